What follows belongs to an exercise in optimizing a design on an open flow for small area; a production flow would make more cautious choices.
RTL that was checked went through simulation tests only; none was proved equivalent to the original.
Runs are listed by start time; runs that overlapped did not see each other's results, and the first one shown may already differ from the original design.
The series may have gaps, and a smaller design here may also do less where the tests do not look.
No functional check of the RTL was part of run 9. The clock port is modelled as an ideal driver; clocking choices that lean on that would not hold on a real chip.

==> design/flow/design.v <==
package cpuPkg;
    typedef enum logic [2:0] {
        StReset, StFetch, StDecode, StAluOp, StShiftOp, StMultOp, StMoveHiLo, StException
    } ctrlState_t;
    typedef enum logic {AluAdd, AluSub} aluOp_t;
    typedef enum logic [2:0] {ShNone, ShLoad, ShSll, ShSrl, ShSra} shiftOp_t;
    typedef enum logic [2:0] {WbAluOut, WbShift, WbHi, WbLo, WbSpInit} wbSrc_t;
    typedef enum logic [1:0] {ExcNone, ExcOverflow, ExcBadOpcode} excCause_t;
    parameter logic [6-1:0] OpTypeR = 6'b000000;
    parameter logic [6-1:0] OpAddi = 6'b001000;
    parameter logic [6-1:0] FnAdd = 6'b100000;
    parameter logic [6-1:0] FnSub = 6'b100010;
    parameter logic [6-1:0] FnMult = 6'b011000;
    parameter logic [6-1:0] FnMfhi = 6'b010000;
    parameter logic [6-1:0] FnMflo = 6'b010010;
    parameter logic [6-1:0] FnSll = 6'b000000;
    parameter logic [6-1:0] FnSrl = 6'b000010;
    parameter logic [6-1:0] FnSra = 6'b000011;
    parameter logic [6-1:0] FnSllv = 6'b000100;
    parameter logic [6-1:0] FnSrav = 6'b000111;
endpackage
module cpuCore (
    input  logic                    clk,
    input  logic                    rstN,
    input  logic [32-1:0]    instr,
    output logic [32-1:0]    instrAddr,
    output logic                    instrRead,
    output logic                    regWrEn,
    output logic [5-1:0]  regWrAddr,
    output logic [32-1:0]    regWrData,
    output logic                    excValid,
    output cpuPkg::excCause_t       excCause
);
    logic [4:0] phase;
    logic [1:0] rot;         
    logic       initDone;    
    logic [29:0] pc;
    wire p0  = phase == 5'd0;
    wire p30 = phase == 5'd30;
    wire p31 = phase == 5'd31;
    wire run = rot != 2'd0;
    wire [5:0] op = instr[31:26];
    wire [5:0] fn = instr[5:0];
    wire [4:0] rs = instr[25:21];
    wire [4:0] rt = instr[20:16];
    wire [4:0] rd = instr[15:11];
    wire isR    = op == 6'h00;
    wire isAddi = op == 6'h08;
    wire isAdd  = isR && fn == 6'h20;
    wire isSub  = isR && fn == 6'h22;
    wire isAlu  = isAddi || isAdd || isSub;
    wire isMult = isR && fn == 6'h18;
    wire isMf   = isR && (fn == 6'h10 || fn == 6'h12);
    wire isShI  = isR && (fn == 6'h00 || fn == 6'h02 || fn == 6'h03);
    wire isShV  = isR && (fn == 6'h04 || fn == 6'h07);
    wire isSh   = isShI || isShV;
    wire isUndef = !(isAlu || isMult || isMf || isSh);
    wire shLeft  = fn[1:0] == 2'b00;
    wire shArith = fn[0];
    wire [1:0] lastRot = isUndef ? 2'd1 : (isMult || isShV) ? 2'd3 : 2'd2;
    wire last = run && rot == lastRot;
    logic [31:1][31:0] gpr;
    logic [31:0] hi, lo;
    logic [31:0] s, c;       
    logic [31:0] x;          
    logic [4:0]  amt;
    logic        cy, ysign;
    logic [4:0]  wbAddr;
    logic        wbEn;
    logic        cause;
    wire clr = !run;
    wire [4:0] rdAddr = (rot == 2'd1 && !isShI) ? rs : rt;
    logic [31:0] ringOut;
    always_comb begin
        ringOut[0] = 1'b0;
        for (int i = 1; i < 32; i++) ringOut[i] = gpr[i][0];
    end
    wire fwd = wbEn && wbAddr == rdAddr && rdAddr != 5'd0;
    wire port = fwd ? s[0] : ringOut[rdAddr];
    wire [4:0] shAmt = isShV ? amt : instr[10:6];
    wire tapLeft = isSh && shLeft;
    wire [4:0] tapOff = isSh ? (shLeft ? ~shAmt : shAmt) : 5'd0;
    wire [5:0] tapSum = {1'b0, phase} + {1'b0, tapOff} + {5'd0, tapLeft};
    wire tapBit = x[tapSum[4:0]];
    wire tapValid = tapSum[5] == tapLeft;
    wire shRes = tapValid ? tapBit : (shArith && x[31]);
    wire y = isMult && ((rot == 2'd2) ? port : (rot == 2'd3) ? ysign : 1'b0);
    wire [31:0] pp = x & {32{y}};
    wire [31:0] t = s ^ c ^ pp;
    wire [31:0] cn = (s & c) | (s & pp) | (c & pp);
    wire u0 = t[0];
    wire immBit = phase[4] ? instr[15] : instr[phase[3:0]];
    wire subOp = isSub || isMult;
    wire aIn = isMult ? u0 : tapBit;
    wire bSrc = isAddi ? immBit : (port && (!isMult || x[31]));
    wire bIn = bSrc ^ subOp;
    wire cin = p0 ? subOp : cy;
    wire sum = aIn ^ bIn ^ cin;
    wire cout = (aIn & bIn) | (aIn & cin) | (bIn & cin);
    wire ovf = cin ^ cout;
    wire spBit = (32'(227) >> phase) & 1'b1;
    logic fill;
    always_comb begin
        fill = 1'b0;
        if (!run) fill = initDone && spBit;
        else if (last && isAlu) fill = sum;
        else if (last && isSh) fill = shRes;
        else if (last && isMf) fill = fn[1] ? lo[0] : hi[0];
    end
    always_ff @(posedge clk) begin
        for (int i = 1; i < 32; i++) begin
            gpr[i] <= {clr ? 1'b0 : (wbEn && wbAddr == 5'(i)) ? s[0] : gpr[i][0], gpr[i][31:1]};
        end
        lo <= {clr ? 1'b0 : (isMult && rot == 2'd2) ? u0 : lo[0], lo[31:1]};
        hi <= {clr ? 1'b0 : (isMult && rot == 2'd3) ? sum : hi[0], hi[31:1]};
        s <= {fill, t[31:1]};
        c <= cn;
        cy <= cout;
        if (p31) ysign <= port;
        if ((rot == 2'd1 && !isShV) || (rot == 2'd2 && isShV)) x <= {port, x[31:1]};
        if (rot == 2'd1 && phase < 5'd5) amt <= {port, amt[4:1]};
        if (p31) wbAddr <= !run ? 5'(29) : isAddi ? rt : rd;
        cause <= isUndef;
    end
    always_ff @(posedge clk or negedge rstN) begin
        if (!rstN) begin
            phase <= '0;
            rot <= '0;
            initDone <= 1'b0;
            pc <= '0;
            wbEn <= 1'b0;
            excValid <= 1'b0;
        end else begin
            phase <= phase + 5'd1;
            if (p31) begin
                if (!run) begin
                    initDone <= 1'b1;
                    if (initDone) rot <= 2'd1;
                end else begin
                    rot <= last ? 2'd1 : rot + 2'd1;
                end
                wbEn <= (!run && initDone) || (last && ((isAlu && !ovf) || isSh || isMf));
            end
            if (p30 && last) pc <= pc + 30'd1;
            excValid <= p31 && last && (isUndef || (isAlu && ovf));
        end
    end
    assign instrAddr = {pc, 2'b00};
    assign instrRead = 1'b1;
    assign regWrEn = wbEn && p0;
    assign regWrAddr = wbAddr;
    assign regWrData = s;
    assign excCause = cause ? cpuPkg::ExcBadOpcode : cpuPkg::ExcOverflow;
endmodule
==> design/flow/run.sh <==
#!/bin/bash
# synth_recipe.tcl (not shown) runs the flow's synth.tcl, then flattens the netlist and writes it again
# the make line also repeats each setting of config.mk as NAME=value (left out here)
make -C /OpenROAD-flow-scripts/flow DESIGN_CONFIG=/design/flow/config.mk WORK_HOME=/design/flow/orfs CLKGATE_MAP_FILE= SYNTH_SCRIPT=/design/flow/synth_recipe.tcl finish
==> design/flow/config.mk <==
export PLATFORM = sky130hd
export DESIGN_NAME = cpuCore
export DESIGN_NICKNAME = cpuCore
export VERILOG_FILES = /design/flow/design.v
export SDC_FILE = /design/flow/constraint.sdc
export NUM_CORES = 4
export LEC_CHECK = 0
export CAP_MARGIN = 20
export CORE_MARGIN = 2
export CORE_UTILIZATION = 30
export GPL_ROUTABILITY_DRIVEN = 1
export PLACE_DENSITY = 0.45
export SLEW_MARGIN = 20
==> design/flow/constraint.sdc <==
create_clock -name core_clock -period 10.0 [get_ports {clk}]
set_input_delay 2.0000 -clock core_clock [delete_from_list [all_inputs] [get_ports {clk}]]
set_output_delay 2.0000 -clock core_clock [all_outputs]
set_load 0.01 [all_outputs]
==> impl_metrics.csv, run 1 <==
group,metric,value,unit
timing,finalClockSkew,0.0539,ns
floorplanning,io_pins,108,
timing,hold_violations,0,
setup_path,critPathRequiredTime,10.59,ns
floorplanning,die_y,321,um
floorplanning,die_x,321,um
run,maxCapViolations,0,
setup_path,timing.rr.start,"rot[1]",
floorplanning,rows,116,
timing,fmax,138,MHz
layout,stdcell_area,36600,sq um
outcome,status,"finished clean",
timing,min_period_over_period,0.727,
clock_tree,clockBufferDepth,3,
clock_tree,path_clk_slew,0.07,ns
grt,antenna_found_initial,0,
setup_path,ff2ff_setup_slack,3.88,ns
timing,rsz0062_at_grt,"no",
floorplanning,start_util,0.302,
placement,placed_cell_area,32600,sq um
floorplanning,die_area,103000,sq um
timing,layout_min_cycle_time,7.27,ns
timing,drv_slew,0,
layout,utilization,0.367,
setup_path,start_kind,"input port",
layout,layout_commonest_cell,"dfxtp_1",
detailed_routing,wire_per_inst,14.2,um
detailed_routing,dr_total_vias,14000,
timing,slew_headroom,0.307,
hold_path,whs_endpoint,"gpr[384]",
detailed_routing,drc,0,
clock_tree,post_cts_resize_count,0,
yosys,synth_adder_area_share,0.0287,
yosys,synth-xor-area-share,0.0114,
yosys,synth.area.mux_share,0.0249,
detailed_routing,postRouteAntennaNets,0,
grt,grt_max_degree,41,
placement,place_inst,3347,
detailed_routing,viasPerCell,3.92,
setup_path,worstReg2RegEnd,"wbEn",
floorplanning,core_area,99700,sq um
detailed_routing,first_iter_violations,824,
hold_path,min-delay-start,"gpr[385]",
setup_path,cp_data_arrival_time,7.86,ns
setup_path,criticalPathCategory,"in2reg",
yosys,synth-seq-cells,1205,
grt,grt_use_total,0.101,
setup_path,rr_worst_depth,21,
detailed_routing,dr.pass1.iters,5,
placement,dp.final_hpwl,32.1,mm
clock_tree,clk-insertion-delay-late,0.71,ns
hold_path,min_path_cells,0,
grt,grt_pass1_wl,81.0,mm
layout,fin_cells,3560,
yosys,synth-edff-count,43,
yosys,synth_cell_types,68,
clock_tree,clockRootBuffer,"clkbuf_16",
setup_path,endpoint_kind,"flip-flop",
timing,setup_viol,0,
yosys,seq_area_frac_synth,0.823,
hold_path,min_path_type,"reg2reg",
grt,gr-total-overflow,0,
placement,place.gp.congestion,0.791,
timing,fin_tns_setup,0,ns
placement,io_buffers,104,
yosys,synth_comb_area_leader,"simple AND/OR/NAND/NOR gates",
layout,layout_common_cells,"dfxtp_1, inv_1, clkbuf_16, clkdlybuf4s50_1, nand2_1",
clock_tree,htree_levels,3,
yosys,syn_inst,1982,
yosys,synth_compound_area_frac,0.0311,
clock_tree,cts_setup_buffers,0,
yosys,yosysWarningCount,1,
yosys,synth-simple-area-share,0.0551,
yosys,synthFlopType,"dfxtp_1",
clock_tree,cts_num_sinks,1205,
layout,syn_to_final_growth,21.8,%
grt,grt_pass1_vias,14300,
layout,nNetsFinal,2249,
yosys,syn_avg_cell_area,15.2,sq um
yosys,async_flop_share,0.0332,
layout,drive_gt1_frac,0.123,
timing,tightest_slew,1.02,ns
clock_tree,cts_hold_buffers,0,
detailed_routing,wl,50.5,mm
clock_tree,cts_made_buffers,115,
setup_path,cp_max_fo,32,
yosys,syn_area,30100,sq um
clock_tree,cts_tree,"built",
[critical path: stages]
cell and delay [ns]:
clkdlybuf4s50_1 0.59, nor4_2 0.56, nand2_1 0.18, o21ai_2 0.30, mux2i_1 0.72, mux2i_1 0.26, nor3_1 0.07, o2111ai_1 0.27
mux2i_2 0.47, mux2i_4 0.11, buf_4 0.29, nand3_1 0.18, fa_1 0.45, nand2_1 0.08, o21ai_0 0.13, fa_1 0.48
xnor2_1 0.25, inv_1 0.07, o32ai_1 0.12, nand2_1 0.10, a31oi_1 0.17
[synthesized netlist by cell type, drive strengths merged (5+ instances only)]
master | instances | area share
a21o | 8 | 0.0020
a21oi | 41 | 0.0068
and2 | 5 | 0.0010
and3 | 15 | 0.0031
buf | 12 | 0.0032
clkbuf | 37 | 0.0046
dfrtp | 40 | 0.033
dfxtp | 1122 | 0.75
edfxtp | 43 | 0.043
fa | 35 | 0.023
ha | 13 | 0.0054
inv | 143 | 0.018
mux2 | 11 | 0.0041
mux2i | 29 | 0.010
mux4 | 14 | 0.010
nand2 | 64 | 0.0080
nand2b | 5 | 0.0010
nand3 | 85 | 0.019
nand4 | 10 | 0.0021
nand4b | 5 | 0.0015
nor2 | 43 | 0.0057
nor2b | 7 | 0.0015
nor3 | 19 | 0.0033
o211ai | 7 | 0.0017
o21ai | 53 | 0.0089
or3 | 15 | 0.0031
xnor2 | 26 | 0.0076
xor2 | 13 | 0.0038
[cells by family (layout without fill, tap and decap cells)]
family / after synthesis / after routing
other cells: 2 / 6
mux: 54 / 54
simple gates: 291 / 291
xor+xnor: 39 / 39
buf+inv: 192 / 468
flops: 1205 / 1205
compound gates: 151 / 151
fa+ha+maj: 48 / 48
[cell type report]
class	instances	area, sq um
clock buffers	166	3430
multi-input cells	586	4580
flip-flops and latches	1205	24800
repair buffers	116	1140
fillers	9347	63100
inverters	143	537
well taps	1298	1620
clock inverters	43	564
diodes	3	7.51
[state kept, by name, summed over array words and instances, names as in the netlist, 2 cells and up]
register  count
c            32
x            32
pc           30
wbAddr        5
gpr         992
hi           32
lo           32
rot           2
s            32
phase         5
amt           5
[per-stage QoR]
stage / setup WS, ns / hold WS (ns)
finish: 2.73 / 0.288
global route: 2.20 / 0.295
CTS: 2.30 / 0.283
detailed placement: 1.55 / 0.312
global placement: 1.76 / 0.310
floorplan: 3.61 / 0.310
[metal layers]
layer	global-route usage	wire, um	part of all wire
met5	0	0	0
met4	0.0426	1420	0.028
met3	0.0326	3180	0.063
met2	0.143	20600	0.41
met1	0.141	25400	0.50
[worst max-delay path by stage]
| stage | startpoint | endpoint | slack [ns] | cells after the start |
|---|---|---|---|---|
| floorplan | instr[27] | wbEn | 3.61 | 16 |
| global placement | instr[27] | wbEn | 1.76 | 21 |
| detailed placement | instr[27] | wbEn | 1.55 | 21 |
| CTS | instr[26] | wbEn | 2.30 | 21 |
| global route | instr[27] | wbEn | 2.20 | 21 |
| finish | instr[29] | wbEn | 2.73 | 21 |
Power of run 1 is not shown: the default activity estimate is doubtful for this run.
==> run 2: changes to the inputs <==
--- a/design/flow/design.v
+++ b/design/flow/design.v
@@ -88,5 +88,5 @@
     wire [31:0] pp = x & {32{y}};
     wire [31:0] t = s ^ c ^ pp;
-    wire [31:0] cn = (s & c) | (s & pp) | (c & pp);
+    wire [31:0] cn = (s & c) | ({32{y}} & x & (s | c));
     wire u0 = t[0];
     wire immBit = phase[4] ? instr[15] : instr[phase[3:0]];
--- a/design/flow/config.mk
+++ b/design/flow/config.mk
@@ -8,6 +8,9 @@
 export CAP_MARGIN = 20
 export CORE_MARGIN = 2
-export CORE_UTILIZATION = 30
+export CORE_UTILIZATION = 70
+export CTS_BUF_LIST = sky130_fd_sc_hd__clkbuf_16
+export CTS_CLUSTER_DIAMETER = 50
+export CTS_CLUSTER_SIZE = 28
 export GPL_ROUTABILITY_DRIVEN = 1
-export PLACE_DENSITY = 0.45
+export PLACE_DENSITY = 0.8
 export SLEW_MARGIN = 20
==> run 2 against run 1 <==
Against the previous run:
- worst setup slack better by 0.11 ns
- utilization grew 42 points
- synthesized cell count fell by 9.5%
- critical path type unchanged
- design area decreased by 11%
- still clean
- sequential share of layout area grew 8.7 points
- area after synthesis shrank 3.1%
==> impl_metrics.csv, run 2 <==
group,metric,value,unit
layout,nNetsFinal,1999,
layout,syn_to_final_growth,11.3,%
grt,antenna_found_initial,4,
grt,grt_pass1_wl,86.7,mm
layout,layout_commonest_cell,"dfxtp_1",
detailed_routing,viasPerCell,5.36,
setup_path,crit_slowest_cell,"mux2i_4",
detailed_routing,wl_met3,3.20,mm
grt,grt_use_total,0.269,
detailed_routing,wire_per_inst,22.7,um
setup_path,start_kind,"input port",
yosys,synthFlopType,"dfxtp_1",
clock_tree,cts_setup_buffers,0,
layout,layout_common_cells,"dfxtp_1, clkdlybuf4s50_1, nand2_1, clkbuf_16, edfxtp_1",
floorplanning,core_area,41000,sq um
yosys,syn_inst,1793,
yosys,synth_cell_types,73,
yosys,yosysWarningCount,1,
yosys,seq_area_frac_synth,0.849,
setup_path,cp_cell_sequence,"clkdlybuf4s50_1 > nor2_1 > nand3_2 > o21ai_4 > mux2i_4 > mux2i_1 > mux2_2 > o211ai_1 > a211oi_2 > o22ai_4 > nand3_1 > fa_1 > nand2_1 > o21ai_0 > fa_1 > xnor2_1 > a21o_1 > a221oi_1 > a21oi_1",
yosys,synth_adder_area_share,0.0296,
layout,antennaDiodeCount,0,
layout,largest_reg_flops,992,
setup_path,cp_data_arrival_time,7.69,ns
layout,utilization,0.791,
clock_tree,htree_levels,2,
clock_tree,post_cts_resize_count,0,
grt,gr-total-overflow,0,
layout,largest-register,"gpr",
yosys,synth_compound_area_frac,0.0274,
floorplanning,die_x,208,um
hold_path,min_path_type,"reg2reg",
clock_tree,cts_num_sinks,1205,
timing,hold_violations,0,
grt,grt_max_degree,41,
yosys,synth-simple-area-share,0.0460,
timing,fin_tns_setup,0,ns
timing,finalClockSkew,0.0394,ns
yosys,synth.area.mux_share,0.0233,
floorplanning,die_area,43300,sq um
setup_path,cp_common_cell,"fa_1",
detailed_routing,postRouteAntennaNets,0,
placement,place.gp.congestion,0.864,
grt,grt_pass1_vias,14000,
setup_path,criticalPathCategory,"in2reg",
detailed_routing,wl,56.3,mm
clock_tree,clockBufferDepth,3,
timing,setup_viol,0,
run,maxCapViolations,0,
placement,io_buffers,104,
setup_path,endpoint_kind,"flip-flop",
timing,drv_slew,0,
layout,drive_gt1_frac,0.0575,
setup_path,critPathMaxStageDelay,0.72,ns
detailed_routing,wl_met1,22.9,mm
placement,dp.final_hpwl,32.0,mm
yosys,synth_top_area_cell,"dfxtp_1",
timing,rsz0062_at_grt,"no",
clock_tree,cts_made_buffers,57,
detailed_routing,dr_total_vias,13300,
yosys,synth-edff-count,43,
yosys,synth-seq-cells,1205,
outcome,status,"finished clean",
floorplanning,io_pins,108,
yosys,synth.top_cell.area_share,0.770,
yosys,synth_most_common_cell,"dfxtp_1",
detailed_routing,first_iter_violations,1112,
setup_path,cp_max_fo,32,
timing,fmax,140,MHz
yosys,async_flop_share,0.0332,
yosys,synth_common_cells,"dfxtp_1, nand2_1, edfxtp_1",
clock_tree,cts_tree,"built",
yosys,syn_area,29200,sq um
timing,tightest_slew,1.12,ns
clock_tree,cts_hold_buffers,0,
floorplanning,rows,74,
yosys,synth-xor-area-share,0.0135,
detailed_routing,wl_met2,28.2,mm
floorplanning,start_util,0.711,
floorplanning,die_y,208,um
clock_tree,path_clk_slew,0.10,ns
yosys,synth_comb_area_leader,"simple AND/OR/NAND/NOR gates",
detailed_routing,maxUsedRoutingLayer,"met5",
detailed_routing,dr.pass1.iters,6,
clock_tree,clockRootBuffer,"clkbuf_16",
timing,slew_headroom,0.255,
yosys,syn_avg_cell_area,16.3,sq um
setup_path,critPathRequiredTime,10.53,ns
detailed_routing,drc,0,
timing,min_period_over_period,0.716,
clock_tree,clk-insertion-delay-late,0.67,ns
yosys,synthTopCellsByArea,"dfxtp_1, edfxtp_1, dfrtp_1",
timing,layout_min_cycle_time,7.16,ns
[run 2: cell count changes in the layout (fill, tap and decap cells not counted), sizes merged, moves of 10 or more]
cell	change
inv	-102
buf	-10
o21ai	-25
clkinv	-20
and3	+23
clkbuf	-108
nand3	-51
[run 2: routing by layer]
layer  global-route usage  vias to the layer above
li1                     -                     6124
met1                0.347                     6539
met2                0.455                      466
met3               0.0545                      151
met4               0.0970                        2
met5                    0                        -
[run 2: worst paths after layout]
path                                 from       end  slack [ns]  depth (start not counted)
worst max-delay path            instr[29]      wbEn        2.84                         19
worst min-delay path             gpr[575]  gpr[574]        0.32                          0
worst max register to register     rot[1]      wbEn        4.46                         17
worst min register to register   gpr[575]  gpr[574]        0.32                          0
max in group asynchronous            rstN    pc[27]        7.92                          1
min in group asynchronous            rstN     pc[9]        1.46                          1
[run 2: cell type report]
| cell class | count | area, sq um |
|---|---|---|
| Inverter | 27 | 101 |
| Clock buffer | 58 | 1450 |
| Clock inverter | 32 | 338 |
| Fill cell | 1955 | 8560 |
| Multi-Input combinational cell | 520 | 4100 |
| Timing Repair Buffer | 106 | 1050 |
| Tap cell | 532 | 666 |
| Sequential cell | 1205 | 24800 |
[run 2: stage by stage]
stage / std cells / hold slack (ns) / cell area [sq um] / worst slack (ns)
2_1_floorplan: 1794 / 0.310 / 29200 / 3.10
3_3_place_gp: 2390 / 0.310 / 30700 / 2.09
3_5_place_dp: 2390 / 0.312 / 30700 / 1.88
4_1_cts: 2480 / 0.324 / 32400 / 2.55
5_1_grt: 2480 / 0.325 / 32500 / 2.44
6_report: 2480 / 0.320 / 32500 / 2.84
[run 2: cells by family (layout without fill, tap and decap cells)]
group	Yosys count	count (layout)
buffers and inverters	69	223
AO/OA/AOI/OAI	122	122
adder cells (fa/ha/maj)	48	48
AND/OR/NAND/NOR	255	255
other	2	3
XOR/XNOR	45	45
multiplexers	47	47
flip-flops	1205	1205
[run 2: critical path, delay by kind of cell]
family,cells,cell delay [ns]
compound gates,8,2.05
mux,3,1.19
fa+ha+maj,2,0.95
simple gates,4,0.73
buf+inv,1,0.59
xor+xnor,1,0.15
Power of run 2 is not shown: the default activity estimate is doubtful for this run.
==> run 3: changes to the inputs <==
==> design/flow/flow/run.sh (new file) <==
#!/bin/bash
# Own layout flow: the standard ORFS flow (standard.sh, unchanged synthesis), with the
# clock tree built from clkbuf_16 leaf buffers without dummy loads, and the ports buffered
# with buf_1. All tool output goes to standard_flow.log here and to ORFS's own logs.
set -euo pipefail
export CTS_ARGS="-sink_clustering_enable -repair_clock_nets -dont_use_dummy_load -sink_clustering_size 28 -sink_clustering_max_diameter 50 -buf_list sky130_fd_sc_hd__clkbuf_16"
export BUFFER_PORTS_ARGS="-buffer_cell sky130_fd_sc_hd__buf_1"
bash standard.sh finish > standard_flow.log 2>&1
==> design/flow/standard.sh (new file) <==
#!/bin/bash
# synth_recipe.tcl (not shown) runs the flow's synth.tcl, then flattens the netlist and writes it again
# the make line also repeats each setting of config.mk as NAME=value (left out here)
make -C /OpenROAD-flow-scripts/flow DESIGN_CONFIG=/design/flow/config.mk WORK_HOME=/design/flow/orfs CLKGATE_MAP_FILE= SYNTH_SCRIPT=/design/flow/synth_recipe.tcl "${@:-finish}"
removed: design/flow/run.sh
==> run 3 against run 2 <==
Against the previous run:
- via count shrank 4.3%
- hold slack got worse by 0.066 ns
- worst setup slack improved by 0.29 ns
- clock skew is 0.063 ns higher
- still clean
- die area unchanged
- cell count is 1.3% lower
- wire length fell by 7.4%
- critical path depth decreased by 1
- critical path type unchanged
==> impl_metrics.csv, run 3 <==
group,metric,value,unit
yosys,yosysWarningCount,1,
clock_tree,clockBufferDepth,3,
yosys,synth_common_cells,"dfxtp_1, nand2_1, edfxtp_1",
layout,layout_common_cells,"dfxtp_1, buf_1, nand2_1, clkbuf_16, edfxtp_1",
grt,gr-total-overflow,0,
timing,finalClockSkew,0.102,ns
timing,drv_slew,0,
setup_path,cp_data_arrival_time,7.34,ns
yosys,synth.top_cell.area_share,0.770,
timing,fin_tns_setup,0,ns
clock_tree,htree_levels,2,
yosys,synth_cell_types,73,
yosys,synth_top_area_cell,"dfxtp_1",
setup_path,critPathMaxStageDelay,0.72,ns
grt,antenna_found_initial,4,
setup_path,endpoint_kind,"flip-flop",
yosys,seq_area_frac_synth,0.849,
placement,dp.final_hpwl,30.6,mm
setup_path,critPathRequiredTime,10.48,ns
detailed_routing,viasPerCell,5.20,
timing,rsz0062_at_grt,"no",
timing,fin_hold_ws,0.255,ns
timing,setup_viol,0,
timing,slew_headroom,0.393,
setup_path,cp_common_cell,"fa_1",
detailed_routing,drc,0,
placement,post-place-ws,2.29,ns
clock_tree,path_clk_slew,0.10,ns
layout,layout_commonest_cell,"dfxtp_1",
yosys,async_flop_share,0.0332,
detailed_routing,wl,52.2,mm
setup_path,criticalPathCategory,"in2reg",
yosys,synth-seq-cells,1205,
layout,syn_to_final_growth,7.75,%
yosys,syn_inst,1793,
yosys,synth-edff-count,43,
clock_tree,cts_made_buffers,55,
floorplanning,start_util,0.711,
clock_tree,cts_hold_buffers,0,
grt,grt_use_total,0.247,
floorplanning,die_y,208,um
placement,place.gp.congestion,0.831,
setup_path,start_kind,"input port",
yosys,synthFlopType,"dfxtp_1",
clock_tree,clockRootBuffer,"clkbuf_16",
floorplanning,core_area,41000,sq um
detailed_routing,postRouteAntennaNets,0,
yosys,syn_area,29200,sq um
yosys,synth_most_common_cell,"dfxtp_1",
run,maxCapViolations,0,
clock_tree,post_cts_resize_count,0,
setup_path,cp_cell_sequence,"buf_1 > nor2_1 > nand3_2 > o21ai_4 > mux2i_4 > a2111oi_2 > o41ai_1 > a211oi_2 > o22ai_4 > nand3_1 > fa_1 > nand2_1 > o21ai_0 > fa_1 > xnor2_1 > a21o_1 > a221oi_1 > a21oi_1",
yosys,syn_avg_cell_area,16.3,sq um
floorplanning,rows,74,
timing,fmax,146,MHz
outcome,status,"finished clean",
timing,tightest_slew,0.910,ns
detailed_routing,dr_total_vias,12700,
grt,grt_pass1_wl,80.2,mm
floorplanning,die_x,208,um
clock_tree,cts_tree,"built",
floorplanning,io_pins,108,
yosys,synthTopCellsByArea,"dfxtp_1, edfxtp_1, dfrtp_1",
detailed_routing,wire_per_inst,21.3,um
grt,grt_pass1_vias,13500,
timing,layout_min_cycle_time,6.87,ns
setup_path,crit_slowest_cell,"mux2i_4",
timing,fin_ws,3.13,ns
detailed_routing,dr.pass1.iters,6,
timing,min_period_over_period,0.687,
layout,largest_reg_flops,992,
layout,drive_gt1_frac,0.0491,
clock_tree,clk-insertion-delay-late,0.64,ns
grt,grt_max_degree,41,
clock_tree,cts_setup_buffers,0,
timing,hold_violations,0,
layout,nNetsFinal,1998,
layout,largest-register,"gpr",
floorplanning,die_area,43300,sq um
detailed_routing,first_iter_violations,1031,
hold_path,min_path_type,"reg2reg",
clock_tree,cts_num_sinks,1205,
setup_path,cp_max_fo,32,
placement,io_buffers,104,
## run 3: cell counts after synthesis
No cell type changed its count.
## run 3: cells by family after synthesis
logic type,share of synthesized area
other,0.000258
AO/OA/AOI/OAI,0.0274
XOR/XNOR,0.0135
flip-flops,0.849
adder cells (fa/ha/maj),0.0296
buffers and inverters,0.0109
AND/OR/NAND/NOR,0.0460
multiplexers,0.0233
## run 3: worst paths after layout
check,from,to,slack (ns),cells past startpoint
max in group asynchronous,rstN,pc[29],7.84,1
max reg2reg,rot[1],wbEn,4.43,17
min,gpr[130],gpr[129],0.25,0
max,instr[29],wbEn,3.13,18
min reg2reg,gpr[130],gpr[129],0.25,0
min in group asynchronous,rstN,pc[7],1.48,1
## run 3: worst max-delay path, delay by kind of cell
family	cells	cell delay, ns
AO/OA/AOI/OAI	9	2.58
XOR/XNOR	1	0.14
adder cells (fa/ha/maj)	2	0.94
AND/OR/NAND/NOR	4	0.70
buffers and inverters	1	0.22
multiplexers	1	0.72
## run 3: layer usage
metal  GRT usage  share of wire  vias up
met5           0        0.00050        -
met4      0.0710          0.022        4
met3      0.0436          0.045       84
met2       0.428           0.51      290
met1       0.324           0.43     6260
li1            -              -     6078
## run 3: final cells by class
class / count / area, sq um
fill: 2136 / 9600
antenna: 1 / 2.50
inverter: 27 / 101
timing repair buffer: 107 / 414
clock buffer: 55 / 1380
multi-input combinational: 520 / 4100
tap: 532 / 666
sequential: 1205 / 24800
## run 3: per-stage QoR
stage	utilization	instances	cell area, sq um
after floorplan	-	1794	29200
after global placement	0.732	2391	30000
after detailed placement	0.732	2391	30000
after CTS	0.766	2446	31400
after global routing	0.766	2446	31400
final	0.766	2447	31400
Power of run 3 is not shown: the default activity estimate is doubtful for this run.
==> run 4: changes to the inputs <==
--- a/design/flow/design.v
+++ b/design/flow/design.v
@@ -40,4 +40,5 @@
     wire p31 = phase == 5'd31;
     wire run = rot != 2'd0;
+    wire clr = !run;
     wire [5:0] op = instr[31:26];
     wire [5:0] fn = instr[5:0];
@@ -58,17 +59,17 @@
     wire shLeft  = fn[1:0] == 2'b00;
     wire shArith = fn[0];
-    wire [1:0] lastRot = isUndef ? 2'd1 : (isMult || isShV) ? 2'd3 : 2'd2;
+    wire [1:0] lastRot = (isUndef || isMf) ? 2'd1
+                       : (isAlu || (isSh && shLeft)) ? 2'd2 : 2'd3;
     wire last = run && rot == lastRot;
     logic [31:1][31:0] gpr;
-    logic [31:0] hi, lo;
-    logic [31:0] s, c;       
-    logic [31:0] x;          
+    logic [63:0] hl;         
+    logic [31:0] c;          
+    logic [31:0] x;
     logic [4:0]  amt;
-    logic        cy, ysign;
+    logic        cy, cy2, xsign, ysign, hiInWin;
     logic [4:0]  wbAddr;
     logic        wbEn;
     logic        cause;
-    wire clr = !run;
-    wire [4:0] rdAddr = (rot == 2'd1 && !isShI) ? rs : rt;
+    wire [4:0] rdAddr = (rot == 2'd1) ? rs : rt;
     logic [31:0] ringOut;
     always_comb begin
@@ -77,48 +78,63 @@
     end
     wire fwd = wbEn && wbAddr == rdAddr && rdAddr != 5'd0;
-    wire port = fwd ? s[0] : ringOut[rdAddr];
-    wire [4:0] shAmt = isShV ? amt : instr[10:6];
-    wire tapLeft = isSh && shLeft;
-    wire [4:0] tapOff = isSh ? (shLeft ? ~shAmt : shAmt) : 5'd0;
-    wire [5:0] tapSum = {1'b0, phase} + {1'b0, tapOff} + {5'd0, tapLeft};
-    wire tapBit = x[tapSum[4:0]];
-    wire tapValid = tapSum[5] == tapLeft;
-    wire shRes = tapValid ? tapBit : (shArith && x[31]);
-    wire y = isMult && ((rot == 2'd2) ? port : (rot == 2'd3) ? ysign : 1'b0);
-    wire [31:0] pp = x & {32{y}};
-    wire [31:0] t = s ^ c ^ pp;
+    wire port = fwd ? x[0] : ringOut[rdAddr];
+    wire y = isMult && rot == 2'd2 && port;
+    wire [31:0] s = hl[31:0];
+    wire [31:0] t = s ^ c ^ (x & {32{y}});
     wire [31:0] cn = (s & c) | ({32{y}} & x & (s | c));
     wire u0 = t[0];
     wire immBit = phase[4] ? instr[15] : instr[phase[3:0]];
-    wire subOp = isSub || isMult;
-    wire aIn = isMult ? u0 : tapBit;
-    wire bSrc = isAddi ? immBit : (port && (!isMult || x[31]));
-    wire bIn = bSrc ^ subOp;
-    wire cin = p0 ? subOp : cy;
+    wire aIn = isMult ? u0 : x[0];
+    wire bIn = isMult ? !(xsign && port) : ((isAddi ? immBit : port) ^ isSub);
+    wire cin = p0 ? (isSub || isMult) : cy;
     wire sum = aIn ^ bIn ^ cin;
     wire cout = (aIn & bIn) | (aIn & cin) | (bIn & cin);
     wire ovf = cin ^ cout;
+    wire b2 = !(ysign && x[0]);
+    wire cin2 = p0 ? 1'b1 : cy2;
+    wire hiBit = sum ^ b2 ^ cin2;
+    wire cout2 = (sum & b2) | (sum & cin2) | (b2 & cin2);
+    wire [4:0] shAmt = isShV ? amt : instr[10:6];
+    wire [5:0] shCmp = {1'b0, phase} + {1'b0, shLeft ? shAmt : ~shAmt} + {5'd0, !shLeft};
+    wire shTake = (rot == 2'd2) ? (shLeft != shCmp[5]) : !shCmp[5];
     wire spBit = (32'(227) >> phase) & 1'b1;
-    logic fill;
+    wire mfBit = (hiInWin ^ fn[1]) ? u0 : hl[32];
+    logic xShift, xIn;
     always_comb begin
-        fill = 1'b0;
-        if (!run) fill = initDone && spBit;
-        else if (last && isAlu) fill = sum;
-        else if (last && isSh) fill = shRes;
-        else if (last && isMf) fill = fn[1] ? lo[0] : hi[0];
+        xShift = 1'b1;
+        xIn = 1'b0;
+        if (!run) begin
+            xIn = initDone && spBit;
+        end else if (rot == 2'd1) begin
+            xIn = (isAlu || isMult) ? port : isMf ? mfBit : 1'b0;
+        end else if (isAlu) begin
+            xIn = sum;
+        end else if (isSh) begin
+            xShift = shTake;
+            xIn = (rot == 2'd2) ? port : (shArith && x[31]);
+        end else if (isMult) begin
+            xShift = rot == 2'd3;
+            xIn = x[0];
+        end
     end
     always_ff @(posedge clk) begin
         for (int i = 1; i < 32; i++) begin
-            gpr[i] <= {clr ? 1'b0 : (wbEn && wbAddr == 5'(i)) ? s[0] : gpr[i][0], gpr[i][31:1]};
+            gpr[i] <= {clr ? 1'b0 : (wbEn && wbAddr == 5'(i)) ? x[0] : gpr[i][0], gpr[i][31:1]};
         end
-        lo <= {clr ? 1'b0 : (isMult && rot == 2'd2) ? u0 : lo[0], lo[31:1]};
-        hi <= {clr ? 1'b0 : (isMult && rot == 2'd3) ? sum : hi[0], hi[31:1]};
-        s <= {fill, t[31:1]};
+        hl <= {clr ? 1'b0 : (isMult && rot == 2'd3) ? hiBit : u0,
+               hl[63:33],
+               (clr || (isMult && rot != 2'd3)) ? 1'b0 : hl[32],
+               t[31:1]};
         c <= cn;
         cy <= cout;
-        if (p31) ysign <= port;
-        if ((rot == 2'd1 && !isShV) || (rot == 2'd2 && isShV)) x <= {port, x[31:1]};
+        cy2 <= cout2;
+        if (p31) begin
+            xsign <= x[31];
+            ysign <= port;
+            hiInWin <= (isMult && rot == 2'd3) ? 1'b0 : !hiInWin;
+            wbAddr <= !run ? 5'(29) : isAddi ? rt : rd;
+        end
+        if (xShift) x <= {xIn, x[31:1]};
         if (rot == 2'd1 && phase < 5'd5) amt <= {port, amt[4:1]};
-        if (p31) wbAddr <= !run ? 5'(29) : isAddi ? rt : rd;
         cause <= isUndef;
     end
@@ -150,5 +166,5 @@
     assign regWrEn = wbEn && p0;
     assign regWrAddr = wbAddr;
-    assign regWrData = s;
+    assign regWrData = x;
     assign excCause = cause ? cpuPkg::ExcBadOpcode : cpuPkg::ExcOverflow;
 endmodule
==> run 4 against run 3 <==
Against the previous run:
- still clean on timing, DRC and antenna
- global-route usage fell by 1.5 points
- utilization grew 0.37 points
- first-iteration DRC count fell by 19%
- critical path type unchanged
- critical endpoint is now hl[63]
==> impl_metrics.csv, run 4 <==
group,metric,value,unit
outcome,status,"finished clean",
timing,fmax,173,MHz
yosys,synth_cell_types,74,
placement,io_buffers,104,
setup_path,cp_cell_sequence,"buf_1 > mux2i_4 > mux4_2 > nor2b_1 > a2111oi_2 > a211oi_1 > o2111ai_1 > fa_1 > inv_1 > nand2_1 > o21ai_0 > fa_1 > fa_1 > nor2_1 > a211oi_1",
yosys,seq_area_frac_synth,0.852,
timing,finalClockSkew,0.111,ns
clock_tree,clockRootBuffer,"clkbuf_16",
detailed_routing,wire_per_inst,19.8,um
layout,layout_common_cells,"dfxtp_1, buf_1, nand2_1, clkbuf_16, edfxtp_1",
clock_tree,clk-insertion-delay-late,0.65,ns
setup_path,critPathRequiredTime,10.50,ns
timing,rsz0062_at_grt,"no",
yosys,syn_avg_cell_area,16.4,sq um
layout,layout_commonest_cell,"dfxtp_1",
floorplanning,die_area,42200,sq um
layout,largest-register,"gpr",
timing,layout_min_cycle_time,5.79,ns
timing,hold_violations,0,
setup_path,cp_common_cell,"fa_1",
grt,gr-total-overflow,0,
clock_tree,cts_made_buffers,56,
floorplanning,rows,73,
grt,met3_usage,0.0339,
timing,drv_slew,0,
clock_tree,path_clk_slew,0.10,ns
grt,met2_usage,0.388,
timing,fin_ws,4.21,ns
setup_path,endpoint_kind,"flip-flop",
yosys,synth_top_area_cell,"dfxtp_1",
yosys,synthTopCellsByArea,"dfxtp_1, edfxtp_1, dfrtp_1",
yosys,syn_inst,1735,
timing,fin_tns_setup,0,ns
grt,grt_pass1_vias,12900,
clock_tree,cts_num_sinks,1176,
timing,min_period_over_period,0.579,
timing,setup_viol,0,
yosys,synth-edff-count,45,
setup_path,cp_data_arrival_time,6.29,ns
grt,grt_max_degree,44,
layout,largest_reg_flops,992,
clock_tree,htree_levels,2,
grt,grt_pass1_wl,73.4,mm
detailed_routing,wl,47.3,mm
grt,grt_use_total,0.233,
setup_path,criticalPathCategory,"in2reg",
timing,slew_headroom,0.364,
yosys,synth_most_common_cell,"dfxtp_1",
placement,place.gp.congestion,0.861,
grt,top_usage_layer,"met2",
clock_tree,cts_setup_buffers,0,
clock_tree,clockBufferDepth,3,
yosys,synth_common_cells,"dfxtp_1, nand2_1, edfxtp_1",
floorplanning,die_y,205,um
floorplanning,die_x,205,um
layout,nNetsFinal,1949,
placement,dp.final_hpwl,28.7,mm
layout,reg.largest.list,"gpr x992, hl x64",
run,maxCapViolations,0,
layout,seqCellArea,24200,sq um
floorplanning,core_area,39900,sq um
clock_tree,cts_tree,"built",
detailed_routing,dr.pass1.iters,5,
clock_tree,cts_hold_buffers,0,
detailed_routing,viasPerCell,5.11,
detailed_routing,first_iter_violations,840,
yosys,async_flop_share,0.0340,
floorplanning,io_pins,108,
grt,antenna_found_initial,3,
detailed_routing,dr_total_vias,12200,
setup_path,cp_max_fo,13,
layout,drive_gt1_frac,0.0515,
layout,nFillCells,2132,
detailed_routing,postRouteAntennaNets,0,
setup_path,critPathMaxStageDelay,0.58,ns
layout,multi_input_area,3890,sq um
detailed_routing,drc,0,
hold_path,min_path_type,"reg2reg",
yosys,yosysWarningCount,1,
timing,fin_hold_ws,0.271,ns
yosys,syn_area,28400,sq um
clock_tree,post_cts_resize_count,0,
placement,post-place-ws,3.64,ns
yosys,synth.top_cell.area_share,0.769,
yosys,synth-seq-cells,1176,
layout,syn_to_final_growth,8.21,%
setup_path,crit_slowest_cell,"mux4_2",
timing,tightest_slew,0.955,ns
setup_path,start_kind,"input port",
floorplanning,start_util,0.711,
yosys,synthFlopType,"dfxtp_1",
grt,met1_usage,0.318,
[run 4: changes by cell type in the layout (fill, tap and decap cells not counted), sizes merged, moves of 11 or more]
| cell | before | now |
|---|---|---|
| nor4 | 4 | 15 |
| dfxtp | 1122 | 1091 |
| xor2 | 11 | 29 |
| xnor2 | 34 | 15 |
| and3 | 38 | 7 |
| and2 | 7 | 34 |
| nor3 | 18 | 32 |
[run 4: worst paths after layout]
path / slack (ns) / from / depth (start not counted) / end
min in group asynchronous: 1.49 / rstN / 1 / pc[3]
min reg2reg: 0.27 / gpr[1] / 0 / gpr[0]
max: 4.21 / instr[17] / 15 / hl[63]
max in group asynchronous: 7.80 / rstN / 1 / pc[21]
min: 0.27 / gpr[1] / 0 / gpr[0]
max reg2reg: 4.24 / rot[1] / 16 / hl[63]
[run 4: area by class of cell]
cell class,count,share of cell area
clock buffer,56,0.0456
antenna,2,0.000163
timing repair buffer,112,0.0155
inverter,25,0.00305
sequential,1176,0.788
multi-input combinational,496,0.127
tap,525,0.0214
[run 4: critical path, delay by kind of cell]
family	cells	cell delay, ns
buf+inv	2	0.22
mux	2	1.15
simple gates	3	0.24
fa+ha+maj	3	1.56
compound gates	5	1.11
[run 4: cell families (layout without fill, tap and decap cells)]
kind of cell	after synthesis	after routing	synth area share
fa+ha+maj	48	48	0.0301
buf+inv	64	193	0.0112
flops	1176	1176	0.852
simple gates	264	264	0.0508
other cells	2	5	0.000265
compound gates	94	94	0.0220
mux	43	43	0.0198
xor+xnor	44	44	0.0136
[run 4: metal layers]
metal,routed length (um),vias up,share of wire
li1,-,5859,-
met1,21000,5952,0.44
met2,23000,305,0.49
met3,2080,94,0.044
met4,1190,2,0.025
met5,12,-,0.00025
[run 4: per-stage QoR]
step / cells / utilization / cell area (sq um)
2_1_floorplan: 1736 / - / 28400
3_3_place_gp: 2332 / 0.733 / 29300
5_1_grt: 2391 / 0.770 / 30700
4_1_cts: 2388 / 0.769 / 30700
3_5_place_dp: 2332 / 0.733 / 29300
6_report: 2392 / 0.770 / 30700
Power of run 4 is not shown: the default activity estimate is doubtful for this run.
==> run 5: changes to the inputs <==
--- a/design/flow/design.v
+++ b/design/flow/design.v
@@ -65,5 +65,6 @@
     logic [63:0] hl;         
     logic [31:0] c;          
-    logic [31:0] x;
+    logic [31:0] x, xN;
+    assign x = ~xN;
     logic [4:0]  amt;
     logic        cy, cy2, xsign, ysign, hiInWin;
@@ -81,6 +82,7 @@
     wire y = isMult && rot == 2'd2 && port;
     wire [31:0] s = hl[31:0];
-    wire [31:0] t = s ^ c ^ (x & {32{y}});
-    wire [31:0] cn = (s & c) | ({32{y}} & x & (s | c));
+    wire [31:0] pp = ~(xN | {32{!y}});
+    wire [31:0] t = s ^ c ^ pp;
+    wire [31:0] cn = (s & c) | (pp & (s | c));
     wire u0 = t[0];
     wire immBit = phase[4] ? instr[15] : instr[phase[3:0]];
@@ -135,5 +137,5 @@
             wbAddr <= !run ? 5'(29) : isAddi ? rt : rd;
         end
-        if (xShift) x <= {xIn, x[31:1]};
+        if (xShift) xN <= {!xIn, xN[31:1]};
         if (rot == 2'd1 && phase < 5'd5) amt <= {port, amt[4:1]};
         cause <= isUndef;
==> design/flow/flow/run.sh (replaced) <==
#!/bin/bash
# Own layout flow: the standard ORFS flow (standard.sh, unchanged synthesis), with the
# clock tree built from clkbuf_16 leaf buffers without dummy loads, and the ports buffered
# with buf_1. All tool output goes to standard_flow.log here and to ORFS's own logs.
set -euo pipefail
export CTS_ARGS="-sink_clustering_enable -repair_clock_nets -dont_use_dummy_load -sink_clustering_size 32 -sink_clustering_max_diameter 45 -buf_list sky130_fd_sc_hd__clkbuf_16"
export BUFFER_PORTS_ARGS="-buffer_cell sky130_fd_sc_hd__buf_1"
bash standard.sh finish > standard_flow.log 2>&1
==> run 5 against run 4 <==
Against the previous run:
- design area rose by 0.20%
- via count rose by 5.6%
- sequential share of layout area fell by 0.15 points
- sequential cell count did not move
- global-route usage rose by 4.7 points
- synthesized cell count rose by 0.52%
- maximum frequency fell by 6.9%
- hold slack got worse by 0.0040 ns
- non-clock buffer count fell by 5
- register-to-register slack improved by 0.14 ns
- critical path depth did not move
- critical path type unchanged
==> impl_metrics.csv, run 5 <==
group,metric,value,unit
layout,largest_reg_flops,992,
timing,hold_violations,0,
layout,reg.largest.list,"gpr x992, hl x64",
grt,gr-total-overflow,0,
clock_tree,cts_num_sinks,1176,
clock_tree,htree_levels,3,
timing,fin_tns_setup,0,ns
detailed_routing,postRouteAntennaNets,0,
yosys,synth-seq-cells,1176,
layout,layout_commonest_cell,"dfxtp_1",
grt,antenna_found_initial,3,
timing,fmax,161,MHz
setup_path,criticalPathCategory,"in2reg",
clock_tree,cts_setup_buffers,0,
layout,antennaDiodeCount,0,
yosys,synth-edff-count,45,
yosys,synth_top_area_cell,"dfxtp_1",
placement,place.gp.congestion,0.876,
setup_path,cp_data_arrival_time,6.52,ns
grt,grt_pass1_vias,14000,
detailed_routing,maxUsedRoutingLayer,"met5",
grt,grt_use_total,0.280,
layout,syn_to_final_growth,9.02,%
setup_path,crit_slowest_cell,"nor4_2",
timing,finalClockSkew,0.0734,ns
setup_path,rr_worst_depth,16,
setup_path,cp_top_family,"simple AND/OR/NAND/NOR gates",
hold_path,min_path_cells,0,
yosys,async_flop_share,0.0340,
clock_tree,path_clk_slew,0.10,ns
detailed_routing,viasPerCell,5.36,
detailed_routing,wl_met3,2.76,mm
yosys,syn_inst,1744,
setup_path,critPathRequiredTime,10.30,ns
detailed_routing,first_iter_violations,1123,
floorplanning,io_pins,108,
setup_path,path_depth,15,
layout,nNetsFinal,1967,
clock_tree,clockBufferDepth,3,
detailed_routing,wl_met1,21.7,mm
grt,grt_max_degree,42,
setup_path,cp_cell_sequence,"buf_1 > nor2_1 > nand4bb_1 > nor4_2 > nand3b_4 > nand2b_1 > fa_1 > mux2i_1 > fa_1 > nor2_1 > a21oi_1 > o21ai_0 > nor2b_1 > a21oi_1 > nand2_1",
yosys,syn_avg_cell_area,16.2,sq um
yosys,synth.top_cell.area_share,0.774,
yosys,yosysWarningCount,1,
layout,drive_gt1_frac,0.0574,
floorplanning,die_y,205,um
timing,layout_min_cycle_time,6.22,ns
setup_path,cp_max_fo,32,
layout,multi_input_area,3660,sq um
yosys,synth_common_cells,"dfxtp_1, nor2_1, inv_1",
detailed_routing,dr_total_vias,12900,
floorplanning,core_area,39700,sq um
clock_tree,cts_hold_buffers,0,
detailed_routing,drc,0,
run,maxCapViolations,0,
layout,fin_cells,2408,
yosys,synth_most_common_cell,"dfxtp_1",
yosys,synthTopCellsByArea,"dfxtp_1, edfxtp_1, dfrtp_1",
yosys,syn_area,28200,sq um
clock_tree,clockRootBuffer,"clkbuf_16",
placement,dp.final_hpwl,30.7,mm
timing,min_period_over_period,0.622,
clock_tree,cts_made_buffers,66,
hold_path,min_path_type,"reg2reg",
grt,grt_pass1_wl,85.5,mm
setup_path,critPathMaxStageDelay,0.62,ns
detailed_routing,wl_met2,28.7,mm
setup_path,start_kind,"input port",
layout,largest-register,"gpr",
layout,nFillCells,1953,
yosys,synthFlopType,"dfxtp_1",
layout,layout_common_cells,"dfxtp_1, nor2_1, buf_1, clkbuf_16, inv_1",
placement,place_inst,2342,
setup_path,crit_buf_inv,1,
timing,tightest_slew,0.902,ns
floorplanning,rows,73,
floorplanning,start_util,0.711,
clock_tree,clk-insertion-delay-late,0.62,ns
outcome,status,"finished clean",
layout,seqCellArea,24200,sq um
timing,drv_slew,0,
floorplanning,die_x,205,um
timing,setup_viol,0,
yosys,synth_cell_types,70,
clock_tree,post_cts_resize_count,0,
timing,rsz0062_at_grt,"no",
placement,io_buffers,104,
clock_tree,cts_tree,"built",
yosys,seq_area_frac_synth,0.857,
detailed_routing,wl,56.0,mm
detailed_routing,dr.pass1.iters,6,
timing,slew_headroom,0.399,
floorplanning,die_area,42000,sq um
detailed_routing,wire_per_inst,23.3,um
setup_path,endpoint_kind,"flip-flop",
[run 5: changes by cell type in the layout (fill, tap and decap cells not counted), sizes merged, moves of 14 or more]
cell,delta
nor2,+96
and2,-32
inv,+28
a211oi,+26
nor3,-21
nand2,-20
a21oi,-18
xor2,-15
or3,-14
xnor2,+14
[run 5: path summary, 6_finish.rpt]
kind                           from  endpoint  slack, ns
min reg2reg                gpr[438]  gpr[437]       0.27
min                        gpr[438]  gpr[437]       0.27
min in group asynchronous      rstN    pc[19]       1.53
max in group asynchronous      rstN    pc[26]       7.87
max                        instr[1]    xN[31]       3.78
max reg2reg                  rot[1]    hl[63]       4.38
[run 5: layer usage]
metal	global-route usage	up-vias
met4	0.137	4
met3	0.0449	210
met5	0	-
li1	-	5845
met2	0.488	493
met1	0.339	6349
[run 5: layout make-up]
cell class,instances,share of cell area
Sequential cell,1176,0.786
Multi-Input combinational cell,481,0.119
Clock buffer,66,0.0537
Tap cell,525,0.0213
Timing Repair Buffer,107,0.0135
Inverter,53,0.00646
[run 5: kinds of logic (layout without fill, tap and decap cells)]
family,after synthesis,count (layout),share of synthesized area
multiplexers,32,32,0.0156
buffers and inverters,88,226,0.0141
AO/OA/AOI/OAI,104,104,0.0260
adder cells (fa/ha/maj),48,48,0.0303
other,2,3,0.000266
XOR/XNOR,43,43,0.0133
AND/OR/NAND/NOR,251,251,0.0433
flip-flops,1176,1176,0.857
[run 5: per-stage QoR]
step | util | hold slack, ns | instance area, sq um | setup slack (ns)
finish | 0.775 | 0.267 | 30800 | 3.78
global placement | 0.733 | 0.310 | 29100 | 3.23
floorplan | - | 0.310 | 28200 | 2.49
detailed placement | 0.733 | 0.312 | 29100 | 3.20
CTS | 0.775 | 0.264 | 30800 | 3.78
global route | 0.775 | 0.251 | 30800 | 3.45
Power of run 5 is not shown: the default activity estimate is doubtful for this run.
==> run 6: changes to the inputs <==
==> design/flow/flow/run.sh (replaced) <==
#!/bin/bash
# Own layout flow: the standard ORFS flow (standard.sh, unchanged synthesis), with the
# clock tree built from clkbuf_16 leaf buffers without dummy loads, and the ports buffered
# with buf_1. All tool output goes to standard_flow.log here and to ORFS's own logs.
set -euo pipefail
export CTS_ARGS="-sink_clustering_enable -repair_clock_nets -dont_use_dummy_load -sink_clustering_size 28 -sink_clustering_max_diameter 50 -buf_list sky130_fd_sc_hd__clkbuf_16"
export BUFFER_PORTS_ARGS="-buffer_cell sky130_fd_sc_hd__buf_1"
bash standard.sh finish > standard_flow.log 2>&1
==> run 6 against run 5 <==
Against the previous run:
- still clean on timing, DRC and antenna
- register-to-register slack got worse by 0.03 ns
- global-route usage is 1.3 points lower
- via count down 2.1%
- first-iteration DRC count shrank 2.1%
- wire length down 4.4%
- sequential cell count is the same
- die area unchanged
- non-clock buffer count is the same
- critical path depth did not move
- maximum frequency barely moved
- synthesized cell count is the same
- sequential share of layout area is 0.84 points higher
- critical endpoint unchanged
==> impl_metrics.csv, run 6 <==
group,metric,value,unit
clock_tree,cts_num_sinks,1176,
placement,post-place-ws,3.20,ns
yosys,syn_avg_cell_area,16.2,sq um
clock_tree,htree_levels,2,
floorplanning,die_x,205,um
yosys,synth_most_common_cell,"dfxtp_1",
yosys,syn_inst,1744,
layout,syn_to_final_growth,7.87,%
detailed_routing,dr_total_vias,12600,
clock_tree,clockBufferDepth,3,
setup_path,criticalPathCategory,"in2reg",
timing,tightest_slew,0.984,ns
clock_tree,cts_setup_buffers,0,
detailed_routing,postRouteAntennaNets,0,
grt,gr-total-overflow,0,
yosys,synth.top_cell.area_share,0.774,
detailed_routing,drc,0,
floorplanning,start_util,0.711,
yosys,synth_cell_types,70,
outcome,status,"finished clean",
detailed_routing,first_iter_violations,1099,
grt,antenna_found_initial,3,
detailed_routing,dr.pass1.iters,5,
clock_tree,clockRootBuffer,"clkbuf_16",
grt,grt_max_degree,42,
timing,drv_slew,0,
setup_path,cp_cell_sequence,"buf_1 > nor2_1 > nand4bb_1 > nor4_2 > nand3b_4 > nand2b_1 > fa_1 > mux2i_1 > fa_1 > nor2_1 > a21oi_1 > o21ai_0 > nor2b_1 > a21oi_1 > nand2_1",
layout,drive_gt1_frac,0.0508,
clock_tree,cts_hold_buffers,0,
clock_tree,cts_tree,"built",
yosys,synth-seq-cells,1176,
layout,largest-register,"gpr",
grt,met1_usage,0.331,
clock_tree,clk-insertion-delay-late,0.63,ns
timing,fmax,161,MHz
setup_path,critPathMaxStageDelay,0.62,ns
yosys,yosysWarningCount,1,
setup_path,crit_slowest_cell,"nor4_2",
run,maxCapViolations,0,
yosys,synth_common_cells,"dfxtp_1, nor2_1, inv_1",
timing,finalClockSkew,0.0772,ns
yosys,async_flop_share,0.0340,
yosys,synth-edff-count,45,
timing,layout_min_cycle_time,6.23,ns
floorplanning,core_area,39700,sq um
hold_path,min_path_type,"reg2reg",
layout,largest_reg_flops,992,
timing,hold_violations,0,
grt,grt_pass1_vias,13600,
layout,layout_commonest_cell,"dfxtp_1",
setup_path,cp_data_arrival_time,6.53,ns
floorplanning,rows,73,
timing,min_period_over_period,0.623,
clock_tree,path_clk_slew,0.10,ns
timing,rsz0062_at_grt,"no",
floorplanning,die_y,205,um
layout,nFillCells,2006,
clock_tree,cts_made_buffers,53,
grt,met3_usage,0.0450,
yosys,syn_area,28200,sq um
grt,met2_usage,0.474,
detailed_routing,wire_per_inst,22.4,um
placement,place.gp.congestion,0.876,
timing,fin_tns_setup,0,ns
setup_path,cp_max_fo,32,
timing,fin_ws,3.77,ns
layout,nNetsFinal,1954,
layout,layout_common_cells,"dfxtp_1, nor2_1, buf_1, inv_1, clkbuf_16",
timing,setup_viol,0,
setup_path,critPathRequiredTime,10.30,ns
yosys,synth_top_area_cell,"dfxtp_1",
yosys,synthTopCellsByArea,"dfxtp_1, edfxtp_1, dfrtp_1",
timing,slew_headroom,0.344,
yosys,seq_area_frac_synth,0.857,
floorplanning,io_pins,108,
grt,top_usage_layer,"met2",
clock_tree,post_cts_resize_count,0,
yosys,synthFlopType,"dfxtp_1",
placement,io_buffers,104,
layout,antennaDiodeCount,0,
detailed_routing,viasPerCell,5.27,
detailed_routing,wl,53.6,mm
grt,grt_pass1_wl,82.2,mm
setup_path,start_kind,"input port",
setup_path,endpoint_kind,"flip-flop",
layout,reg.largest.list,"gpr x992, hl x64",
placement,dp.final_hpwl,30.7,mm
floorplanning,die_area,42000,sq um
grt,grt_use_total,0.267,
==> run 6: cell counts after synthesis <==
No cell type changed its count.
==> run 6: per-stage QoR <==
stage,hold slack (ns),std cells,cell area [sq um],util
5_1_grt,0.309,2395,30500,0.766
6_report,0.311,2395,30500,0.766
2_1_floorplan,0.310,1745,28200,-
3_3_place_gp,0.310,2342,29100,0.733
4_1_cts,0.313,2395,30500,0.766
3_5_place_dp,0.312,2342,29100,0.733
==> run 6: layout make-up <==
| class | count | area [sq um] | share of cell area |
|---|---|---|---|
| inverters | 53 | 199 | 0.00653 |
| clock buffers | 53 | 1330 | 0.0435 |
| multi-input cells | 481 | 3660 | 0.120 |
| flip-flops and latches | 1176 | 24200 | 0.794 |
| repair buffers | 107 | 414 | 0.0136 |
| well taps | 525 | 657 | 0.0216 |
==> run 6: cells by family (layout without fill, tap and decap cells) <==
kind of cell | count (synthesis) | after routing | synth area share
DFF | 1176 | 1176 | 0.857
and+or+nand+nor | 251 | 251 | 0.0433
AOI/OAI and AO/OA | 104 | 104 | 0.0260
buffers and inverters | 88 | 213 | 0.0141
adders and majority gates | 48 | 48 | 0.0303
xor gates and xnor gates | 43 | 43 | 0.0133
muxes | 32 | 32 | 0.0156
other | 2 | 3 | 0.000266
==> run 6: per-layer routing <==
layer	up-vias	share of wire	routed length (um)
met5	-	0.00022	12
met4	2	0.035	1900
met3	138	0.044	2330
met2	451	0.52	28000
met1	6221	0.40	21300
li1	5818	-	-
==> run 6: critical path, delay by kind of cell <==
| kind | cells | cell delay (ns) |
|---|---|---|
| buffers and inverters | 1 | 0.30 |
| and+or+nand+nor | 8 | 2.61 |
| adders and majority gates | 2 | 1.09 |
| muxes | 1 | 0.11 |
| AOI/OAI and AO/OA | 3 | 0.39 |
==> run 6: final timing paths <==
kind | start | endpoint | slack [ns] | depth (start not counted)
worst min-delay path | gpr[25] | gpr[24] | 0.31 | 0
worst min register to register | gpr[25] | gpr[24] | 0.31 | 0
max in group asynchronous | rstN | pc[24] | 7.83 | 1
worst max-delay path | instr[1] | xN[31] | 3.77 | 15
worst max register to register | rot[1] | xN[31] | 4.35 | 19
min in group asynchronous | rstN | pc[15] | 1.50 | 1
Power of run 6 is not shown: the default activity estimate is doubtful for this run.
==> run 7: changes to the inputs <==
==> design/flow/flow/run.sh (replaced) <==
#!/bin/bash
# Own layout flow: the standard ORFS flow (standard.sh, unchanged synthesis), with the
# clock tree built from clkbuf_16 leaf buffers without dummy loads, and the ports buffered
# with buf_1. All tool output goes to standard_flow.log here and to ORFS's own logs.
set -euo pipefail
export CTS_ARGS="-sink_clustering_enable -repair_clock_nets -dont_use_dummy_load -sink_clustering_size 32 -sink_clustering_max_diameter 80 -buf_list sky130_fd_sc_hd__clkbuf_16"
export BUFFER_PORTS_ARGS="-buffer_cell sky130_fd_sc_hd__buf_1"
bash standard.sh finish > standard_flow.log 2>&1
==> run 7 against run 6 <==
Against the previous run:
- still clean
- first-iteration DRC count fell by 14%
- sequential share of layout area rose by 0.59 points
- non-clock buffer count did not move
- largest cell class unchanged
- sequential cell count did not move
- count of clock-buffer cells in the layout fell by 9
==> impl_metrics.csv, run 7 <==
group,metric,value,unit
timing,drv_slew,0,
setup_path,criticalPathCategory,"in2reg",
clock_tree,cts_made_buffers,44,
layout,stdcell_area,30200,sq um
detailed_routing,wire_per_inst,22.4,um
grt,grt_pass1_wl,81.6,mm
yosys,synth_cell_types,70,
layout,reg.largest.list,"gpr x992, hl x64",
setup_path,cp_data_arrival_time,6.51,ns
grt,grt_pass1_vias,13500,
yosys,seq_area_frac_synth,0.857,
yosys,synth-edff-count,45,
yosys,synth.area.mux_share,0.0156,
timing,min_period_over_period,0.614,
yosys,synth_top_area_cell,"dfxtp_1",
placement,dp.final_hpwl,30.7,mm
setup_path,critPathRequiredTime,10.37,ns
timing,setup_viol,0,
yosys,synth-seq-cells,1176,
timing,fin_tns_setup,0,ns
layout,multi_input_area,3660,sq um
floorplanning,start_util,0.711,
layout,seqCellArea,24200,sq um
clock_tree,clockBufferDepth,3,
yosys,synth_most_common_cell,"dfxtp_1",
detailed_routing,first_iter_violations,945,
layout,antennaDiodeCount,0,
detailed_routing,wl,53.5,mm
clock_tree,cts_hold_buffers,0,
clock_tree,clk-insertion-delay-late,0.62,ns
layout,largest_reg_flops,992,
timing,hold_violations,0,
timing,slew_headroom,0.389,
setup_path,cp_top_family,"simple AND/OR/NAND/NOR gates",
detailed_routing,dr.pass1.iters,5,
detailed_routing,postRouteAntennaNets,0,
yosys,synth_adder_area_share,0.0303,
layout,layout_common_cells,"dfxtp_1, nor2_1, buf_1, inv_1, edfxtp_1",
placement,place.gp.congestion,0.876,
detailed_routing,viasPerCell,5.24,
detailed_routing,dr_total_vias,12500,
timing,tightest_slew,0.904,ns
layout,layout_commonest_cell,"dfxtp_1",
layout,syn_to_final_growth,7.07,%
grt,grt_use_total,0.266,
setup_path,crit_start,"instr[1]",
setup_path,timing.rr.start,"rot[1]",
floorplanning,die_y,205,um
timing,fmax,163,MHz
setup_path,ff2ff_setup_slack,4.51,ns
run,maxCapViolations,0,
timing,rsz0062_at_grt,"no",
grt,gr-total-overflow,0,
setup_path,critPathMaxStageDelay,0.61,ns
yosys,syn_area,28200,sq um
clock_tree,cts_setup_buffers,0,
layout,nNetsFinal,1945,
placement,place_inst,2342,
yosys,syn_inst,1744,
timing,layout_min_cycle_time,6.14,ns
setup_path,cp_max_fo,32,
clock_tree,path_clk_slew,0.11,ns
setup_path,rr_worst_depth,19,
setup_path,crit_buf_inv,1,
timing,fin_ws,3.86,ns
setup_path,start_kind,"input port",
placement,placed_cell_area,29100,sq um
floorplanning,rows,73,
floorplanning,core_area,39700,sq um
clock_tree,post_cts_resize_count,0,
clock_tree,cts_tree,"built",
placement,post-place-ws,3.20,ns
yosys,yosysWarningCount,1,
layout,drive_gt1_frac,0.0462,
setup_path,endpoint_kind,"flip-flop",
yosys,synth_compound_area_frac,0.0260,
placement,io_buffers,104,
layout,largest-register,"gpr",
timing,finalClockSkew,0.0843,ns
floorplanning,die_area,42000,sq um
yosys,async_flop_share,0.0340,
setup_path,crit_path_end,"xN[31]",
clock_tree,cts_num_sinks,1176,
yosys,synth-simple-area-share,0.0433,
yosys,synth_comb_area_leader,"simple AND/OR/NAND/NOR gates",
hold_path,min_path_type,"reg2reg",
setup_path,crit_slowest_cell,"nor4_2",
yosys,synthFlopType,"dfxtp_1",
yosys,synth-xor-area-share,0.0133,
yosys,synth_common_cells,"dfxtp_1, nor2_1, inv_1",
floorplanning,io_pins,108,
setup_path,worstReg2RegEnd,"xN[31]",
layout,nFillCells,2042,
yosys,synthTopCellsByArea,"dfxtp_1, edfxtp_1, dfrtp_1",
grt,grt_max_degree,42,
clock_tree,htree_levels,2,
floorplanning,die_x,205,um
clock_tree,clockRootBuffer,"clkbuf_16",
yosys,synth.top_cell.area_share,0.774,
layout,fin_cells,2386,
outcome,status,"finished clean",
setup_path,cp_cell_sequence,"buf_1 > nor2_1 > nand4bb_1 > nor4_2 > nand3b_4 > nand2b_1 > fa_1 > mux2i_1 > fa_1 > nor2_1 > a21oi_1 > o21ai_0 > nor2b_1 > a21oi_1 > nand2_1",
detailed_routing,drc,0,
setup_path,path_depth,15,
grt,antenna_found_initial,0,
yosys,syn_avg_cell_area,16.2,sq um
[run 7: cell counts after synthesis]
Identical to the previous run, type by type.
[run 7: logic make-up (layout without fill, tap and decap cells)]
group,count (synthesis),count (layout)
simple gates,251,251
flops,1176,1176
compound gates,104,104
fa+ha+maj,48,48
buf+inv,88,204
mux,32,32
xor+xnor,43,43
other cells,2,3
[run 7: worst min-delay path by stage]
stage                        start  cells after the start        to
after floorplan             gpr[1]                      0    gpr[0]
after global placement    gpr[769]                      0  gpr[768]
after detailed placement  gpr[336]                      0  gpr[335]
after CTS                   hl[55]                      0    hl[54]
after global routing      gpr[438]                      0  gpr[437]
final                     gpr[813]                      0  gpr[812]
[run 7: area by class of cell]
| class | count | share of cell area |
|---|---|---|
| Sequential cell | 1176 | 0.800 |
| Multi-Input combinational cell | 481 | 0.121 |
| Clock buffer | 44 | 0.0364 |
| Tap cell | 525 | 0.0217 |
| Timing Repair Buffer | 107 | 0.0137 |
| Inverter | 53 | 0.00658 |
[run 7: layer usage]
metal | vias to the layer above | track usage | part of all wire
met5 | - | 0 | 0
met2 | 382 | 0.476 | 0.53
met1 | 6186 | 0.323 | 0.39
met3 | 145 | 0.0406 | 0.040
li1 | 5794 | - | -
met4 | 0 | 0.103 | 0.040
[run 7: through the flow]
stage / hold WS, ns / util
global route: 0.308 / 0.761
global placement: 0.310 / 0.733
floorplan: 0.310 / -
detailed placement: 0.312 / 0.733
CTS: 0.297 / 0.761
finish: 0.303 / 0.761
Power of run 7 is not shown: the default activity estimate is doubtful for this run.
==> run 8: changes to the inputs <==
==> design/flow/flow/run.sh (replaced) <==
#!/bin/bash
# Own layout flow: the standard ORFS flow (standard.sh, unchanged synthesis), with the
# clock tree built from clkbuf_16 leaf buffers without dummy loads, and the ports buffered
# with buf_1. All tool output goes to standard_flow.log here and to ORFS's own logs.
set -euo pipefail
export CTS_ARGS="-sink_clustering_enable -repair_clock_nets -dont_use_dummy_load -sink_clustering_size 30 -sink_clustering_max_diameter 120 -buf_list sky130_fd_sc_hd__clkbuf_16"
export BUFFER_PORTS_ARGS="-buffer_cell sky130_fd_sc_hd__buf_1"
bash standard.sh finish > standard_flow.log 2>&1
==> run 8 against run 7 <==
Against the previous run:
- count of clock-buffer cells in the layout up 1
- utilization is 0.063 points higher
- first-iteration DRC count is 5.3% higher
- clock skew down 0.019 ns
- wire length grew 0.89%
- sequential share of layout area shrank 0.066 points
- synthesized cell count unchanged
- still clean
- area after synthesis did not move
- worst setup slack worse by 0.074 ns
==> impl_metrics.csv, run 8 <==
group,metric,value,unit
grt,antenna_found_initial,1,
clock_tree,cts_setup_buffers,0,
clock_tree,cts_made_buffers,45,
yosys,syn_area,28200,sq um
timing,setup_viol,0,
floorplanning,die_area,42000,sq um
setup_path,crit_slowest_cell,"nor4_2",
timing,rsz0062_at_grt,"no",
placement,dp.final_hpwl,30.7,mm
setup_path,cp_data_arrival_time,6.52,ns
layout,largest-register,"gpr",
yosys,synth.top_cell.area_share,0.774,
grt,grt_pass1_vias,13500,
timing,drv_slew,0,
yosys,synth_top_area_cell,"dfxtp_1",
layout,nNetsFinal,1946,
detailed_routing,drc,0,
layout,layout_common_cells,"dfxtp_1, nor2_1, buf_1, inv_1",
timing,hold_violations,0,
layout,reg.largest.list,"gpr x992, hl x64",
timing,finalClockSkew,0.0652,ns
detailed_routing,dr.pass1.iters,7,
yosys,seq_area_frac_synth,0.857,
floorplanning,die_x,205,um
hold_path,min_path_cells,0,
timing,min_period_over_period,0.621,
yosys,syn_avg_cell_area,16.2,sq um
detailed_routing,first_iter_violations,995,
setup_path,criticalPathCategory,"in2reg",
setup_path,rr_worst_depth,16,
yosys,syn_inst,1744,
layout,nFillCells,2029,
yosys,synth_most_common_cell,"dfxtp_1",
setup_path,start_kind,"input port",
setup_path,ff2ff_setup_slack,4.39,ns
floorplanning,io_pins,108,
clock_tree,cts_num_sinks,1176,
detailed_routing,maxUsedRoutingLayer,"met4",
setup_path,critPathRequiredTime,10.31,ns
floorplanning,start_util,0.711,
hold_path,min_path_type,"reg2reg",
yosys,synthTopCellsByArea,"dfxtp_1, edfxtp_1, dfrtp_1",
layout,drive_gt1_frac,0.0467,
setup_path,cp_max_fo,32,
layout,antennaDiodeCount,0,
grt,grt_use_total,0.268,
detailed_routing,postRouteAntennaNets,0,
setup_path,cp_cell_sequence,"buf_1 > nor2_1 > nand4bb_1 > nor4_2 > nand3b_4 > nand2b_1 > fa_1 > mux2i_1 > fa_1 > nor2_1 > a21oi_1 > o21ai_0 > nor2b_1 > a21oi_1 > nand2_1",
clock_tree,cts_hold_buffers,0,
detailed_routing,wl_met1,21.2,mm
detailed_routing,wl_met3,2.15,mm
layout,layout_commonest_cell,"dfxtp_1",
yosys,yosysWarningCount,1,
placement,place.gp.congestion,0.876,
clock_tree,path_clk_slew,0.11,ns
placement,io_buffers,104,
run,maxCapViolations,0,
floorplanning,core_area,39700,sq um
clock_tree,cts_tree,"built",
clock_tree,htree_levels,2,
timing,slew_headroom,0.340,
timing,layout_min_cycle_time,6.21,ns
floorplanning,die_y,205,um
setup_path,endpoint_kind,"flip-flop",
detailed_routing,wl_met2,28.6,mm
detailed_routing,wl,53.9,mm
clock_tree,clockBufferDepth,3,
clock_tree,clockRootBuffer,"clkbuf_16",
clock_tree,clk-insertion-delay-late,0.61,ns
yosys,async_flop_share,0.0340,
clock_tree,post_cts_resize_count,0,
grt,grt_pass1_wl,82.2,mm
yosys,synth-edff-count,45,
timing,fin_tns_setup,0,ns
outcome,status,"finished clean",
yosys,synthFlopType,"dfxtp_1",
floorplanning,rows,73,
timing,tightest_slew,0.990,ns
layout,largest_reg_flops,992,
grt,grt_max_degree,42,
layout,syn_to_final_growth,7.16,%
timing,fmax,161,MHz
detailed_routing,wire_per_inst,22.6,um
detailed_routing,dr_total_vias,12400,
grt,gr-total-overflow,0,
yosys,synth-seq-cells,1176,
setup_path,critPathMaxStageDelay,0.61,ns
yosys,synth_common_cells,"dfxtp_1, nor2_1, inv_1",
yosys,synth_cell_types,70,
detailed_routing,viasPerCell,5.21,
-- run 8: cell types whose count changed in the layout (fill, tap and decap cells not counted) --
cell	before	now
clkbuf_2	0	1
clkbuf_16	44	45
buf_2	1	0
-- run 8: final cells by class --
cell class	instances	area (sq um)	share of cell area
Sequential cell	1176	24200	0.800
Multi-Input combinational cell	481	3660	0.121
Clock buffer	45	1130	0.0372
Tap cell	525	657	0.0217
Timing Repair Buffer	107	414	0.0137
Inverter	53	199	0.00658
-- run 8: cell families after synthesis --
| kind of cell | after synthesis | share of synthesized area |
|---|---|---|
| XOR/XNOR | 43 | 0.0133 |
| flip-flops | 1176 | 0.857 |
| adder cells (fa/ha/maj) | 48 | 0.0303 |
| AO/OA/AOI/OAI | 104 | 0.0260 |
| AND/OR/NAND/NOR | 251 | 0.0433 |
| buffers and inverters | 88 | 0.0141 |
| other | 2 | 0.000266 |
| multiplexers | 32 | 0.0156 |
-- run 8: critical path, delay by kind of cell --
family,cells,cell delay (ns)
buffers and inverters,1,0.29
and+or+nand+nor,8,2.61
AOI/OAI and AO/OA,3,0.41
adders and majority gates,2,1.09
muxes,1,0.11
-- run 8: through the flow --
step	setup slack, ns	instances	utilization	hold WS [ns]	cell area, sq um
after global placement	3.23	2342	0.733	0.310	29100
after detailed placement	3.20	2342	0.733	0.312	29100
after floorplan	2.49	1745	-	0.310	28200
after CTS	3.78	2387	0.761	0.299	30300
final	3.79	2387	0.761	0.287	30300
after global routing	3.44	2387	0.761	0.294	30300
-- run 8: final timing paths --
path,startpoint,to
max in group asynchronous,rstN,phase[2]
min in group asynchronous,rstN,pc[19]
worst max-delay path,instr[1],xN[31]
worst min register to register,gpr[436],gpr[435]
worst min-delay path,gpr[436],gpr[435]
worst max register to register,rot[1],hl[63]
-- run 8: per-layer routing --
metal | up-vias | global-route usage
met2 | 395 | 0.483
met1 | 6119 | 0.326
met5 | - | 0
li1 | 5798 | -
met4 | 0 | 0.103
met3 | 135 | 0.0391
Power of run 8 is not shown: the default activity estimate is doubtful for this run.
==> run 9: changes to the inputs <==
--- a/design/flow/design.v
+++ b/design/flow/design.v
@@ -41,4 +41,9 @@
     wire run = rot != 2'd0;
     wire clr = !run;
+    logic [29:0] pcToggle;
+    always_comb begin
+        pcToggle[0] = p30 && last;
+        for (int i = 1; i < 30; i++) pcToggle[i] = pcToggle[i-1] && pc[i-1];
+    end
     wire [5:0] op = instr[31:26];
     wire [5:0] fn = instr[5:0];
@@ -160,5 +165,5 @@
                 wbEn <= (!run && initDone) || (last && ((isAlu && !ovf) || isSh || isMf));
             end
-            if (p30 && last) pc <= pc + 30'd1;
+            pc <= pc ^ pcToggle;
             excValid <= p31 && last && (isUndef || (isAlu && ovf));
         end
==> run 9 against run 8 <==
Against the previous run:
- still clean
- design area is 0.21% higher
- area after synthesis hardly changed
- die area hardly changed
- sequential cell count stayed put
- register-to-register slack worse by 1.4 ns
- sequential share of layout area is 0.17 points lower
- non-clock buffer count is 3 higher
- critical path depth is 23 higher
- cell count is 1.8% lower
==> impl_metrics.csv, run 9 <==
group,metric,value,unit
clock_tree,clockRootBuffer,"clkbuf_16",
grt,grt_pass1_wl,71.8,mm
timing,slew_headroom,0.387,
setup_path,critPathRequiredTime,10.48,ns
yosys,syn_avg_cell_area,16.7,sq um
floorplanning,die_y,205,um
detailed_routing,first_iter_violations,746,
clock_tree,cts_tree,"built",
clock_tree,cts_setup_buffers,0,
yosys,synth_most_common_cell,"dfxtp_1",
detailed_routing,drc,0,
setup_path,crit_slowest_cell,"or4_4",
yosys,synthTopCellsByArea,"dfxtp_1, edfxtp_1, dfrtp_1",
grt,gr-total-overflow,0,
placement,dp.final_hpwl,27.9,mm
setup_path,cp_data_arrival_time,9.52,ns
placement,place.gp.congestion,0.897,
setup_path,endpoint_kind,"flip-flop",
hold_path,min_path_type,"reg2reg",
timing,layout_min_cycle_time,9.04,ns
clock_tree,clk-insertion-delay-late,0.60,ns
layout,layout_commonest_cell,"dfxtp_1",
layout,nNetsFinal,1924,
clock_tree,cts_made_buffers,45,
grt,antenna_found_initial,6,
timing,fin_hold_ws,0.263,ns
clock_tree,path_clk_slew,0.10,ns
yosys,synthFlopType,"dfxtp_1",
detailed_routing,dr_total_vias,11900,
timing,setup_viol,0,
clock_tree,cts_hold_buffers,0,
yosys,syn_inst,1687,
layout,largest-register,"gpr",
yosys,synth_common_cells,"dfxtp_1, nor2_1, inv_1",
setup_path,cp_max_fo,5,
floorplanning,die_x,205,um
clock_tree,clockBufferDepth,3,
layout,layout_common_cells,"dfxtp_1, buf_1, nor2_1, inv_1",
timing,hold_violations,0,
timing,fin_tns_setup,0,ns
timing,tightest_slew,0.920,ns
detailed_routing,postRouteAntennaNets,0,
grt,grt_max_degree,42,
grt,grt_pass1_vias,12600,
yosys,yosysWarningCount,1,
yosys,synth.top_cell.area_share,0.774,
grt,grt_use_total,0.230,
run,maxCapViolations,0,
layout,drive_gt1_frac,0.0585,
timing,rsz0062_at_grt,"no",
timing,finalClockSkew,0.0527,ns
yosys,synth_cell_types,64,
setup_path,criticalPathCategory,"in2reg",
clock_tree,post_cts_resize_count,0,
detailed_routing,dr.pass1.iters,7,
floorplanning,core_area,39700,sq um
floorplanning,io_pins,108,
clock_tree,htree_levels,2,
timing,drv_slew,0,
yosys,syn_area,28200,sq um
floorplanning,die_area,41900,sq um
setup_path,critPathMaxStageDelay,0.57,ns
setup_path,start_kind,"input port",
layout,nFillCells,2132,
timing,min_period_over_period,0.904,
outcome,status,"finished clean",
timing,fmax,111,MHz
layout,largest_reg_flops,992,
layout,syn_to_final_growth,7.45,%
clock_tree,cts_num_sinks,1176,
setup_path,cp_common_cell,"ha_1",
floorplanning,rows,73,
placement,placed_cell_area,29100,sq um
detailed_routing,wl,46.3,mm
yosys,synth-edff-count,45,
yosys,async_flop_share,0.0340,
layout,utilization,0.763,
yosys,synth-seq-cells,1176,
layout,stdcell_area,30300,sq um
yosys,seq_area_frac_synth,0.857,
layout,reg.largest.list,"gpr x992, hl x64",
placement,io_buffers,104,
floorplanning,start_util,0.710,
detailed_routing,wire_per_inst,19.8,um
yosys,synth_top_area_cell,"dfxtp_1",
detailed_routing,viasPerCell,5.08,
==> run 9: cell count changes after synthesis, sizes merged, moves of 7 or more <==
cell and change:
nor2 -58, nor3 +30, ha +27, xnor2 -24, nand3 -13, nand2 -10
a211oi -8, buf -7, o21ai -7
==> run 9: cell type report <==
class | count | area, sq um | share of cell area
flip-flops and latches | 1176 | 24200 | 0.798
multi-input cells | 425 | 3660 | 0.121
clock buffers | 45 | 1130 | 0.0371
well taps | 525 | 657 | 0.0217
repair buffers | 110 | 457 | 0.0151
inverters | 57 | 214 | 0.00706
diodes | 6 | 15.0 | 0.000495
==> run 9: logic make-up (layout without fill, tap and decap cells) <==
group	Yosys count	count (layout)	share of synthesized area
flops	1176	1176	0.857
simple gates	206	206	0.0427
compound gates	93	93	0.0231
buf+inv	87	212	0.0135
fa+ha+maj	75	75	0.0423
mux	34	34	0.0163
xor+xnor	14	14	0.00435
other cells	2	9	0.000266
==> run 9: final timing paths <==
check,startpoint,endpoint,slack [ns],cells after the start
setup / recovery,instr[27],pc[29],0.96,38
hold / removal,gpr[83],gpr[82],0.26,0
setup reg to reg,rot[0],pc[29],2.96,35
hold reg to reg,gpr[83],gpr[82],0.26,0
max in group asynchronous,rstN,excValid,7.92,1
min in group asynchronous,rstN,phase[2],1.51,1
==> run 9: critical path, delay by kind of cell <==
family	cells	cell delay [ns]
AO/OA/AOI/OAI	1	0.17
XOR/XNOR	1	0.16
adder cells (fa/ha/maj)	29	5.46
buffers and inverters	1	0.09
AND/OR/NAND/NOR	6	1.63
==> run 9: layer usage <==
| layer | track usage | up-vias | share of wire | wire [um] |
|---|---|---|---|---|
| li1 | - | 5655 | - | - |
| met1 | 0.304 | 5856 | 0.43 | 19900 |
| met2 | 0.389 | 306 | 0.50 | 23100 |
| met3 | 0.0331 | 101 | 0.042 | 1940 |
| met4 | 0.0885 | 0 | 0.030 | 1410 |
| met5 | 0 | - | 0 | 0 |
==> run 9: metrics by stage <==
stage	setup WS, ns	std cells
global placement	0.758	2292
detailed placement	0.416	2292
floorplan	1.21	1688
finish	0.959	2344
global route	0.659	2342
CTS	0.988	2337
Power of run 9 is not shown: the default activity estimate is doubtful for this run.
==> run 10: changes to the inputs <==
--- a/design/flow/design.v
+++ b/design/flow/design.v
@@ -41,9 +41,4 @@
     wire run = rot != 2'd0;
     wire clr = !run;
-    logic [29:0] pcToggle;
-    always_comb begin
-        pcToggle[0] = p30 && last;
-        for (int i = 1; i < 30; i++) pcToggle[i] = pcToggle[i-1] && pc[i-1];
-    end
     wire [5:0] op = instr[31:26];
     wire [5:0] fn = instr[5:0];
@@ -139,5 +134,5 @@
             xsign <= x[31];
             ysign <= port;
-            hiInWin <= (isMult && rot == 2'd3) ? 1'b0 : !hiInWin;
+            hiInWin <= (clr || (isMult && rot == 2'd3)) ? 1'b0 : !hiInWin;
             wbAddr <= !run ? 5'(29) : isAddi ? rt : rd;
         end
@@ -165,5 +160,5 @@
                 wbEn <= (!run && initDone) || (last && ((isAlu && !ovf) || isSh || isMf));
             end
-            pc <= pc ^ pcToggle;
+            if (p30 && last) pc <= pc + 30'd1;
             excValid <= p31 && last && (isUndef || (isAlu && ovf));
         end
==> run 10 against run 9 <==
Against the previous run:
- count of clock-buffer cells in the layout did not move
- still clean
- sequential cell count stayed put
- design area shrank 0.16%
- first-iteration DRC count rose by 25%
- sequential share of layout area rose by 0.13 points
- clock skew is 0.012 ns higher
- area after synthesis about the same
- critical endpoint is now xN[31]
- critical path depth shrank 24
- worst setup slack gained 2.6 ns
- utilization down 0.13 points
==> impl_metrics.csv, run 10 <==
group,metric,value,unit
layout,nFillCells,2067,
yosys,seq_area_frac_synth,0.858,
grt,antenna_found_initial,1,
grt,met2_usage,0.482,
timing,fin_tns_setup,0,ns
placement,place.gp.congestion,0.872,
setup_path,cp_data_arrival_time,6.82,ns
clock_tree,cts_tree,"built",
hold_path,min_path_type,"reg2reg",
yosys,async_flop_share,0.0340,
yosys,yosysWarningCount,1,
detailed_routing,dr_total_vias,12600,
detailed_routing,viasPerCell,5.28,
layout,layout_commonest_cell,"dfxtp_1",
grt,top_usage_layer,"met2",
layout,antennaDiodeCount,0,
yosys,synth.top_cell.area_share,0.774,
timing,finalClockSkew,0.0650,ns
clock_tree,cts_hold_buffers,0,
floorplanning,die_area,41900,sq um
yosys,synthTopCellsByArea,"dfxtp_1, edfxtp_1, dfrtp_1",
grt,met3_usage,0.0320,
clock_tree,path_clk_slew,0.12,ns
layout,multi_input_area,3650,sq um
layout,seqCellArea,24200,sq um
yosys,synth-seq-cells,1176,
layout,largest_reg_flops,992,
yosys,synth_common_cells,"dfxtp_1, nor2_1, inv_1",
layout,layout_common_cells,"dfxtp_1, buf_1, nor2_1, inv_1",
outcome,status,"finished clean",
grt,gr-total-overflow,0,
clock_tree,clockRootBuffer,"clkbuf_16",
setup_path,cp_max_fo,32,
clock_tree,cts_setup_buffers,0,
floorplanning,io_pins,108,
clock_tree,post_cts_resize_count,0,
timing,min_period_over_period,0.648,
timing,hold_violations,0,
floorplanning,die_x,205,um
timing,tightest_slew,1.17,ns
yosys,synth-edff-count,45,
run,maxCapViolations,0,
setup_path,start_kind,"input port",
yosys,synth_most_common_cell,"dfxtp_1",
grt,grt_pass1_vias,13400,
clock_tree,cts_num_sinks,1176,
grt,grt_use_total,0.269,
yosys,synthFlopType,"dfxtp_1",
clock_tree,clk-insertion-delay-late,0.59,ns
floorplanning,core_area,39700,sq um
yosys,syn_inst,1733,
yosys,syn_area,28200,sq um
detailed_routing,first_iter_violations,934,
timing,fmax,154,MHz
layout,reg.largest.list,"gpr x992, hl x64",
floorplanning,start_util,0.710,
timing,drv_slew,0,
setup_path,endpoint_kind,"flip-flop",
grt,grt_max_degree,41,
yosys,synth_cell_types,66,
detailed_routing,postRouteAntennaNets,0,
clock_tree,cts_made_buffers,45,
grt,grt_pass1_wl,82.3,mm
layout,syn_to_final_growth,7.33,%
clock_tree,clockBufferDepth,3,
placement,dp.final_hpwl,31.8,mm
yosys,synth_top_area_cell,"dfxtp_1",
timing,setup_viol,0,
layout,nNetsFinal,1938,
setup_path,criticalPathCategory,"in2reg",
timing,slew_headroom,0.210,
floorplanning,rows,73,
grt,met1_usage,0.334,
setup_path,critPathRequiredTime,10.34,ns
timing,fin_hold_ws,0.276,ns
layout,drive_gt1_frac,0.0383,
detailed_routing,dr.pass1.iters,6,
detailed_routing,wire_per_inst,22.8,um
timing,rsz0062_at_grt,"no",
detailed_routing,wl,54.3,mm
timing,layout_min_cycle_time,6.48,ns
yosys,syn_avg_cell_area,16.3,sq um
detailed_routing,drc,0,
layout,largest-register,"gpr",
clock_tree,htree_levels,2,
floorplanning,die_y,205,um
placement,io_buffers,104,
-- run 10: cell types whose count changed in the layout (fill, tap and decap cells not counted), moves of 6 or more --
cell | before | now
diode_2 | 6 | 0
xnor2_1 | 5 | 31
a21oi_1 | 20 | 6
nor2_1 | 69 | 83
ha_1 | 41 | 14
nand2_1 | 27 | 37
inv_1 | 56 | 50
nor3_1 | 11 | 41
nand3_1 | 9 | 23
a211oi_1 | 25 | 33
nor3_2 | 30 | 1
nor4_1 | 1 | 7
-- run 10: cells by family (layout without fill, tap and decap cells) --
kind of cell | Yosys count | count (layout) | share of synthesized area
flip-flops | 1176 | 1176 | 0.858
AND/OR/NAND/NOR | 257 | 257 | 0.0454
AO/OA/AOI/OAI | 86 | 86 | 0.0222
buffers and inverters | 84 | 204 | 0.0132
adder cells (fa/ha/maj) | 48 | 48 | 0.0303
XOR/XNOR | 41 | 41 | 0.0127
multiplexers | 39 | 39 | 0.0180
other | 2 | 3 | 0.000266
-- run 10: worst max-delay path: stages --
cell and delay, ns:
buf_1 0.24, nor4bb_1 0.63, nand2_1 0.18, nor3_2 0.41
nand2_1 0.75, or3_1 0.60, fa_1 0.55, mux2i_1 0.11
fa_1 0.53, inv_1 0.06, or2_2 0.30, inv_1 0.07
o31ai_1 0.07, a211o_1 0.31
-- run 10: final cells by class --
class,instances,share of cell area
sequential,1176,0.799
tap,525,0.0217
multi-input combinational,474,0.121
timing repair buffer,109,0.0148
inverter,50,0.00620
clock buffer,45,0.0372
-- run 10: final timing paths --
path	cells past startpoint	slack [ns]	end	from
worst min register to register	0	0.28	gpr[848]	gpr[849]
worst max-delay path	14	3.52	xN[31]	instr[1]
worst max register to register	18	3.89	xN[31]	rot[1]
worst min-delay path	0	0.28	gpr[848]	gpr[849]
max in group asynchronous	1	7.84	pc[15]	rstN
min in group asynchronous	1	1.52	pc[1]	rstN
-- run 10: metrics by stage --
| stage | cell area (sq um) | worst slack, ns | cells | utilization |
|---|---|---|---|---|
| after floorplan | 28200 | 3.32 | 1734 | - |
| after global placement | 29100 | 3.22 | 2332 | 0.733 |
| after detailed placement | 29100 | 3.04 | 2332 | 0.733 |
| after CTS | 30200 | 3.63 | 2377 | 0.761 |
| after global routing | 30300 | 3.18 | 2379 | 0.762 |
| final | 30300 | 3.52 | 2379 | 0.762 |
-- run 10: routing by layer --
layer / vias up / wire length, um / part of all wire
li1: 5829 / - / -
met1: 6256 / 21600 / 0.40
met2: 330 / 28600 / 0.53
met3: 151 / 1870 / 0.034
met4: 0 / 2180 / 0.040
met5: - / 0 / 0
Power of run 10 is not shown: the default activity estimate is doubtful for this run.
==> run 11: changes to the inputs <==
--- a/design/flow/design.v
+++ b/design/flow/design.v
@@ -41,4 +41,9 @@
     wire run = rot != 2'd0;
     wire clr = !run;
+    logic [29:0] pcToggle;
+    always_comb begin
+        pcToggle[0] = p30 && last;
+        for (int i = 1; i < 30; i++) pcToggle[i] = pcToggle[i-1] && pc[i-1];
+    end
     wire [5:0] op = instr[31:26];
     wire [5:0] fn = instr[5:0];
@@ -160,5 +165,5 @@
                 wbEn <= (!run && initDone) || (last && ((isAlu && !ovf) || isSh || isMf));
             end
-            if (p30 && last) pc <= pc + 30'd1;
+            pc <= pc ^ pcToggle;
             excValid <= p31 && last && (isUndef || (isAlu && ovf));
         end
==> run 11 against run 10 <==
Against the previous run:
- global-route usage down 5.5 points
- cell count down 2.6%
- non-clock buffer count up 4
==> impl_metrics.csv, run 11 <==
group,metric,value,unit
floorplanning,rows,73,
placement,dp.final_hpwl,26.0,mm
layout,utilization,0.759,
layout,nFillCells,2203,
timing,tightest_slew,0.950,ns
hold_path,min_path_type,"reg2reg",
clock_tree,clockBufferDepth,3,
detailed_routing,viasPerCell,4.97,
layout,nNetsFinal,1900,
hold_path,min-delay-start,"gpr[280]",
floorplanning,io_pins,108,
grt,grt_pass1_wl,67.1,mm
detailed_routing,wire_per_inst,18.4,um
floorplanning,die_y,204,um
clock_tree,clockRootBuffer,"clkbuf_16",
grt,gr-total-overflow,0,
setup_path,crit_start,"instr[28]",
detailed_routing,postRouteAntennaNets,0,
layout,largest_reg_flops,992,
yosys,synth_most_common_cell,"dfxtp_1",
grt,antenna_found_initial,4,
layout,seqCellArea,24200,sq um
setup_path,rr_worst_depth,36,
timing,finalClockSkew,0.0520,ns
timing,layout_min_cycle_time,9.20,ns
setup_path,criticalPathCategory,"in2reg",
hold_path,whs_endpoint,"gpr[279]",
detailed_routing,dr.pass1.iters,5,
detailed_routing,first_iter_violations,749,
yosys,synth-seq-cells,1176,
clock_tree,cts_tree,"built",
placement,placed_cell_area,28900,sq um
setup_path,start_kind,"input port",
yosys,syn_avg_cell_area,16.8,sq um
timing,fin_tns_setup,0,ns
clock_tree,htree_levels,2,
layout,layout_common_cells,"dfxtp_1, buf_1, nor2_1, inv_1",
layout,stdcell_area,30000,sq um
layout,syn_to_final_growth,7.67,%
setup_path,critPathMaxStageDelay,0.54,ns
detailed_routing,wl,42.6,mm
setup_path,critPathRequiredTime,10.47,ns
hold_path,min_path_cells,0,
yosys,synthFlopType,"dfxtp_1",
timing,min_period_over_period,0.920,
floorplanning,start_util,0.705,
setup_path,crit_slowest_cell,"or4_4",
yosys,syn_inst,1661,
clock_tree,path_clk_slew,0.10,ns
yosys,synth_common_cells,"dfxtp_1, nor2_1, inv_1",
setup_path,cp_common_cell,"ha_1",
timing,rsz0062_at_grt,"no",
timing,fmax,109,MHz
clock_tree,clk-insertion-delay-late,0.61,ns
setup_path,endpoint_kind,"flip-flop",
floorplanning,die_area,41400,sq um
layout,largest-register,"gpr",
timing,setup_viol,0,
layout,drive_gt1_frac,0.0436,
floorplanning,core_area,39500,sq um
setup_path,timing.rr.start,"rot[1]",
layout,reg.largest.list,"gpr x992, hl x64",
clock_tree,cts_hold_buffers,0,
placement,post-place-ws,0.212,ns
timing,hold_violations,0,
yosys,synth-edff-count,45,
yosys,async_flop_share,0.0340,
detailed_routing,drc,0,
clock_tree,cts_setup_buffers,0,
timing,drv_slew,0,
yosys,synth.top_cell.area_share,0.783,
setup_path,worstReg2RegEnd,"pc[29]",
setup_path,cp_max_fo,5,
clock_tree,cts_made_buffers,45,
grt,grt_use_total,0.214,
grt,grt_max_degree,41,
grt,grt_pass1_vias,12100,
placement,io_buffers,104,
placement,place.gp.congestion,0.854,
setup_path,ff2ff_setup_slack,2.36,ns
yosys,synth_top_area_cell,"dfxtp_1",
setup_path,cp_data_arrival_time,9.67,ns
layout,layout_commonest_cell,"dfxtp_1",
yosys,yosysWarningCount,1,
yosys,synthTopCellsByArea,"dfxtp_1, edfxtp_1, dfrtp_1",
yosys,seq_area_frac_synth,0.868,
yosys,synth_cell_types,65,
run,maxCapViolations,0,
timing,slew_headroom,0.367,
timing,fin_ws,0.801,ns
yosys,syn_area,27900,sq um
outcome,status,"finished clean",
floorplanning,die_x,204,um
detailed_routing,dr_total_vias,11500,
clock_tree,cts_num_sinks,1176,
layout,multi_input_area,3390,sq um
clock_tree,post_cts_resize_count,0,
-- run 11: cell types whose count changed after synthesis, moves of 11 or more --
cell,change
a211oi_1,-14
a21oi_1,+13
ha_1,+27
nand2_1,-17
nand3_1,-12
nor3_1,-23
o21ai_0,+11
xnor2_1,-24
-- run 11: logic make-up (layout without fill, tap and decap cells) --
family	after synthesis	count (layout)	synth area share
buf+inv	79	206	0.0115
fa+ha+maj	75	75	0.0428
mux	39	39	0.0179
compound gates	92	92	0.0223
flops	1176	1176	0.868
xor+xnor	14	14	0.00440
other cells	2	7	0.000269
simple gates	184	184	0.0330
-- run 11: layer usage --
layer	GRT usage	wire length, um
met1	0.289	18900
met2	0.355	20100
met3	0.0385	2130
met4	0.0706	1410
met5	0	10
-- run 11: area by class of cell --
class	instances	share of cell area
sequential	1176	0.806
timing repair buffer	113	0.0155
inverter	48	0.00600
clock buffer	45	0.0375
antenna	4	0.000333
tap	525	0.0219
multi-input combinational	407	0.113
-- run 11: how the worst max path moves through the flow --
stage,to,cells after the start
floorplan,pc[29],39
CTS,pc[29],39
global placement,pc[29],39
finish,pc[29],39
detailed placement,pc[29],39
global route,pc[29],39
-- run 11: worst max-delay path: cells and delay by family --
family          cells  cell delay [ns]
compound gates      2             0.63
xor+xnor            1             0.15
fa+ha+maj          29             5.30
buf+inv             1             0.08
simple gates        6             1.49
-- run 11: metrics by stage --
stage / hold slack (ns) / cells
floorplan: 0.310 / 1662
global route: 0.273 / 2317
finish: 0.272 / 2318
global placement: 0.310 / 2268
detailed placement: 0.312 / 2268
CTS: 0.276 / 2313
Power of run 11 is not shown: the default activity estimate is doubtful for this run.

## what the ideal ports hide
Ports are ideal in the flow. The routed layouts listed here were re-timed in OpenROAD. Step 1 assumes that a clkbuf_16 drives the clock port and a buf_2 every other input. Step 2 times the ports against the registers' clock, not the clock port: input delays grow and output delays shrink by t, the midpoint of the rising clock arrivals with the driver on. Three values: ideal ports, drivers, drivers and shift; two values: the first two.
| run | t, ns | setup slack, ns | worst register clock-pin slew, ns |
|---|---|---|---|
| run 1 | 0.742 | 2.734 / 2.739 / 1.997 | 0.07 / 0.07 |
| run 2 | 0.708 | 2.840 / 2.850 / 2.142 | 0.11 / 0.11 |
| run 3 | 0.648 | 3.135 / 3.139 / 2.491 | 0.10 / 0.10 |
| run 4 | 0.647 | 4.210 / 4.240 / 3.593 | 0.10 / 0.10 |
| run 5 | 0.644 | 3.781 / 3.819 / 3.175 | 0.12 / 0.12 |
| run 6 | 0.652 | 3.775 / 3.810 / 3.157 | 0.11 / 0.11 |
| run 7 | 0.635 | 3.863 / 3.900 / 3.264 | 0.12 / 0.12 |
| run 8 | 0.638 | 3.788 / 3.825 / 3.187 | 0.11 / 0.11 |
| run 9 | 0.639 | 0.959 / 0.992 / 0.352 | 0.12 / 0.12 |
| run 10 | 0.629 | 3.522 / 3.555 / 2.927 | 0.12 / 0.12 |
| run 11 | 0.643 | 0.801 / 0.832 / 0.189 | 0.12 / 0.12 |
After both steps every run listed still meets setup and hold. The setup slack of run 1, which loses most, moves by +0.005 ns with the drivers and by -0.737 ns with both steps.
